Background: an optimization exercise with open tools, aiming at small area. Do not read the settings as production practice.
Function was checked by simulation only, so behaviour that the tests miss may differ from the original.
Runs are listed by start time; runs that overlapped did not see each other's results, and the first one shown may already differ from the original design.
Not every run is shown, and edits may drop behaviour that the tests do not exercise.
No activity file was given, so power comes from the tool's default toggle rates.

$ cat flow/config.mk
export PLATFORM = sky130hd
export DESIGN_NAME = sorted_ready_queue
export DESIGN_NICKNAME = sorted_ready_queue
export VERILOG_FILES = /design/flow/design.v
export SDC_FILE = /design/flow/constraint.sdc
export NUM_CORES = 4
export LEC_CHECK = 0
export CAP_MARGIN = 20
export CORE_MARGIN = 2
export CORE_UTILIZATION = 40
export SLEW_MARGIN = 20
$ cat flow/design.v
`default_nettype none
package srq_pkg;
  localparam int QUEUE_DEPTH_DEF = 16;
  localparam int TIME_BITS_DEF   = 32;
  typedef enum logic [1:0] {
    CMD_ENQUEUE = 2'd0,
    CMD_SORT_IN = 2'd1,
    CMD_DEQUEUE = 2'd2,
    CMD_READ    = 2'd3
  } command_t;
  typedef struct packed {
    command_t    command;
    logic [7:0]  thread_handle;
    logic [31:0] ready_time;
  } in_t;
  typedef struct packed {
    logic [7:0]  out_handle;
    logic [31:0] out_ready_time;
    logic        found;
    logic        full_error;
    logic [4:0]  entry_count;
  } out_t;
  typedef struct packed {
    logic insert;   
    logic sort;     
    logic remove;   
  } srq_op_t;
endpackage
`default_nettype wire
`default_nettype none
module srq_cell #(
  parameter int TIME_BITS = srq_pkg::TIME_BITS_DEF
) (
  input  wire logic                 clk,
  input  wire logic                 rst_n,
  input  wire srq_pkg::srq_op_t     op,
  input  wire logic [7:0]           new_handle,
  input  wire logic [TIME_BITS-1:0] new_time,
  input  wire logic                 left_valid,
  input  wire logic [7:0]           left_handle,
  input  wire logic [TIME_BITS-1:0] left_time,
  input  wire logic                 right_valid,
  input  wire logic [7:0]           right_handle,
  input  wire logic [TIME_BITS-1:0] right_time,
  input  wire logic                 hit_in,
  output logic                      hit_out,
  output logic                      valid,
  output logic [7:0]                handle,
  output logic [TIME_BITS-1:0]      cell_time
);
  logic                 valid_r, valid_nxt;
  logic [7:0]           handle_r, handle_nxt;
  logic [TIME_BITS-1:0] time_r, time_nxt;
  logic                 hit_self;
  assign hit_self = !valid_r || (op.sort && (time_r >= new_time));
  assign hit_out  = hit_in || hit_self;
  always_comb begin
    valid_nxt  = valid_r;
    handle_nxt = handle_r;
    time_nxt   = time_r;
    priority if (op.insert && hit_in) begin
      valid_nxt  = left_valid;
      handle_nxt = left_handle;
      time_nxt   = left_time;
    end else if (op.insert && hit_self) begin
      valid_nxt  = 1'b1;
      handle_nxt = new_handle;
      time_nxt   = new_time;
    end else if (op.remove) begin
      valid_nxt  = right_valid;
      handle_nxt = right_handle;
      time_nxt   = right_time;
    end else begin
      valid_nxt  = valid_r;
      handle_nxt = handle_r;
      time_nxt   = time_r;
    end
  end
  always_ff @(posedge clk) begin
    if (!rst_n) begin
      valid_r <= 1'b0;
    end else begin
      valid_r <= valid_nxt;
    end
  end
  always_ff @(posedge clk) begin
    handle_r <= handle_nxt;
    time_r   <= time_nxt;
  end
  assign valid     = valid_r;
  assign handle    = handle_r;
  assign cell_time = time_r;
endmodule
`default_nettype wire
`default_nettype none
module sorted_ready_queue #(
  parameter int QUEUE_DEPTH = srq_pkg::QUEUE_DEPTH_DEF,
  parameter int TIME_BITS   = srq_pkg::TIME_BITS_DEF
) (
  input  wire logic clk,
  input  wire logic rst_n,
  input  wire logic start,
  output logic      busy,
  input  wire logic [41:0] in_data,
  output logic      out_strobe,
  output logic [46:0] out_data
);
  srq_pkg::in_t                  in_d;
  localparam int CNT_W = $clog2(QUEUE_DEPTH + 1);
  logic                 ext_valid  [0:QUEUE_DEPTH+1];
  logic [7:0]           ext_handle [0:QUEUE_DEPTH+1];
  logic [TIME_BITS-1:0] ext_time   [0:QUEUE_DEPTH+1];
  logic                 hit_chain  [0:QUEUE_DEPTH];
  logic [TIME_BITS-1:0] new_time;
  logic                 accept;
  logic                 is_insert, is_take;
  logic                 full, empty;
  srq_pkg::srq_op_t              op;
  logic [CNT_W-1:0]     count_r, count_nxt;
  logic                 strobe_r;
  srq_pkg::out_t                 result_r, result_nxt;
  assign busy   = 1'b0;
  assign accept = start;
  assign in_d      = srq_pkg::in_t'(in_data);
  assign new_time  = TIME_BITS'(in_d.ready_time);
  assign full      = (count_r == CNT_W'(QUEUE_DEPTH));
  assign empty     = (count_r == '0);
  assign is_insert = (in_d.command == srq_pkg::CMD_ENQUEUE) || (in_d.command == srq_pkg::CMD_SORT_IN);
  assign is_take   = (in_d.command == srq_pkg::CMD_DEQUEUE) || (in_d.command == srq_pkg::CMD_READ);
  assign op.insert = accept && is_insert && !full;
  assign op.sort   = (in_d.command == srq_pkg::CMD_SORT_IN);
  assign op.remove = accept && (in_d.command == srq_pkg::CMD_DEQUEUE) && !empty;
  assign ext_valid[0]              = 1'b0;
  assign ext_handle[0]             = in_d.thread_handle;
  assign ext_time[0]               = new_time;
  assign ext_valid[QUEUE_DEPTH+1]  = 1'b0;
  assign ext_handle[QUEUE_DEPTH+1] = in_d.thread_handle;
  assign ext_time[QUEUE_DEPTH+1]   = new_time;
  assign hit_chain[0]              = 1'b0;
  for (genvar k = 0; k < QUEUE_DEPTH; k++) begin : g_cell
    srq_cell #(
      .TIME_BITS (TIME_BITS)
    ) u_cell (
      .clk          (clk),
      .rst_n        (rst_n),
      .op           (op),
      .new_handle   (in_d.thread_handle),
      .new_time     (new_time),
      .left_valid   (ext_valid[k]),
      .left_handle  (ext_handle[k]),
      .left_time    (ext_time[k]),
      .right_valid  (ext_valid[k+2]),
      .right_handle (ext_handle[k+2]),
      .right_time   (ext_time[k+2]),
      .hit_in       (hit_chain[k]),
      .hit_out      (hit_chain[k+1]),
      .valid        (ext_valid[k+1]),
      .handle       (ext_handle[k+1]),
      .cell_time    (ext_time[k+1])
    );
  end
  always_comb begin
    count_nxt = count_r;
    priority if (op.insert) begin
      count_nxt = count_r + CNT_W'(1);
    end else if (op.remove) begin
      count_nxt = count_r - CNT_W'(1);
    end else begin
      count_nxt = count_r;
    end
  end
  always_comb begin
    result_nxt                = '0;
    result_nxt.full_error     = is_insert && full;
    result_nxt.entry_count    = 5'(count_nxt);
    if (is_take && !empty) begin
      result_nxt.out_handle     = ext_handle[1];
      result_nxt.out_ready_time = 32'(ext_time[1]);
      result_nxt.found          = 1'b1;
    end
  end
  always_ff @(posedge clk) begin
    if (!rst_n) begin
      count_r  <= '0;
      strobe_r <= 1'b0;
    end else begin
      count_r  <= count_nxt;
      strobe_r <= accept;
    end
  end
  always_ff @(posedge clk) begin
    if (accept) begin
      result_r <= result_nxt;
    end
  end
  assign out_strobe = strobe_r;
  assign out_data   = 47'(result_r);
endmodule
`default_nettype wire
$ cat flow/constraint.sdc
create_clock -name core_clock -period 5.5 [get_ports {clk}]
set_input_delay 1.1000 -clock core_clock [delete_from_list [all_inputs] [get_ports {clk}]]
set_output_delay 1.1000 -clock core_clock [all_outputs]
set_load 0.01 [all_outputs]
$ cat flow/run.sh
#!/bin/bash
# synth_recipe.tcl (not shown) runs the flow's synth.tcl, then flattens the netlist and writes it again
# the make line also repeats each setting of config.mk as NAME=value (left out here)
make -C /OpenROAD-flow-scripts/flow DESIGN_CONFIG=/design/flow/config.mk WORK_HOME=/design/flow/orfs CLKGATE_MAP_FILE= SYNTH_SCRIPT=/design/flow/synth_recipe.tcl finish
==> run summary, run 1 <==
syn nets=5199; worst r2r src=g_cell[11].u_cell.time_r[0]; register area=21070 sq um; Routability Congestion=0.9623; crit path max fanout=14; Vias/cell=5.893; HP Class=register to register; Synth Warn #=10; Reg clk slew, reported paths=0.06 ns; Core Footprint=112700 sq um; top cell type's share of synthesized area=45.37%; Post-CTS Setup Bufs=0; total chip power=18.98 mW; Worst setup EP type=register; CTS tree=built; htree depth=3; leakage power=21.15 nW; Routed Wire Length=153.8 mm; die span in x=341.2 um; total CTS buffers=84; Hold Vio Cnt, Final=0; Area growth syn-to-layout=17.28%; Synth Area per Inst=9.801 sq um; port bufs=92; Reg2Reg Setup Slack=0.93 ns; Synth area leaders=edfxtp_1 45%, ha_1 14%, a21oi_1 8.0%; Rel. slew slack=32.61%; Tightest Pin Transition=1.011 ns; VDD IR max=0.0002177 V; Yosys cell types=74; Startpoint Class=input port; Final Setup Violations=0; n_diodes=0; Synth Register Bits=709; first-pass GRT wire length=230.1 mm; CP Class=input port to register; Final Cell Area=53330 sq um; Critical R2R Capture=g_cell[15].u_cell.time_r[3]; Post-CTS Resized=0; nets@finish=5405; Via Count=37783; Root Driver=clkbuf_16; max_cap viols=0; unrepaired setup endpoints after global routing=no; fmax=0.1923 GHz; ANT nets after route=0; # rows=123; most frequent cells in the layout=726 x a21oi_1, 687 x edfxtp_1, 679 x nor2_1; DR pass1 iterations=5; drt wl/cell=23.98 um; prevailing post-synth register cell=edfxtp_1; Pwr Density=355.9 nW/um^2; die area=116400 sq um; outcome=no timing/DRC/antenna violations; Critical Path Source=in_data[0]; Cell Count, Final, Fillers Out=6412; number of global-route vias before repair=36346; setup TNS=0 ns; leading area contributor after synthesis=edfxtp_1; CTS Buffer Depth=3; FF-to-FF path depth=15; HPWL Detailed=112.5 mm; post-placement cell count=6260; Core Util, Final=47.34%; asr flop ratio synth=0%; commonest non-fill, non-tap cell in the layout=a21oi_1; data required time of the worst path=5.91 ns; number of synthesized flops with an enable pin=687; share of layout cells above drive strength 1=11.32%; GR Util All Layers=25.90%; area of the multi-input gates=23300 sq um; Critical Path AT=5.61 ns; Filler cells=10578; DR iter-0 viols=3842; Synth Instances=4640; final slew viol count=0; total gr overflow=0; Mapped Area=45470 sq um; hold_ws=0.4815 ns; Clock Latency Late Sink=0.68 ns; Worst Setup EP=g_cell[15].u_cell.time_r[3]; clock sinks=709; Final Skew=0.02963 ns; Residual DRC=0; final worst setup slack=0.3001 ns; Initial Util=40.37%; Tcrit/Tclk final=94.54%; initial antenna violation count=2; pin count of the biggest net entering global routing=99; sequential-to-total area share from yosys stat=46.33%; hold-fix buffers at CTS=0; # IOs=94; Die Y=341.2 um; post-route minimum period=5.200 ns; pre-CTS setup slack=-0.3000 ns; Post-DP Area=50700 sq um
==> worst max-delay path, stage by stage <==
cell	delay (ns)
clkdlybuf4s50_1	0.45
buf_12	0.17
ha_1	0.29
nand2b_1	0.16
a2111oi_0	0.65
o211ai_1	0.29
a211oi_1	0.29
buf_4	0.17
nor2_1	0.10
or4b_1	0.52
a21oi_1	0.31
a21oi_4	0.12
nor3_4	0.24
buf_12	0.19
buf_12	0.17
mux2_1	0.35
==> worst min path at each step <==
stage,startpoint,endpoint,slack [ns],cells after the start
after floorplan,g_cell[11].u_cell.valid_r,g_cell[11].u_cell.valid_r,0.45,2
after global placement,g_cell[11].u_cell.valid_r,g_cell[11].u_cell.valid_r,0.46,2
after detailed placement,g_cell[11].u_cell.valid_r,g_cell[11].u_cell.valid_r,0.47,2
after CTS,g_cell[11].u_cell.valid_r,g_cell[11].u_cell.valid_r,0.48,2
after global routing,g_cell[11].u_cell.valid_r,g_cell[11].u_cell.valid_r,0.52,2
final,g_cell[11].u_cell.valid_r,g_cell[11].u_cell.valid_r,0.48,2
==> synthesized netlist by cell type, types with 8 or more instances <==
library cell and count:
o21ai_0 407, nor4_1 12, nand3_1 34, clkinv_1 32, nand2_1 412, nor3_1 14
clkbuf_1 242, nor2_1 685, dfxtp_1 22, mux2i_1 202, a2111oi_0 9, buf_1 20
o211ai_1 23, mux2_2 42, a31oi_1 8, buf_2 8, a211oi_1 77, nand4_1 68
nand2b_1 19, edfxtp_1 687, nor2b_1 14, clkbuf_2 8, o21a_1 15, ha_1 514
a221oi_1 11, and2_1 52, a21oi_1 730, mux2_1 36, inv_1 44, and4_1 9
a21o_1 76
==> state kept, by name, summed over array words and instances, names as in the netlist <==
signal	count
g_cell.u_cell.time_r	512
count_r	5
g_cell.u_cell.handle_r	128
strobe_r	1
result_r	47
g_cell.u_cell.valid_r	16
==> kinds of logic after synthesis <==
family / synth area share (%)
compound gates: 17.34
xor+xnor: 0.05779
fa+ha+maj: 14.14
buf+inv: 3.082
flops: 46.33
mux: 6.378
other cells: 0.008246
simple gates: 12.66
==> area by class of cell <==
type | count | share of cell area, %
tap | 1500 | 3.519
timing repair buffer | 403 | 7.620
clock buffer | 104 | 4.082
inverter | 76 | 0.7343
sequential | 709 | 39.51
clock inverter | 48 | 0.8516
multi-input combinational | 3572 | 43.69
==> layer usage <==
layer	up-vias	track usage (%)	wire length, um
met2	1449	40.13	68020
li1	17590	-	-
met5	-	0	30
met4	4	11.10	6569
met3	267	3.339	11030
met1	18473	36.43	68120
==> where the power goes <==
group / switching [mW] / internal [mW]
Sequential: 0.963 / 7.43
Clock: 2.44 / 3.11
Combinational: 2.95 / 2.08
Total: 6.35 / 12.6
==> inputs of run 2 (changes only) <==
==> flow/design.v (replaced) <==
`default_nettype none
package srq_pkg;
  localparam int QUEUE_DEPTH_DEF = 16;
  localparam int TIME_BITS_DEF   = 32;
  localparam int ENTRY_BITS      = 8 + TIME_BITS_DEF;
  localparam logic [1:0] CMD_ENQUEUE = 2'd0;
  localparam logic [1:0] CMD_SORT_IN = 2'd1;
  localparam logic [1:0] CMD_DEQUEUE = 2'd2;
  localparam logic [1:0] CMD_READ    = 2'd3;
endpackage
`default_nettype wire
`default_nettype none
module srq_cell #(
  parameter int TIME_BITS = srq_pkg::TIME_BITS_DEF,
  parameter int W         = 8 + TIME_BITS
) (
  input  wire logic                 clk,
  input  wire logic                 sel_hold,
  input  wire logic                 sel_left,
  input  wire logic                 sel_right,
  input  wire logic                 sel_new,
  input  wire logic [W-1:0]         new_word,
  input  wire logic [W-1:0]         left_word,
  input  wire logic [W-1:0]         right_word,
  input  wire logic [TIME_BITS-1:0] new_time,
  output logic                      ge,
  output logic [W-1:0]              word
);
  logic [W-1:0] word_r;
  logic [TIME_BITS:0] c;
  assign c[0] = 1'b1;
  for (genvar i = 0; i < TIME_BITS; i++) begin : g_rip
    assign c[i+1] = (word_r[i] & ~new_time[i]) | (word_r[i] & c[i]) | (~new_time[i] & c[i]);
  end
  assign ge = c[TIME_BITS];
  always_ff @(posedge clk) begin
    word_r <= ({W{sel_hold}}  & word_r)
            | ({W{sel_left}}  & left_word)
            | ({W{sel_right}} & right_word)
            | ({W{sel_new}}   & new_word);
  end
  assign word = word_r;
endmodule
`default_nettype wire
`default_nettype none
module sorted_ready_queue #(
  parameter int QUEUE_DEPTH = srq_pkg::QUEUE_DEPTH_DEF,
  parameter int TIME_BITS   = srq_pkg::TIME_BITS_DEF
) (
  input  wire logic clk,
  input  wire logic rst_n,
  input  wire logic start,
  output logic      busy,
  input  wire logic [41:0] in_data,
  output logic      out_strobe,
  output logic [46:0] out_data
);
  localparam int W     = 8 + TIME_BITS;
  localparam int CNT_W = $clog2(QUEUE_DEPTH + 1);
  logic [1:0]           cmd;
  logic [W-1:0]         new_word;
  logic [TIME_BITS-1:0] new_time;
  assign cmd      = in_data[41:40];
  assign new_word = in_data[39:0];
  assign new_time = in_data[TIME_BITS-1:0];
  logic [CNT_W-1:0] count_r;
  logic             pend_r;
  logic             strobe_r, found_r, full_r;
  logic is_insert, is_sort, is_take, is_deq;
  logic full, empty, ins, shift_all;
  assign is_insert = !cmd[1];
  assign is_sort   = (cmd == srq_pkg::CMD_SORT_IN);
  assign is_take   = cmd[1];
  assign is_deq    = (cmd == srq_pkg::CMD_DEQUEUE);
  assign full      = (count_r == CNT_W'(QUEUE_DEPTH));
  assign empty     = (count_r == '0);
  assign ins       = start && is_insert && !full;
  assign shift_all = start && is_take && pend_r;
  logic [W-1:0] word [0:QUEUE_DEPTH+1];
  logic         ge   [0:QUEUE_DEPTH-1];
  assign word[0]             = new_word;
  assign word[QUEUE_DEPTH+1] = new_word;
  logic [QUEUE_DEPTH:0] hit_self;
  logic [QUEUE_DEPTH:0] upto;    
  logic [QUEUE_DEPTH:0] first;
  for (genvar k = 0; k < QUEUE_DEPTH; k++) begin : g_hit
    logic live;
    if (k == 0) begin : g0
      assign live        = !pend_r && !empty;
      assign hit_self[k] = !pend_r && (!live || (is_sort && ge[k]));
    end else begin : gk
      assign live        = pend_r ? (CNT_W'(k - 1) < count_r) : (CNT_W'(k) < count_r);
      assign hit_self[k] = !live || (is_sort && ge[k]);
    end
  end
  assign hit_self[QUEUE_DEPTH] = 1'b1;
  assign upto[0]  = hit_self[0];
  assign first[0] = hit_self[0];
  for (genvar k = 1; k <= QUEUE_DEPTH; k++) begin : g_upto
    assign upto[k]  = upto[k-1] | hit_self[k];
    assign first[k] = hit_self[k] && !upto[k-1];
  end
  for (genvar k = 0; k < QUEUE_DEPTH; k++) begin : g_cell
    logic s_hold, s_left, s_right, s_new, prev_hit;
    if (k == 0) begin : g0
      assign prev_hit = 1'b0;
    end else begin : gk
      assign prev_hit = upto[k-1];
    end
    assign s_hold  = ins ? (pend_r ? upto[k] : !upto[k]) : !shift_all;
    assign s_right = ins ? (pend_r && !upto[k+1]) : shift_all;
    assign s_new   = ins && (pend_r ? first[k+1] : first[k]);
    assign s_left  = ins && !pend_r && prev_hit;
    srq_cell #(
      .TIME_BITS (TIME_BITS)
    ) u_cell (
      .clk        (clk),
      .sel_hold   (s_hold),
      .sel_left   (s_left),
      .sel_right  (s_right),
      .sel_new    (s_new),
      .new_word   (new_word),
      .left_word  (word[k]),
      .right_word (word[k+2]),
      .new_time   (new_time),
      .ge         (ge[k]),
      .word       (word[k+1])
    );
  end
  assign busy = 1'b0;
  always_ff @(posedge clk) begin
    if (!rst_n) begin
      count_r  <= '0;
      pend_r   <= 1'b0;
      strobe_r <= 1'b0;
    end else begin
      strobe_r <= start;
      if (start) begin
        if (is_insert) begin
          if (!full) begin
            count_r <= count_r + CNT_W'(1);
            pend_r  <= 1'b0;
          end
        end else begin
          pend_r <= is_deq;
          if (is_deq && !empty) count_r <= count_r - CNT_W'(1);
        end
      end
    end
  end
  always_ff @(posedge clk) begin
    if (start) begin
      found_r <= is_take && !empty;
      full_r  <= is_insert && full;
    end
  end
  assign out_strobe = strobe_r;
  assign out_data   = {word[1] & {W{found_r}}, found_r, full_r, 5'(count_r)};
endmodule
`default_nettype wire
==> run 2 against run 1 <==
- critical endpoint is now g_cell[15].u_cell.word_r[34]
- sequential power up 14%
- critical path depth grew 4
- die area down 21%
- utilization up 1.6 points
- clock power is 6.3% lower
- combinational power is 45% higher
- non-clock buffer count up 72
- power up 16%
- register-to-register slack worse by 0.14 ns
==> run summary, run 2 <==
commonest non-fill, non-tap cell in the layout=dfxtp_1; Critical Path Source=in_data[14]; Core Util, Final=48.98%; DR pass1 iterations=14; share of layout cells above drive strength 1=13.57%; first-pass GRT wire length=242.0 mm; port bufs=92; number of global-route vias before repair=35058; asr flop ratio synth=0%; initial antenna violation count=2; outcome=no timing/DRC/antenna violations; data required time of the worst path=6.00 ns; die area=91420 sq um; Routability Congestion=1.000; top cell type's share of synthesized area=36.37%; Initial Util=40.36%; Critical R2R Capture=g_cell[13].u_cell.word_r[22]; Critical Path AT=5.73 ns; Root Driver=clkbuf_16; Die Y=302.4 um; Final Skew=0.03770 ns; Synth Register Bits=649; leading area contributor after synthesis=dfxtp_1; hold-fix buffers at CTS=0; fmax=0.1912 GHz; worst r2r src=pend_r; syn nets=4371; CTS Buffer Depth=3; Reg2Reg Setup Slack=0.79 ns; Final Setup Violations=0; Core Footprint=88240 sq um; Synth Area per Inst=8.239 sq um; CTS tree=built; clock sinks=649; Residual DRC=0; die span in x=302.4 um; Via Count=39133; max_cap viols=0; Mapped Area=35610 sq um; prevailing post-synth register cell=dfxtp_1; leakage power=16.43 nW; nets@finish=4490; total gr overflow=0; Hold Vio Cnt, Final=0; most frequent cells in the layout=647 x dfxtp_1, 641 x nand2_1, 399 x a222oi_1; Synth Warn #=5; final worst setup slack=0.2686 ns; total CTS buffers=75; HP Start=g_cell[7].u_cell.word_r[35]; Yosys cell types=88; Clock Latency Late Sink=0.64 ns; pre-CTS setup slack=-0.3037 ns; setup TNS=0 ns; crit path max fanout=19; Synth top cells by count=647 x dfxtp_1, 643 x nand2_1, 399 x a222oi_1; Post-CTS Setup Bufs=0; GR Util All Layers=35.04%; Largest regs=g_cell.u_cell.word_r (640), count_r (5); drt wl/cell=29.26 um; final slew viol count=0; Reg clk slew, reported paths=0.06 ns; Area growth syn-to-layout=21.36%; ANT nets after route=0; Routed Wire Length=165.8 mm; n_diodes=0; max reg flops=640; Startpoint Class=input port; HP Class=register to register; Largest Register=g_cell.u_cell.word_r; HPWL Detailed=119.7 mm; htree depth=3; sequential-to-total area share from yosys stat=36.54%; most common cell in the netlist=dfxtp_1; pin count of the biggest net entering global routing=42; # rows=109; Hold Path Sink=g_cell[6].u_cell.word_r[35]; Rel. slew slack=40.72%; Pwr Density=510.6 nW/um^2; post-route minimum period=5.231 ns; Worst setup EP type=register; Min-Delay Path Depth=2; Synth Instances=4322; VDD IR max=0.0002753 V; number of synthesized flops with an enable pin=2; Tightest Pin Transition=0.8858 ns; Tcrit/Tclk final=95.12%; CP Class=input port to register; DR iter-0 viols=7826; Synth area leaders=dfxtp_1 36%, a222oi_1 11%, nand2_1 6.8%; # IOs=94; Vias/cell=6.904; FF-to-FF path depth=14
run 2: per-layer routing:
metal  up-vias  GRT usage, %  wire length (um)  part of all wire, %
li1      17066             -                 -                    -
met1     18851         49.71             67360                   41
met2      2845         51.50             69640                   42
met3       367         7.620             21630                   13
met4         4         13.70              7192                  4.3
met5         -             0                23                0.014
run 2: cell type report:
type	count	area [sq um]
fillers	8393	45020
multi-input cells	2958	20270
flip-flops and latches	649	13010
repair buffers	475	4910
clock buffers	115	2220
well taps	1165	1458
inverters	282	1059
clock inverters	24	286.5
run 2: worst max path at each step:
stage,endpoint,slack [ns],depth (start not counted)
2_1_floorplan,g_cell[14].u_cell.word_r[10],0.79,20
6_report,g_cell[15].u_cell.word_r[34],0.27,20
3_3_place_gp,g_cell[15].u_cell.word_r[39],-0.36,21
4_1_cts,g_cell[15].u_cell.word_r[27],0.34,18
5_1_grt,g_cell[15].u_cell.word_r[29],-0.05,20
3_5_place_dp,g_cell[15].u_cell.word_r[36],-0.30,18
run 2: critical path, cell delays in order:
cell and delay, ns:
clkdlybuf4s50_1 0.46, buf_4 0.18, buf_12 0.18, nor2b_1 0.05, a2111oi_0 0.34, buf_4 0.24, nor4b_1 0.52, o21ai_2 0.31
o2111ai_1 0.22, a41oi_1 0.20, o311ai_1 0.39, a221oi_1 0.19, o21ai_0 0.20, and2_1 0.15, ha_1 0.22, nor2_1 0.18
nor2_4 0.06, buf_4 0.20, a22oi_1 0.18, o21ai_0 0.11
run 2: where the power goes:
group,total (mW),internal (mW),switching (mW)
sequential,9.59,6.79,2.80
clock,5.20,3.03,2.17
combinational,7.27,3.47,3.81
total,22.1,13.3,8.77
run 2: cells by family after synthesis:
| kind of cell | count (synthesis) | share of synthesized area (%) |
|---|---|---|
| compound gates | 1660 | 37.26 |
| xor+xnor | 4 | 0.09840 |
| fa+ha+maj | 90 | 2.576 |
| buf+inv | 715 | 7.755 |
| flops | 649 | 36.54 |
| mux | 1 | 0.02811 |
| other cells | 1 | 0.01053 |
| simple gates | 1202 | 15.73 |
run 2: timing repair:
item	in CTS	in global routing
gates resized for setup	0	2
endpoints found under the setup margin	0	85
endpoints found under the hold margin	0	0
run 2: per-stage QoR:
step | cell area (sq um) | instances | hold slack (ns) | power [mW]
final | 43220 | 5668 | 0.4531 | 22.07
after global routing | 43220 | 5668 | 0.4759 | 23.06
after CTS | 43210 | 5668 | 0.4506 | 21.74
after detailed placement | 40700 | 5529 | 0.4489 | 16.56
after global placement | 40700 | 5529 | 0.4516 | 16.48
after floorplan | 35610 | 4322 | 0.4307 | 13.15
==> inputs of run 3 (changes only) <==
==> flow/flow/run.sh (new file) <==
#!/bin/bash
# Standard ORFS flow (standard synthesis unchanged) with smaller port
# buffers and a lighter clock tree. Each tool's output goes to its own log.
set -euo pipefail
bash standard.sh \
  "BUFFER_PORTS_ARGS=-buffer_cell sky130_fd_sc_hd__buf_1" \
  "CTS_ARGS=-sink_clustering_enable -repair_clock_nets -buf_list sky130_fd_sc_hd__clkbuf_8 -sink_clustering_size 20 -sink_clustering_max_diameter 60 -dont_use_dummy_load" \
  finish > standard.log 2>&1
==> flow/standard.sh (new file) <==
#!/bin/bash
# synth_recipe.tcl (not shown) runs the flow's synth.tcl, then flattens the netlist and writes it again
# the make line also repeats each setting of config.mk as NAME=value (left out here)
make -C /OpenROAD-flow-scripts/flow DESIGN_CONFIG=/design/flow/config.mk WORK_HOME=/design/flow/orfs CLKGATE_MAP_FILE= SYNTH_SCRIPT=/design/flow/synth_recipe.tcl "${@:-finish}"
--- a/flow/config.mk
+++ b/flow/config.mk
@@ -7,5 +7,6 @@
 export LEC_CHECK = 0
 export CAP_MARGIN = 20
 export CORE_MARGIN = 2
-export CORE_UTILIZATION = 40
+export CORE_UTILIZATION = 45
+export GPL_TIMING_DRIVEN = 0
 export SLEW_MARGIN = 20
removed: flow/run.sh
==> run 3 against run 2 <==
- now fails the layout checks on negative setup slack
- die area decreased by 11%
- non-clock buffer count increased by 70
- fmax down 10%
- utilization increased by 0.70 points
- sequential cell count unchanged
- final cell count shrank 1.9%
- critical endpoint is now g_cell[3].u_cell.word_r[1]
- largest power group unchanged
- power fell by 11%
- critical path depth down 7
- highest routed layer unchanged
==> run summary, run 3 <==
outcome=complete, but fails checks; Violated Checks=negative setup slack; data required time of the worst path=6.14 ns; Vias/cell=7.314; sequential-to-total area share from yosys stat=36.54%; GR Util All Layers=44.20%; Synth area leaders=dfxtp_1 36%, a222oi_1 11%, nand2_1 6.8%; initial antenna violation count=19; Largest regs=g_cell.u_cell.word_r (640), count_r (5); final worst setup slack=-0.3378 ns; register area=13010 sq um; Hold Vio Cnt, Final=0; Routability Congestion=1.037; Root Driver=clkbuf_8; HPWL Detailed=138.9 mm; Synth top cells by count=647 x dfxtp_1, 643 x nand2_1, 399 x a222oi_1; Startpoint Class=input port; # IOs=94; htree depth=3; Filler cells=7992; Clock Latency Late Sink=0.73 ns; Levels on crit path=13; max_cap viols=0; Synth Area per Inst=8.239 sq um; Synth Warn #=5; Critical Path Source=in_data[4]; max incr delay on CP=0.87 ns; Reg2Reg Setup Slack=-0.20 ns; total gr overflow=0; area of the multi-input gates=20340 sq um; post-route minimum period=5.838 ns; # rows=103; Post-DP Area=37380 sq um; hold-fix buffers at CTS=0; nets@finish=4554; Final Skew=0.09547 ns; die span in x=285.3 um; Yosys cell types=88; CP top delay family=buffers and inverters; Mapped Area=35610 sq um; fmax=0.1713 GHz; Die Y=285.3 um; Routed Wire Length=188.6 mm; CP Class=input port to register; Critical R2R Capture=g_cell[3].u_cell.word_r[1]; Cell Count, Final, Fillers Out=5563; port bufs=82; Synth Register Bits=649; Worst Setup EP=g_cell[3].u_cell.word_r[1]; Synth Instances=4322; DR iter-0 viols=8865; ANT nets after route=0; number of global-route vias before repair=37193; Rel. slew slack=10.21%; DR pass1 iterations=13; HP Class=register to register; die area=81400 sq um; final slew viol count=0; number of synthesized flops with an enable pin=2; Residual DRC=0; leakage power=14.18 nW; Core Footprint=78610 sq um; syn nets=4371; crit path max fanout=10; VDD IR max=0.0002798 V; CTS tree=built; max reg flops=640; CTS Buffer Depth=3; drt wl/cell=33.90 um; Reg clk slew, reported paths=0.12 ns; Tcrit/Tclk final=106.1%; first-pass GRT wire length=264.9 mm; commonest non-fill, non-tap cell in the layout=dfxtp_1; Via Count=40690; FF-to-FF path depth=11; prevailing post-synth register cell=dfxtp_1; Tightest Pin Transition=1.347 ns; CP Buf/Inv Count=5; Critical Path AT=6.47 ns; Final Setup Violations=358; Largest Register=g_cell.u_cell.word_r; top cell type's share of synthesized area=36.37%; Initial Util=45.30%; worst r2r src=g_cell[3].u_cell.word_r[29]; post-placement cell count=5461; leading area contributor after synthesis=dfxtp_1; asr flop ratio synth=0%; Pwr Density=505.5 nW/um^2; Cell Chain, Critical Path=buf_1 > inv_2 > clkbuf_1 > buf_2 > nand2_1 > a31oi_2 > o21ai_1 > a31oi_2 > o21ai_1 > nor2_2 > clkbuf_1 > a222oi_1 > nand2_1; most common cell in the netlist=dfxtp_1; clock sinks=649; Area growth syn-to-layout=9.677%; CP max stage cell=clkbuf_1; pin count of the biggest net entering global routing=21; Final Cell Area=39060 sq um; Worst setup EP type=register; most frequent cells in the layout=647 x dfxtp_1, 643 x nand2_1, 399 x a222oi_1; share of layout cells above drive strength 1=7.528%; total CTS buffers=69
run 3: changes by cell type in the layout (fill, tap and decap cells not counted), sizes merged:
cell | before | now
clkinv | 17 | 3
inv | 281 | 278
diode | 0 | 10
bufinv | 5 | 0
clkbuf | 115 | 435
clkinvlp | 3 | 1
buf | 383 | 179
clkdlybuf4s50 | 92 | 0
run 3: how the worst min path moves through the flow:
stage / from / end / slack, ns / depth (start not counted)
floorplan: g_cell[7].u_cell.word_r[19] / g_cell[6].u_cell.word_r[19] / 0.43 / 2
CTS: g_cell[7].u_cell.word_r[23] / g_cell[6].u_cell.word_r[23] / 0.45 / 2
finish: g_cell[7].u_cell.word_r[32] / g_cell[6].u_cell.word_r[32] / 0.45 / 2
detailed placement: g_cell[7].u_cell.word_r[31] / g_cell[6].u_cell.word_r[31] / 0.45 / 2
global route: g_cell[7].u_cell.word_r[32] / g_cell[6].u_cell.word_r[32] / 0.48 / 2
global placement: g_cell[7].u_cell.word_r[31] / g_cell[6].u_cell.word_r[31] / 0.45 / 2
run 3: layer usage:
layer | global-route usage (%) | up-vias | routed length, um
li1 | - | 17111 | -
met1 | 58.45 | 19711 | 72260
met2 | 64.20 | 3225 | 78290
met3 | 15.14 | 621 | 27560
met4 | 21.22 | 22 | 10310
met5 | 0 | - | 161
run 3: layout make-up:
cell class	count	area share, %
well taps	1050	3.364
multi-input cells	2958	52.09
inverters	282	2.720
diodes	10	0.06407
plain buffers	433	4.581
flip-flops and latches	649	33.32
repair buffers	112	1.429
clock buffers	69	2.432
run 3: logic make-up (layout without fill, tap and decap cells):
kind of cell,Yosys count,in the layout,share of synthesized area (%)
AOI/OAI and AO/OA,1660,1660,37.26
xor gates and xnor gates,4,4,0.09840
adders and majority gates,90,90,2.576
buffers and inverters,715,896,7.755
DFF,649,649,36.54
muxes,1,1,0.02811
other,1,11,0.01053
and+or+nand+nor,1202,1202,15.73
run 3: repair_timing:
action / CTS / global route
pin swaps: 6 / 8
cloned: 0 / 0
setup buffers: 8 / 14
resized for setup: 81 / 93
hold endpoints to repair: 0 / 0
setup endpoints to repair: 605 / 501
run 3: power by group:
part | total, mW | switching [mW] | internal [mW]
Clock | 2.92 | 1.80 | 1.12
Combinational | 7.02 | 3.98 | 3.04
Sequential | 9.80 | 3.02 | 6.78
run 3: metrics by stage:
| step | hold slack (ns) | setup TNS [ns] | util [%] | power (mW) | setup slack (ns) |
|---|---|---|---|---|---|
| 2_1_floorplan | 0.4307 | 0 | - | 13.15 | 0.7865 |
| 3_5_place_dp | 0.4515 | -932.04 | 47.55 | 16.18 | -2.101 |
| 3_3_place_gp | 0.4489 | -1203.44 | 47.36 | 16.11 | -2.688 |
| 6_report | 0.4531 | -50.94 | 49.68 | 19.74 | -0.3378 |
| 5_1_grt | 0.4763 | -0.1882 | 49.66 | 20.47 | -0.02899 |
| 4_1_cts | 0.4528 | -0.0009956 | 49.21 | 19.12 | -0.0009956 |
run 3: worst min-delay path: stages, from the launching register on:
cell and delay, ns:
dfxtp_1 0.35, nand2_1 0.07, nand2_1 0.04
==> inputs of run 4 (changes only) <==
==> flow/flow/run.sh (replaced) <==
#!/bin/bash
# Standard ORFS flow (standard synthesis unchanged) with smaller port
# buffers and a lighter clock tree.
# make's output goes to standard.log; ORFS keeps each step's log in orfs/logs.
set -euo pipefail
bash standard.sh \
  "BUFFER_PORTS_ARGS=-buffer_cell sky130_fd_sc_hd__buf_1" \
  "CTS_ARGS=-sink_clustering_enable -repair_clock_nets -buf_list sky130_fd_sc_hd__clkbuf_8 -sink_clustering_size 16 -sink_clustering_max_diameter 50 -dont_use_dummy_load" \
  finish > standard.log 2>&1
--- a/flow/config.mk
+++ b/flow/config.mk
@@ -7,6 +7,5 @@
 export LEC_CHECK = 0
 export CAP_MARGIN = 20
 export CORE_MARGIN = 2
-export CORE_UTILIZATION = 45
-export GPL_TIMING_DRIVEN = 0
+export CORE_UTILIZATION = 50
 export SLEW_MARGIN = 20
==> run 4 against run 3 <==
- the run now finishes clean
- count of clock-buffer cells in the layout is 17 higher
- area after synthesis stayed put
- synthesized cell count stayed put
- combinational power is 2% lower
- die area is 9.9% lower
- first-iteration DRC count is 4.6% lower
- non-clock buffer count is 141 lower
- fmax is 10% higher
- power is 0.14% higher
- hold slack worse by 0.0048 ns
==> run summary, run 4 <==
Mapped Area=35610 sq um; DR pass1 iterations=13; Final Skew=0.1310 ns; Final Cell Area=40310 sq um; Area growth syn-to-layout=13.19%; CTS tree=built; crit path max fanout=23; Routability Congestion=0.9825; DR iter-0 viols=8456; Rel. slew slack=25.34%; Via Count=39486; Initial Util=50.67%; Metal-1 WL=64.53 mm; # IOs=94; setup TNS=0 ns; Synth Area per Inst=8.239 sq um; asr flop ratio synth=0%; max reg flops=640; Pwr Density=490.5 nW/um^2; Cell Chain, Critical Path=buf_1 > buf_4 > nor2b_1 > a2111oi_2 > nor4b_1 > o31ai_1 > buf_4 > a31oi_1 > o31ai_1 > and3_4 > buf_4 > and4_1 > buf_12 > a31o_2 > buf_12 > a22o_1 > a221o_1; outcome=no timing/DRC/antenna violations; share of layout cells above drive strength 1=11.72%; clock sinks=649; Synth Register Bits=649; GR Util All Layers=43.92%; Synth Instances=4322; VDD IR max=0.0002687 V; Hold Vio Cnt, Final=0; Tightest Pin Transition=1.120 ns; CTS Buffer Depth=3; die span in x=270.9 um; Largest regs=g_cell.u_cell.word_r (640), count_r (5); Root Driver=clkbuf_8; Reg clk slew, reported paths=0.08 ns; Yosys cell types=88; die area=73370 sq um; Post-CTS Setup Bufs=0; Core Footprint=70270 sq um; Critical Path AT=5.84 ns; Hold Path Sink=g_cell[5].u_cell.word_r[34]; Clock Latency Late Sink=0.74 ns; final worst setup slack=0.1956 ns; pin count of the biggest net entering global routing=42; Startpoint Class=input port; nets@finish=4430; Synth top cells by count=647 x dfxtp_1, 643 x nand2_1, 399 x a222oi_1; max_cap viols=0; sequential-to-total area share from yosys stat=36.54%; drt wl/cell=31.54 um; HP Start=g_cell[6].u_cell.word_r[34]; Min-Delay Path Depth=2; most common cell in the netlist=dfxtp_1; port bufs=92; unrepaired setup endpoints after global routing=no; Die Y=270.9 um; hold-fix buffers at CTS=0; Critical R2R Capture=g_cell[10].u_cell.word_r[36]; Post-DP Area=39110 sq um; Post-CTS Resized=0; Filler cells=6578; leading area contributor after synthesis=dfxtp_1; uppermost layer routed=met5; Tcrit/Tclk final=96.44%; total CTS buffers=86; total gr overflow=0; Largest Register=g_cell.u_cell.word_r; worst r2r src=g_cell[4].u_cell.word_r[10]; Synth Warn #=5; ANT nets after route=0; top cell type's share of synthesized area=36.37%; Top cell by count, worst path=buf_4; Final Setup Violations=0; met3 WL=22.97 mm; max incr delay on CP=0.75 ns; data required time of the worst path=6.04 ns; Met2 Wirelength=70.29 mm; Worst setup EP type=register; syn nets=4371; Reg2Reg Setup Slack=0.54 ns; htree depth=3; initial antenna violation count=4; total chip power=19.77 mW; first-pass GRT wire length=245.0 mm; leakage power=15.14 nW; final slew viol count=0; prevailing post-synth register cell=dfxtp_1; Routed Wire Length=167.8 mm; most frequent cells in the layout=647 x dfxtp_1, 640 x nand2_1, 399 x a222oi_1; HPWL Detailed=117.2 mm; Residual DRC=0; FF-to-FF path depth=15; CP Class=input port to register; number of synthesized flops with an enable pin=2; # rows=97; pre-CTS setup slack=-0.4373 ns; Vias/cell=7.419; Synth area leaders=dfxtp_1 36%, a222oi_1 11%, nand2_1 6.8%; fmax=0.1885 GHz; CP max stage cell=a2111oi_2; HP Class=register to register; Core Util, Final=57.36%; commonest non-fill, non-tap cell in the layout=dfxtp_1; post-route minimum period=5.304 ns; number of global-route vias before repair=36506
[run 4: worst max-delay path by stage]
stage | from | cells past startpoint | endpoint | slack [ns]
after floorplan | in_data[13] | 20 | g_cell[14].u_cell.word_r[10] | 0.79
after global placement | in_data[10] | 17 | g_cell[10].u_cell.word_r[7] | -0.72
after detailed placement | in_data[10] | 17 | g_cell[10].u_cell.word_r[0] | -0.44
after CTS | in_data[10] | 17 | g_cell[10].u_cell.word_r[36] | 0.25
after global routing | in_data[10] | 17 | g_cell[15].u_cell.word_r[23] | 0.33
final | in_data[10] | 17 | g_cell[10].u_cell.word_r[36] | 0.20
[run 4: cell type report]
type	count	area, sq um	area share (%)
repair buffers	404	3590	8.906
flip-flops and latches	649	13010	32.28
clock buffers	86	1184	2.937
inverters	282	1059	2.626
multi-input cells	2958	20280	50.31
well taps	940	1176	2.918
diodes	3	7.507	0.01862
[run 4: kinds of logic (layout without fill, tap and decap cells)]
group,count (synthesis),in the layout,share of synthesized area (%)
AOI/OAI and AO/OA,1660,1660,37.26
and+or+nand+nor,1202,1202,15.73
buffers and inverters,715,772,7.755
DFF,649,649,36.54
adders and majority gates,90,90,2.576
xor gates and xnor gates,4,4,0.09840
other,1,4,0.01053
muxes,1,1,0.02811
[run 4: critical path: cells and delay by family]
family	cells	cell delay, ns
and+or+nand+nor	4	1.02
buffers and inverters	6	1.13
AOI/OAI and AO/OA	7	2.56
[run 4: layer usage]
layer	global-route usage, %	vias to the layer above
met2	64.69	3118
met5	0	-
met3	11.87	603
met4	23.18	2
li1	-	16868
met1	58.48	18895
[run 4: per-stage QoR]
stage | hold slack [ns] | std cells
finish | 0.4482 | 5322
global route | 0.4738 | 5321
CTS | 0.4379 | 5319
detailed placement | 0.4517 | 5233
global placement | 0.4503 | 5233
floorplan | 0.4307 | 4322
[run 4: where the power goes]
| part | internal [mW] | switching (mW) | leakage [nW] | total [mW] |
|---|---|---|---|---|
| sequential | 6.79 | 2.89 | 5.35 | 9.68 |
| combinational | 3.22 | 3.66 | 9.17 | 6.88 |
| clock | 1.38 | 1.83 | 0.618 | 3.21 |
==> inputs of run 5 (changes only) <==
==> flow/flow/run.sh (replaced) <==
#!/bin/bash
# ORFS flow with the standard synthesis script, except that ABC maps
# with abc_map.script (one restructuring round instead of five), plus
# smaller port buffers and a lighter clock tree. make's output goes to
# standard.log; ORFS keeps each step's log in orfs/logs.
set -euo pipefail
here=$(pwd)
bash standard.sh \
  "SYNTH_SCRIPT=$here/flow/my_synth.tcl" \
  "BUFFER_PORTS_ARGS=-buffer_cell sky130_fd_sc_hd__buf_1" \
  "CTS_ARGS=-sink_clustering_enable -repair_clock_nets -buf_list sky130_fd_sc_hd__clkbuf_8 -sink_clustering_size 16 -sink_clustering_max_diameter 50 -dont_use_dummy_load" \
  finish > standard.log 2>&1
==> flow/flow/abc_map.script (new file) <==
&get -n
&st
&dch
&nf
&st
&syn2
&if -g -K 6
&synch2
&nf
&put
buffer -c
topo
stime -c
upsize -c
dnsize -c
==> flow/flow/my_synth.tcl (new file) <==
# The standard synthesis script (synth_recipe.tcl), with ABC's mapping
# script swapped for abc_map.script beside this file. Everything else,
# flip-flop mapping included, is the standard synthesis.
set my_abc_script [file join [file dirname [file normalize [info script]]] abc_map.script]
proc synth {args} { yosys synth -nofsm -noshare {*}$args }
proc abc {args} {
  set i [lsearch -exact $args -script]
  if { $i >= 0 } { lset args [expr { $i + 1 }] $::my_abc_script }
  yosys abc {*}$args
}
source $::env(SCRIPTS_DIR)/synth.tcl
# left out here: clear keep_hierarchy, flatten, clean up, hide names made inside functions, write 1_2_yosys.v
--- a/flow/config.mk
+++ b/flow/config.mk
@@ -5,7 +5,8 @@
 export SDC_FILE = /design/flow/constraint.sdc
 export NUM_CORES = 4
 export LEC_CHECK = 0
-export CAP_MARGIN = 20
+export CAP_MARGIN = 10
 export CORE_MARGIN = 2
 export CORE_UTILIZATION = 50
-export SLEW_MARGIN = 20
+export SETUP_SLACK_MARGIN = 0.15
+export SLEW_MARGIN = 10
==> run 5 against run 4 <==
- die area fell by 6.1%
- via count down 3.4%
- clock power down 4%
- power fell by 1.6%
- final cell count is 6.1% lower
- synthesized cell count is 7.3% lower
- critical path depth rose by 4
- fmax up 0.24%
- non-clock buffer count up 65
- critical path type unchanged
- highest routed layer unchanged
==> run summary, run 5 <==
unrepaired setup endpoints after global routing=no; Die Y=262.5 um; Tcrit/Tclk final=96.21%; total CTS buffers=82; data required time of the worst path=6.11 ns; final slew viol count=0; DR pass1 iterations=11; CTS Buffer Depth=3; Synth top cells by count=784 x nand2_1, 647 x dfxtp_1, 469 x a222oi_1; Clock Latency Late Sink=0.77 ns; Synth Register Bits=649; nets@finish=4184; HP Class=register to register; Routed Wire Length=159.7 mm; number of global-route vias before repair=35366; Largest Register=g_cell.u_cell.word_r; port bufs=92; number of synthesized flops with an enable pin=2; Critical Path AT=5.91 ns; ANT nets after route=0; Hold Vio Cnt, Final=0; prevailing post-synth register cell=dfxtp_1; most common cell in the netlist=nand2_1; sequential-to-total area share from yosys stat=38.94%; first-pass GRT wire length=232.9 mm; initial antenna violation count=6; crit path max fanout=23; pin count of the biggest net entering global routing=41; die span in x=262.5 um; Via Count=38163; Startpoint Class=input port; Area growth syn-to-layout=17.31%; VDD IR max=0.0002666 V; Routability Congestion=1.012; Tightest Pin Transition=1.216 ns; Vias/cell=7.636; die area=68910 sq um; drt wl/cell=31.95 um; fmax=0.1890 GHz; hold-fix buffers at CTS=0; Largest regs=g_cell.u_cell.word_r (640), count_r (5); # rows=94; Yosys cell types=80; Synth Instances=4008; outcome=no timing/DRC/antenna violations; asr flop ratio synth=0%; post-route minimum period=5.292 ns; Mapped Area=33410 sq um; most frequent cells in the layout=780 x nand2_1, 647 x dfxtp_1, 469 x a222oi_1; Synth Area per Inst=8.337 sq um; commonest non-fill, non-tap cell in the layout=nand2_1; syn nets=4057; Core Util, Final=59.41%; # IOs=94; share of layout cells above drive strength 1=14.06%; Filler cells=5895; Root Driver=clkbuf_8; DR iter-0 viols=8540; Rel. slew slack=18.68%; Synth Warn #=5; leading area contributor after synthesis=dfxtp_1; clock sinks=649; Worst setup EP type=register; max_cap viols=0; leakage power=15.52 nW; CTS tree=built; Reg clk slew, reported paths=0.07 ns; CP Class=input port to register; Residual DRC=0; total gr overflow=0; Synth area leaders=dfxtp_1 39%, a222oi_1 14%, nand2_1 8.8%; Final Skew=0.1082 ns; Pwr Density=496.5 nW/um^2; htree depth=3; hold_ws=0.4589 ns; Core Footprint=65980 sq um; Initial Util=50.64%; max reg flops=640; top cell type's share of synthesized area=38.76%; Final Setup Violations=0; GR Util All Layers=43.77%; HPWL Detailed=110.2 mm
run 5: cell families (layout without fill, tap and decap cells):
kind of cell,count (synthesis),in the layout,synth area share (%)
xor gates and xnor gates,3,3,0.07865
buffers and inverters,605,730,6.980
DFF,649,649,38.94
and+or+nand+nor,1085,1085,13.63
AOI/OAI and AO/OA,1652,1652,39.93
muxes,1,1,0.03370
other,1,2,0.01122
adders and majority gates,12,12,0.3895
run 5: repair_timing:
| action | 4_1_cts | 5_1_grt |
|---|---|---|
| pin swaps | 1 | 5 |
| hold endpoints to repair | 0 | 0 |
| setup buffers | 2 | 1 |
| setup endpoints to repair | 254 | 454 |
| resized for setup | 4 | 45 |
| gates cloned | 0 | 5 |
run 5: per-layer routing:
metal	vias to the layer above	GRT usage, %	share of wire (%)
li1	16031	-	-
met1	18239	59.01	38
met2	3292	62.96	41
met3	597	10.82	14
met4	4	26.51	6.7
met5	-	0	0.014
run 5: worst paths after layout:
check / startpoint / endpoint / slack, ns / cells after the start
worst max-delay path: in_data[3] / g_cell[8].u_cell.word_r[4] / 0.21 / 21
worst min-delay path: g_cell[1].u_cell.word_r[39] / g_cell[1].u_cell.word_r[39] / 0.46 / 2
worst max register to register: g_cell[1].u_cell.word_r[0] / g_cell[8].u_cell.word_r[4] / 0.51 / 19
worst min register to register: g_cell[1].u_cell.word_r[39] / g_cell[1].u_cell.word_r[39] / 0.46 / 2
run 5: per-stage QoR:
step                worst slack [ns]  setup TNS [ns]  instance area (sq um)  power (mW)  cells
floorplan                     0.5136               0                  33410       12.76   4008
global placement             -0.8754         -318.37                  37740       15.71   4907
detailed placement           -0.7895         -286.52                  37740       15.93   4907
CTS                           0.1628               0                  38910       18.98   4991
global route                  0.1297               0                  39200       20.36   4998
finish                        0.2084               0                  39200       19.46   4998
run 5: worst max-delay path, cell delays in order:
cell	delay, ns
buf_1	0.12
inv_1	0.16
buf_4	0.20
a22oi_1	0.21
o21ai_0	0.11
o21ai_1	0.14
buf_4	0.16
a211oi_1	0.08
buf_4	0.17
o21ai_1	0.35
a211oi_2	0.20
buf_4	0.17
o211ai_1	0.34
a31oi_1	0.19
o21ai_0	0.41
or3b_4	0.47
buf_4	0.19
o41ai_4	0.39
buf_4	0.43
a222oi_1	0.18
nand2_1	0.08
run 5: area by class of cell:
class	count	area (sq um)	share of cell area [%]
clock buffers	82	1129	2.879
diodes	1	2.502	0.006384
multi-input cells	2754	18740	47.80
repair buffers	469	4563	11.64
well taps	864	1081	2.758
inverters	179	671.9	1.714
flip-flops and latches	649	13010	33.20
run 5: report_power, final:
group          internal, mW  switching (mW)  total, mW
Combinational          3.08            3.51       6.59
Sequential             6.79            2.99       9.78
Clock                  1.32            1.78       3.09
==> inputs of run 6 (changes only) <==
==> flow/flow/abc_map.script (replaced) <==
&get -n
&st
&dch
&nf
&st
&syn2
&if -g -K 6
&synch2
&nf
&put
topo
dnsize -c
==> run 6 against run 5 <==
- design area fell by 3.4%
- combinational power fell by 14%
- clock power fell by 5%
- highest routed layer is now met4
- count of clock-buffer cells in the layout fell by 5
- synthesized cell count fell by 11%
- critical path depth rose by 3
- register-to-register slack improved by 0.13 ns
- sequential cell count did not move
- critical endpoint is now g_cell[15].u_cell.word_r[0]
- fmax rose by 1.4%
- sequential power fell by 0.7%
- largest cell class unchanged
- sequential share of layout area rose by 1.2 points
==> run summary, run 6 <==
outcome=no timing/DRC/antenna violations; post-placement cell count=4818; max_cap viols=0; nets@finish=4113; asr flop ratio synth=0%; worst r2r src=g_cell[1].u_cell.word_r[0]; post-route minimum period=5.218 ns; total CTS buffers=77; Initial Util=50.44%; Final Skew=0.08639 ns; HP Class=register to register; Via Count=35536; Clock Latency Late Sink=0.71 ns; Cell Chain, Critical Path=buf_1 > buf_4 > nand2_1 > buf_4 > nor3_1 > nor4_1 > buf_4 > o31ai_1 > a211oi_1 > a211oi_1 > a2111oi_0 > a311oi_1 > maj3_1 > o221ai_1 > a21o_1 > a211oi_2 > o21a_1 > and2_0 > ha_1 > nor2_4 > buf_12 > nor2_4 > a22oi_1 > o21ai_0; Critical Path AT=5.82 ns; Tightest Pin Transition=1.120 ns; Worst setup EP type=register; most frequent cells in the layout=784 x nand2_1, 647 x dfxtp_1, 469 x a222oi_1; CTS tree=built; pin count of the biggest net entering global routing=42; VDD IR max=0.0002915 V; unrepaired setup endpoints after global routing=no; die span in x=255.8 um; Reg2Reg Setup Slack=0.64 ns; Tcrit/Tclk final=94.87%; Min-Delay Path Depth=2; switching fraction of total power=40.68%; HPWL Detailed=87.23 mm; htree depth=3; Flop pwr share=52.9%; DR pass1 iterations=11; CP Class=input port to register; Synth Register Bits=649; max reg flops=640; fmax=0.1917 GHz; # rows=92; FF-to-FF path depth=19; top cell type's share of synthesized area=40.85%; # IOs=94; Synth top cells by count=784 x nand2_1, 647 x dfxtp_1, 469 x a222oi_1; Routability Congestion=0.9531; die area=65440 sq um; drt wl/cell=24.98 um; Core Footprint=62850 sq um; GR Util All Layers=35.26%; Cell Count, Final, Fillers Out=4909; number of synthesized flops with an enable pin=2; Rel. slew slack=25.17%; Critical Path Source=in_data[0]; number of global-route vias before repair=32571; Synth Warn #=5; first-pass GRT wire length=190.0 mm; Internal=10.88 mW; Worst Setup EP=g_cell[15].u_cell.word_r[0]; prevailing post-synth register cell=dfxtp_1; Area growth syn-to-layout=19.48%; Vias/cell=7.239; Synth Instances=3585; initial antenna violation count=1; most common cell in the netlist=nand2_1; sequential-to-total area share from yosys stat=41.04%; data required time of the worst path=6.10 ns; Synth area leaders=dfxtp_1 41%, a222oi_1 15%, nand2_1 9.3%; max incr delay on CP=0.41 ns; share of layout cells above drive strength 1=11.82%; Routed Wire Length=122.6 mm; hold_ws=0.4668 ns; leading area contributor after synthesis=dfxtp_1; syn nets=3634; Yosys cell types=61; Startpoint Class=input port; commonest non-fill, non-tap cell in the layout=nand2_1; Final Setup Violations=0; CP max stage cell=a211oi_1; final slew viol count=0; CTS Buffer Depth=3; Hold Vio Cnt, Final=0; Mapped Area=31700 sq um; Switch Pwr=7.464 mW; power share of the clock group=16.1%; area of the multi-input gates=18600 sq um; Reg clk slew, reported paths=0.07 ns; Synth Area per Inst=8.844 sq um; Pwr Density=484.3 nW/um^2; Filler cells=5648; Die Y=255.8 um; register area=13010 sq um; crit path max fanout=10; Residual DRC=0; leakage power=14.49 nW; total gr overflow=0; combinational power share=31.0%; Largest Register=g_cell.u_cell.word_r; DR iter-0 viols=5918; ANT nets after route=0; port bufs=92; Top cell by count, worst path=buf_4; Critical R2R Capture=g_cell[11].u_cell.word_r[6]; clock sinks=649; Root Driver=clkbuf_8; Largest regs=g_cell.u_cell.word_r (640), count_r (5)
==> run 6: metal layers <==
metal | vias up | global-route usage, % | part of all wire, % | routed length (um)
li1 | 15934 | - | - | -
met1 | 17083 | 54.09 | 44 | 54440
met2 | 2307 | 50.09 | 41 | 50310
met3 | 212 | 5.991 | 12 | 14840
met4 | 0 | 10.20 | 2.5 | 3041
met5 | - | 0 | 0 | 0
==> run 6: layout make-up <==
type / instances / share of cell area [%]
Antenna cell: 1 / 0.006606
Multi-Input combinational cell: 2762 / 49.09
Clock buffer: 77 / 2.798
Timing Repair Buffer: 395 / 8.664
Sequential cell: 649 / 34.35
Tap cell: 846 / 2.794
Inverter: 179 / 2.292
==> run 6: repair_timing <==
item                                    in CTS  in global routing
gates resized for setup                      2                 12
setup buffers                                0                  4
endpoints found under the setup margin      40                150
pin swaps                                    1                  7
endpoints found under the hold margin        0                  0
hold buffers                                 0                  0
gates cloned                                 1                  7
==> run 6: how the worst min path moves through the flow <==
| stage | startpoint | to | slack (ns) |
|---|---|---|---|
| floorplan | g_cell[7].u_cell.word_r[39] | g_cell[7].u_cell.word_r[39] | 0.43 |
| global placement | g_cell[1].u_cell.word_r[34] | g_cell[1].u_cell.word_r[34] | 0.44 |
| detailed placement | g_cell[1].u_cell.word_r[34] | g_cell[1].u_cell.word_r[34] | 0.45 |
| CTS | g_cell[1].u_cell.word_r[34] | g_cell[1].u_cell.word_r[34] | 0.46 |
| global route | g_cell[10].u_cell.word_r[33] | g_cell[10].u_cell.word_r[33] | 0.48 |
| finish | g_cell[2].u_cell.word_r[37] | g_cell[2].u_cell.word_r[37] | 0.47 |
==> run 6: logic make-up after synthesis <==
family / synth area share (%)
and+or+nand+nor: 14.27
muxes: 0.03552
xor gates and xnor gates: 0.08289
adders and majority gates: 0.4105
other: 0.01183
AOI/OAI and AO/OA: 41.95
DFF: 41.04
buffers and inverters: 2.190
==> run 6: power by group through the flow <==
stage	Clock (mW)	Combinational [mW]	Sequential (mW)
floorplan	0	4.09	8.58
global placement	0	5.38	9.55
detailed placement	0	5.56	9.65
CTS	2.98	5.58	9.56
global route	3.16	6.31	9.99
finish	2.95	5.69	9.71
==> run 6: worst max-delay path, delay by kind of cell <==
kind                     cells  cell delay, ns
adder cells (fa/ha/maj)      2            0.42
AND/OR/NAND/NOR              6            1.08
buffers and inverters        5            0.84
AO/OA/AOI/OAI               11            2.38
==> run 6: per-stage QoR <==
stage	total power [mW]	setup slack, ns	setup TNS, ns	cell area [sq um]	utilization [%]
2_1_floorplan	12.67	-0.1281	-7.317	32220	-
3_3_place_gp	14.93	-0.5809	-106.61	36640	58.30
3_5_place_dp	15.21	-0.6513	-106.53	36640	58.30
4_1_cts	18.13	0.1558	0	37710	60.01
5_1_grt	19.47	0.1458	0	37880	60.27
6_report	18.35	0.2823	0	37880	60.27
==> inputs of run 7 (changes only) <==
--- a/flow/design.v
+++ b/flow/design.v
@@ -57,40 +57,40 @@
 );
   localparam int W     = 8 + TIME_BITS;
   localparam int CNT_W = $clog2(QUEUE_DEPTH + 1);
-  logic [1:0]           cmd;
-  logic [W-1:0]         new_word;
-  logic [TIME_BITS-1:0] new_time;
-  assign cmd      = in_data[41:40];
-  assign new_word = in_data[39:0];
-  assign new_time = in_data[TIME_BITS-1:0];
+  logic [1:0] cmd;
+  assign cmd = in_data[41:40];
   logic [CNT_W-1:0] count_r;
   logic             pend_r;
   logic             strobe_r, found_r, full_r;
+  logic             stg_valid_r, stg_sort_r;
+  logic [W-1:0]     stg_word_r;
   logic is_insert, is_sort, is_take, is_deq;
-  logic full, empty, ins, shift_all;
+  logic full, empty;
   assign is_insert = !cmd[1];
   assign is_sort   = (cmd == srq_pkg::CMD_SORT_IN);
   assign is_take   = cmd[1];
   assign is_deq    = (cmd == srq_pkg::CMD_DEQUEUE);
-  assign full      = (count_r == CNT_W'(QUEUE_DEPTH));
-  assign empty     = (count_r == '0);
-  assign ins       = start && is_insert && !full;
-  assign shift_all = start && is_take && pend_r;
+  assign full  = (count_r == CNT_W'(QUEUE_DEPTH));
+  assign empty = (count_r == '0);
+  logic [CNT_W-1:0] row_end_r;
+  logic [TIME_BITS-1:0] stg_time;
+  assign stg_time = stg_word_r[TIME_BITS-1:0];
   logic [W-1:0] word [0:QUEUE_DEPTH+1];
   logic         ge   [0:QUEUE_DEPTH-1];
-  assign word[0]             = new_word;
-  assign word[QUEUE_DEPTH+1] = new_word;
+  assign word[0]             = stg_word_r;
+  assign word[QUEUE_DEPTH+1] = stg_word_r;
+  logic                 place_sort;
   logic [QUEUE_DEPTH:0] hit_self;
   logic [QUEUE_DEPTH:0] upto;    
   logic [QUEUE_DEPTH:0] first;
+  assign place_sort = stg_valid_r && stg_sort_r;
   for (genvar k = 0; k < QUEUE_DEPTH; k++) begin : g_hit
     logic live;
+    assign live = (CNT_W'(k) < row_end_r);
     if (k == 0) begin : g0
-      assign live        = !pend_r && !empty;
-      assign hit_self[k] = !pend_r && (!live || (is_sort && ge[k]));
+      assign hit_self[k] = !pend_r && (!live || (place_sort && ge[k]));
     end else begin : gk
-      assign live        = pend_r ? (CNT_W'(k - 1) < count_r) : (CNT_W'(k) < count_r);
-      assign hit_self[k] = !live || (is_sort && ge[k]);
+      assign hit_self[k] = !live || (place_sort && ge[k]);
     end
   end
   assign hit_self[QUEUE_DEPTH] = 1'b1;
@@ -107,10 +107,10 @@
     end else begin : gk
       assign prev_hit = upto[k-1];
     end
-    assign s_hold  = ins ? (pend_r ? upto[k] : !upto[k]) : !shift_all;
-    assign s_right = ins ? (pend_r && !upto[k+1]) : shift_all;
-    assign s_new   = ins && (pend_r ? first[k+1] : first[k]);
-    assign s_left  = ins && !pend_r && prev_hit;
+    assign s_hold  = pend_r ? upto[k] : !upto[k];
+    assign s_right = pend_r && !upto[k+1];
+    assign s_new   = pend_r ? first[k+1] : first[k];
+    assign s_left  = !pend_r && prev_hit;
     srq_cell #(
       .TIME_BITS (TIME_BITS)
     ) u_cell (
@@ -119,10 +119,10 @@
       .sel_left   (s_left),
       .sel_right  (s_right),
       .sel_new    (s_new),
-      .new_word   (new_word),
+      .new_word   (stg_word_r),
       .left_word  (word[k]),
       .right_word (word[k+2]),
-      .new_time   (new_time),
+      .new_time   (stg_time),
       .ge         (ge[k]),
       .word       (word[k+1])
     );
@@ -130,25 +130,26 @@
   assign busy = 1'b0;
   always_ff @(posedge clk) begin
     if (!rst_n) begin
-      count_r  <= '0;
-      pend_r   <= 1'b0;
-      strobe_r <= 1'b0;
+      count_r     <= '0;
+      row_end_r   <= '0;
+      pend_r      <= 1'b0;
+      stg_valid_r <= 1'b0;
+      strobe_r    <= 1'b0;
     end else begin
-      strobe_r <= start;
-      if (start) begin
-        if (is_insert) begin
-          if (!full) begin
-            count_r <= count_r + CNT_W'(1);
-            pend_r  <= 1'b0;
-          end
-        end else begin
-          pend_r <= is_deq;
-          if (is_deq && !empty) count_r <= count_r - CNT_W'(1);
-        end
+      strobe_r    <= start;
+      row_end_r   <= count_r;
+      pend_r      <= start && is_deq && !empty;
+      stg_valid_r <= start && is_insert && !full;
+      if (start && is_insert && !full) begin
+        count_r <= count_r + CNT_W'(1);
+      end else if (start && is_deq && !empty) begin
+        count_r <= count_r - CNT_W'(1);
       end
     end
   end
   always_ff @(posedge clk) begin
+    stg_word_r <= in_data[W-1:0];
+    stg_sort_r <= is_sort;
     if (start) begin
       found_r <= is_take && !empty;
       full_r  <= is_insert && full;
==> run 7 against run 6 <==
- synthesized cell count increased by 1.5%
- largest cell class unchanged
- fmax up 3.0%
- critical endpoint is now g_cell[9].u_cell.word_r[9]
- first-iteration DRC count grew 3.3%
- via count decreased by 0.17%
- clock skew is 0.012 ns lower
- design area fell by 0.54%
- non-clock buffer count shrank 165
- utilization is 4.0 points lower
- hold slack got worse by 0.0066 ns
- combinational power up 38%
- setup slack improved by 0.15 ns
==> run summary, run 7 <==
CP Class=register to register; Core Util, Final=56.30%; GRT met3 Usage=5.463%; sequential-to-total area share from yosys stat=41.42%; VDD IR max=0.0005085 V; Initial Util=50.34%; max incr delay on CP=0.65 ns; hold_ws=0.4602 ns; Rel. slew slack=20.83%; CTS tree=built; Residual DRC=0; clock sinks=696; pin count of the biggest net entering global routing=106; Largest regs=g_cell.u_cell.word_r (640), stg_word_r (40); leakage power=13.92 nW; die area=69470 sq um; Synth Area per Inst=9.255 sq um; leading area contributor after synthesis=dfxtp_1; pre-CTS setup slack=0.05342 ns; Critical Path AT=5.60 ns; setup TNS=0 ns; prevailing post-synth register cell=dfxtp_1; Synth top cells by count=694 x dfxtp_1, 604 x nand2_1, 446 x a222oi_1; Hold Vio Cnt, Final=0; post-route minimum period=5.064 ns; CP Buf/Inv Count=2; CP max stage cell=or4_1; Core Footprint=66920 sq um; fmax=0.1975 GHz; Root Driver=clkbuf_8; max reg flops=640; Startpoint Class=register; Critical Path Source=stg_word_r[13]; Synth area leaders=dfxtp_1 41%, a222oi_1 13%, nand2_1 6.7%; Final Cell Area=37680 sq um; Synth Register Bits=696; port bufs=92; max_cap viols=0; Cell Chain, Critical Path=nor2b_1 > a2111oi_1 > o2111ai_1 > a21oi_1 > o21ai_0 > a21o_1 > nor2_1 > o31ai_1 > buf_4 > or4_1 > or3_2 > ha_1 > buf_4 > a22o_1 > a221o_1; die span in x=263.6 um; DR pass1 iterations=13; HP Class=register to register; GR Util All Layers=33.48%; unrepaired setup endpoints after global routing=no; Routed Wire Length=122.1 mm; ANT nets after route=0; Final Skew=0.07409 ns; # rows=95; asr flop ratio synth=0%; htree depth=3; Top cell by count, worst path=buf_4; crit path max fanout=40; worst r2r src=stg_word_r[13]; Via Count=35474; Reg2Reg Setup Slack=0.44 ns; FF-to-FF path depth=15; Reg clk slew, reported paths=0.09 ns; GR peak layer=met1; Synth Instances=3640; Mapped Area=33690 sq um; Routability Congestion=0.9114; number of global-route vias before repair=32837; Levels on crit path=15; total gr overflow=0; Yosys cell types=68; CTS Buffer Depth=3; met2 usage in global routing=49.36%; Tcrit/Tclk final=92.06%; nets@finish=4020; most common cell in the netlist=dfxtp_1; Pwr Density=586.3 nW/um^2; Clock Latency Late Sink=0.72 ns; outcome=no timing/DRC/antenna violations; Area growth syn-to-layout=11.85%; Filler cells=6199; data required time of the worst path=6.03 ns; first-pass GRT wire length=191.3 mm; Critical R2R Capture=g_cell[9].u_cell.word_r[9]; total CTS buffers=87; top cell type's share of synthesized area=41.24%; Final Setup Violations=0; Worst Setup EP=g_cell[9].u_cell.word_r[9]; final slew viol count=0; Largest Register=g_cell.u_cell.word_r; # IOs=94; share of layout cells above drive strength 1=7.258%; Tightest Pin Transition=1.185 ns; initial antenna violation count=2; Vias/cell=7.348; drt wl/cell=25.30 um; syn nets=3704; DR iter-0 viols=6116; number of synthesized flops with an enable pin=2; final worst setup slack=0.4365 ns; Post-DP Area=36410 sq um; Worst setup EP type=register; most frequent cells in the layout=693 x dfxtp_1, 604 x nand2_1, 446 x a222oi_1; met1 Track Usage GR=50.39%; Synth Warn #=5; Die Y=263.6 um; commonest non-fill, non-tap cell in the layout=dfxtp_1; CP top delay family=compound AO/OA/AOI/OAI gates; HPWL Detailed=86.65 mm
==> run 7: how the worst min path moves through the flow <==
stage | startpoint | to | slack (ns) | cells after the start
6_report | g_cell[0].u_cell.word_r[36] | g_cell[1].u_cell.word_r[36] | 0.46 | 2
5_1_grt | in_data[33] | stg_word_r[33] | 0.44 | 1
4_1_cts | in_data[1] | stg_word_r[1] | 0.41 | 1
3_5_place_dp | g_cell[9].u_cell.word_r[34] | g_cell[8].u_cell.word_r[34] | 0.46 | 2
3_3_place_gp | g_cell[15].u_cell.word_r[39] | g_cell[14].u_cell.word_r[39] | 0.46 | 2
2_1_floorplan | g_cell[9].u_cell.word_r[39] | g_cell[8].u_cell.word_r[39] | 0.43 | 2
==> run 7: repair_timing <==
item,4_1_cts,5_1_grt
resized for setup,3,9
hold buffers,0,0
cloned,0,0
setup buffers,0,0
endpoints found under the setup margin,119,222
pin swaps,0,0
==> run 7: cells by family after synthesis <==
group,after synthesis,share of synthesized area (%)
other cells,1,0.01113
flops,696,41.42
fa+ha+maj,31,1.085
compound gates,1723,41.34
xor+xnor,6,0.1560
buf+inv,121,1.382
mux,5,0.1523
simple gates,1057,14.45
==> run 7: final cells by class <==
class / instances / area (sq um) / area share [%]
multi-input combinational: 2823 / 19550 / 51.89
sequential: 696 / 13950 / 37.04
antenna: 1 / 2.502 / 0.006641
clock buffer: 87 / 1197 / 3.178
tap: 873 / 1092 / 2.899
inverter: 118 / 475.5 / 1.262
timing repair buffer: 230 / 1405 / 3.729
==> run 7: tightest hold or removal path, cell delays in order, from the launching register on <==
cell      delay (ns)
dfxtp_1         0.33
a222oi_1        0.09
nand2_1         0.06
==> run 7: per-stage QoR <==
step	cells	total power, mW
after floorplan	3640	15.77
after global placement	4739	18.27
after detailed placement	4739	18.64
after CTS	4826	21.86
after global routing	4828	23.50
final	4828	22.09
==> run 7: per-layer routing <==
metal,part of all wire [%],up-vias
met4,2.1,0
met1,45,17178
li1,-,16148
met2,42,1985
met5,0,-
met3,10,163
==> run 7: where the power goes <==
part / switching (mW) / internal, mW / total, mW
combinational: 3.92 / 3.96 / 7.87
clock: 1.82 / 1.40 / 3.21
sequential: 3.47 / 7.53 / 11.0
total: 9.20 / 12.9 / 22.1
==> inputs of run 8 (changes only) <==
==> flow/flow/abc_map.script (replaced) <==
&get -n
&st
&dch
&nf
&st
&syn2
&if -g -K 6
&synch2
&nf
&st
&dch
&nf
&put
topo
dnsize -c
--- a/flow/config.mk
+++ b/flow/config.mk
@@ -8,5 +8,5 @@
 export CAP_MARGIN = 10
 export CORE_MARGIN = 2
 export CORE_UTILIZATION = 50
-export SETUP_SLACK_MARGIN = 0.15
+export SETUP_SLACK_MARGIN = 0.1
 export SLEW_MARGIN = 10
==> run 8 against run 7 <==
- clock skew shrank 0.0040 ns
- count of clock-buffer cells in the layout down 3
- sequential cell count did not move
- fmax decreased by 2.5%
- combinational power is 17% lower
- setup slack got worse by 0.13 ns
- utilization up 0.53 points
- non-clock buffer count is 5 lower
- critical endpoint is now g_cell[8].u_cell.word_r[5]
- sequential power about the same
- largest power group unchanged
- still clean
- critical path depth up 2
- global-route usage rose by 0.17 points
==> run summary, run 8 <==
DR iter-0 viols=6068; GR Util All Layers=33.66%; Top cell by count, worst path=clkinv_1; VDD IR max=0.0002642 V; Tightest Pin Transition=1.253 ns; prevailing post-synth register cell=dfxtp_1; post-route minimum period=5.195 ns; syn nets=3620; post-synthesis simple-gate area fraction=13.84%; max incr delay on CP=0.49 ns; most frequent cells in the layout=672 x dfxtp_1, 583 x nand2_1, 366 x a222oi_1; port bufs=92; Cell Chain, Critical Path=clkinv_8 > a22oi_2 > o221ai_2 > a211oi_1 > a2111oi_0 > buf_4 > o31ai_1 > a31oi_1 > nor2_2 > and4_4 > clkinv_1 > nor2_1 > clkinv_1 > or2_0 > ha_1 > buf_12 > a221o_1; top cell type's share of synthesized area=41.63%; Critical Path AT=5.73 ns; Routability Congestion=0.9073; Worst Setup EP=g_cell[8].u_cell.word_r[5]; worst r2r src=stg_word_r[13]; Final Skew=0.07012 ns; Post-DP Area=36290 sq um; Largest Register=g_cell.u_cell.word_r; Startpoint Class=register; max_cap viols=0; total CTS buffers=84; HPWL Detailed=86.84 mm; setup TNS=0 ns; most common cell in the netlist=dfxtp_1; commonest non-fill, non-tap cell in the layout=dfxtp_1; number of synthesized flops with an enable pin=2; fmax=0.1925 GHz; Clock Latency Late Sink=0.71 ns; Pwr Density=547.3 nW/um^2; Synth top cells by count=694 x dfxtp_1, 583 x nand2_1, 366 x a222oi_1; Compound-Gate Fraction of Synth Area=41.49%; leakage power=13.87 nW; outcome=no timing/DRC/antenna violations; Yosys cell types=68; Final Setup Violations=0; Root Driver=clkbuf_8; Synth Register Bits=696; Core Footprint=65980 sq um; Synth Area per Inst=9.386 sq um; # rows=94; Initial Util=50.59%; Rel. slew slack=16.28%; Worst setup EP type=register; largest family of logic cells by synthesized area=compound AO/OA/AOI/OAI gates; Synth Warn #=5; Die Y=262.4 um; CTS tree=built; Reg clk slew, reported paths=0.09 ns; final slew viol count=0; unrepaired setup endpoints after global routing=no; number of global-route vias before repair=32259; Critical R2R Capture=g_cell[8].u_cell.word_r[5]; post-synthesis mux area share=0.03374%; # IOs=94; die area=68840 sq um; first-pass GRT wire length=190.2 mm; leading area contributor after synthesis=dfxtp_1; data required time of the worst path=6.03 ns; total gr overflow=0; initial antenna violation count=1; Levels on crit path=17; CP Class=register to register; Synth area leaders=dfxtp_1 42%, a222oi_1 11%, a221o_1 6.6%; clock sinks=696; CP Buf/Inv Count=5; die span in x=262.4 um; Residual DRC=0; Area growth syn-to-layout=12.34%; Synth Instances=3556; CTS Buffer Depth=3; crit path max fanout=35; ANT nets after route=0; Via Count=35031; drt wl/cell=25.74 um; xor/xnor share of the synthesized area=0.1050%; max reg flops=640; share of layout cells above drive strength 1=7.768%; Reg2Reg Setup Slack=0.30 ns; Hold Vio Cnt, Final=0; pin count of the biggest net entering global routing=82; asr flop ratio synth=0%; total chip power=20.52 mW; htree depth=3; FF-to-FF path depth=17; Largest regs=g_cell.u_cell.word_r (640), stg_word_r (40); Final Cell Area=37500 sq um; CP max stage cell=dfxtp_4; Mapped Area=33380 sq um; Tcrit/Tclk final=94.46%; sequential-to-total area share from yosys stat=41.81%; DR pass1 iterations=10; CP top delay family=compound AO/OA/AOI/OAI gates; nets@finish=3928; Critical Path Source=stg_word_r[13]; Routed Wire Length=121.7 mm; Vias/cell=7.411; HP Class=register to register; area share of fa/ha/maj cells after synthesis=0.9147%
run 8: cell count changes after synthesis, moves of 40 or more:
cell	change
o31ai_1	-235
a221o_1	+150
o21ai_0	+100
a32o_1	+82
a31oi_1	-81
a222oi_1	-80
o22ai_1	-42
o311ai_0	+40
run 8: what timing repair did:
action                     4_1_cts  5_1_grt
setup buffers                    0        0
hold buffers                     0        0
gates resized for setup          0        8
setup endpoints to repair        0      296
run 8: logic make-up after synthesis:
| kind of cell | count (synthesis) |
|---|---|
| muxes | 1 |
| AOI/OAI and AO/OA | 1659 |
| adders and majority gates | 25 |
| xor gates and xnor gates | 4 |
| buffers and inverters | 157 |
| other | 1 |
| and+or+nand+nor | 1013 |
| DFF | 696 |
run 8: how the worst min path moves through the flow:
stage | endpoint | cells past startpoint | slack (ns) | from
after floorplan | g_cell[5].u_cell.word_r[36] | 2 | 0.43 | g_cell[5].u_cell.word_r[36]
after global placement | g_cell[2].u_cell.word_r[35] | 2 | 0.45 | g_cell[1].u_cell.word_r[35]
after detailed placement | g_cell[2].u_cell.word_r[39] | 2 | 0.46 | g_cell[2].u_cell.word_r[39]
after CTS | stg_word_r[8] | 1 | 0.43 | in_data[8]
after global routing | stg_word_r[8] | 1 | 0.44 | in_data[8]
final | g_cell[1].u_cell.word_r[34] | 2 | 0.46 | g_cell[0].u_cell.word_r[34]
run 8: where the power goes:
| group | switching, mW | total [mW] | internal [mW] |
|---|---|---|---|
| logic | 3.02 | 6.54 | 3.52 |
| clock network | 1.80 | 3.15 | 1.35 |
| registers | 3.38 | 10.8 | 7.45 |
run 8: cell type report:
cell class | count | area [sq um]
Antenna cell | 1 | 2.502
Tap cell | 864 | 1081
Inverter | 154 | 725.7
Sequential cell | 696 | 14020
Timing Repair Buffer | 225 | 1444
Multi-Input combinational cell | 2703 | 19070
Fill cell | 5973 | 28480
Clock buffer | 84 | 1156
run 8: tightest hold or removal path: stages, from the launching register on:
cell      delay, ns
dfxtp_1        0.32
clkinv_1       0.04
o21ai_0        0.07
run 8: through the flow:
step	utilization, %	hold WS, ns	cells	worst slack [ns]
global route	56.83	0.4422	4727	0.1088
finish	56.83	0.4627	4727	0.3047
global placement	55.01	0.4544	4642	0.3334
detailed placement	55.01	0.4569	4642	0.1607
CTS	56.76	0.4350	4726	0.1625
floorplan	-	0.4300	3556	-0.7588
run 8: per-layer routing:
metal  wire [um]  GRT usage (%)  vias to the layer above
met4        2768          9.553                        0
met3       13200          6.147                      183
met1       54460          50.07                    17027
met2       51260          49.48                     2013
li1            -              -                    15808
met5           0              0                        -
==> inputs of run 9 (changes only) <==
--- a/flow/flow/run.sh
+++ b/flow/flow/run.sh
@@ -8,5 +8,5 @@
 bash standard.sh \
   "SYNTH_SCRIPT=$here/flow/my_synth.tcl" \
   "BUFFER_PORTS_ARGS=-buffer_cell sky130_fd_sc_hd__buf_1" \
-  "CTS_ARGS=-sink_clustering_enable -repair_clock_nets -buf_list sky130_fd_sc_hd__clkbuf_8 -sink_clustering_size 16 -sink_clustering_max_diameter 50 -dont_use_dummy_load" \
+  "CTS_ARGS=-sink_clustering_enable -repair_clock_nets -buf_list sky130_fd_sc_hd__clkbuf_4 -sink_clustering_size 12 -sink_clustering_max_diameter 40 -dont_use_dummy_load" \
   finish > standard.log 2>&1
--- a/flow/config.mk
+++ b/flow/config.mk
@@ -5,8 +5,8 @@
 export SDC_FILE = /design/flow/constraint.sdc
 export NUM_CORES = 4
 export LEC_CHECK = 0
-export CAP_MARGIN = 10
+export CAP_MARGIN = 5
 export CORE_MARGIN = 2
 export CORE_UTILIZATION = 50
-export SETUP_SLACK_MARGIN = 0.1
-export SLEW_MARGIN = 10
+export SETUP_SLACK_MARGIN = 0.05
+export SLEW_MARGIN = 5
==> run 9 against run 8 <==
- first-iteration DRC count rose by 5.8%
- sequential share of layout area rose by 0.27 points
- hold slack got worse by 0.23 ns
- area after synthesis did not move
- non-clock buffer count rose by 3
- setup slack got worse by 0.0060 ns
- global-route usage fell by 0.17 points
- utilization fell by 0.41 points
- register-to-register slack barely moved
- die area did not move
- fmax fell by 0.12%
- power fell by 2.1%
==> run summary, run 9 <==
outcome=no timing/DRC/antenna violations; hold_ws=0.2358 ns; Die Y=262.4 um; Residual DRC=0; Min-Delay Path Depth=1; Worst setup EP type=register; Final Skew=0.1092 ns; total gr overflow=0; top cell type's share of synthesized area=41.63%; Root Driver=clkbuf_4; htree depth=3; # IOs=94; most common cell in the netlist=dfxtp_1; Final Cell Area=37230 sq um; most frequent cells in the layout=672 x dfxtp_1, 583 x nand2_1, 366 x a222oi_1; Clock Latency Late Sink=0.96 ns; Tightest Pin Transition=1.130 ns; Post-DP Area=36300 sq um; Core Util, Final=56.42%; Reg2Reg Setup Slack=0.30 ns; FF-to-FF path depth=16; initial antenna violation count=3; Synth Instances=3556; Synth area leaders=dfxtp_1 42%, a222oi_1 11%, a221o_1 6.6%; leading area contributor after synthesis=dfxtp_1; Largest Register=g_cell.u_cell.word_r; Critical Path AT=5.96 ns; Critical R2R Capture=g_cell[8].u_cell.word_r[1]; clock sinks=696; Post-CTS Setup Bufs=0; share of layout cells above drive strength 1=8.571%; Yosys cell types=68; Synth Register Bits=696; Largest regs=g_cell.u_cell.word_r (640), stg_word_r (40); HPWL Detailed=86.91 mm; worst r2r src=stg_word_r[3]; number of global-route vias before repair=32538; CTS Buffer Depth=3; CP Class=register to register; sequential-to-total area share from yosys stat=41.81%; register area=14020 sq um; max_cap viols=0; ANT nets after route=0; Tcrit/Tclk final=94.57%; Final Setup Violations=0; leakage power=13.81 nW; Core Footprint=65980 sq um; Mapped Area=33380 sq um; Routed Wire Length=121.1 mm; # rows=94; unrepaired setup endpoints after global routing=no; nets@finish=3963; Reg clk slew, reported paths=0.09 ns; die area=68840 sq um; Hold Path Sink=stg_word_r[7]; Filler cells=6078; die span in x=262.4 um; prevailing post-synth register cell=dfxtp_1; Area growth syn-to-layout=11.53%; number of synthesized flops with an enable pin=2; data required time of the worst path=6.26 ns; CTS tree=built; Synth Warn #=5; Initial Util=50.59%; VDD IR max=0.0002208 V; Synth top cells by count=694 x dfxtp_1, 583 x nand2_1, 366 x a222oi_1; port bufs=92; Pwr Density=539.5 nW/um^2; Vias/cell=7.419; Via Count=35353; drt wl/cell=25.42 um; total CTS buffers=116; max reg flops=640; Routability Congestion=0.8934; post-route minimum period=5.201 ns; commonest non-fill, non-tap cell in the layout=dfxtp_1; syn nets=3620; DR pass1 iterations=13; asr flop ratio synth=0%; fmax=0.1923 GHz; first-pass GRT wire length=189.6 mm; Hold Vio Cnt, Final=0; crit path max fanout=29; DR iter-0 viols=6420; area of the multi-input gates=19060 sq um; pin count of the biggest net entering global routing=81; Synth Area per Inst=9.386 sq um; final slew viol count=0; Startpoint Class=register; HP Start=in_data[7]; HP Class=input port to register; Rel. slew slack=24.50%; GR Util All Layers=33.49%
[run 9: stage by stage]
stage	setup TNS [ns]	cells	setup slack, ns	power [mW]
floorplan	-85.93	3556	-0.7588	14.68
global placement	0	4645	0.1459	16.85
detailed placement	0	4645	0.04663	17.14
CTS	0	4761	0.06723	19.87
global route	0	4764	0.1024	21.34
finish	0	4765	0.2987	20.08
[run 9: area by class of cell]
type                    instances  share of cell area [%]
flip-flops and latches        696                   37.65
inverters                     154                   1.939
repair buffers                228                   3.939
clock buffers                 116                   2.339
diodes                          4                 0.02689
well taps                     864                   2.904
multi-input cells            2703                   51.20
[run 9: cells by family (layout without fill, tap and decap cells)]
logic type | after synthesis | in the layout | share of synthesized area (%)
and+or+nand+nor | 1013 | 1013 | 13.84
xor gates and xnor gates | 4 | 4 | 0.1050
adders and majority gates | 25 | 25 | 0.9147
buffers and inverters | 157 | 498 | 1.799
muxes | 1 | 1 | 0.03374
AOI/OAI and AO/OA | 1659 | 1659 | 41.49
DFF | 696 | 696 | 41.81
other | 1 | 5 | 0.01124
[run 9: worst max path at each step]
| stage | startpoint | end | cells after the start |
|---|---|---|---|
| final | stg_word_r[3] | g_cell[8].u_cell.word_r[1] | 16 |
| after CTS | stg_word_r[3] | g_cell[15].u_cell.word_r[33] | 16 |
| after global placement | stg_word_r[3] | g_cell[14].u_cell.word_r[36] | 15 |
| after floorplan | stg_word_r[14] | g_cell[13].u_cell.word_r[0] | 12 |
| after detailed placement | stg_word_r[3] | g_cell[14].u_cell.word_r[4] | 15 |
| after global routing | stg_word_r[3] | g_cell[8].u_cell.word_r[18] | 16 |
[run 9: metal layers]
metal / up-vias / GRT usage, % / wire, um
met5: - / 0 / 0
met4: 0 / 8.962 / 2619
met3: 201 / 6.297 / 13410
met2: 2072 / 48.77 / 50670
met1: 17178 / 50.30 / 54460
li1: 15902 / - / -
[run 9: worst max-delay path, stage by stage (launching register included)]
cell and delay (ns):
dfxtp_4 0.53, clkinv_4 0.28, o22ai_1 0.23, a21oi_1 0.07
o311a_1 0.38, o21ai_1 0.37, a211oi_1 0.19, o32a_1 0.48
nor4b_2 0.35, and4_4 0.34, clkinv_1 0.11, nor2_1 0.21
clkinv_1 0.13, or2_0 0.24, ha_1 0.48, buf_12 0.25
a221o_1 0.35
[run 9: power breakdown]
group	switching [mW]	leakage (nW)	internal [mW]
Sequential	3.36	5.85	7.44
Clock	1.78	0.534	0.955
Combinational	3.02	7.43	3.52
[run 9: timing repair]
item	4_1_cts	5_1_grt
endpoints found under the setup margin	2	224
hold buffers	0	0
hold endpoints to repair	0	0
gates resized for setup	1	6
==> inputs of run 10 (changes only) <==
==> flow/flow/abc_map.script (replaced) <==
&get -n
&st
&dch
&nf
&st
&syn2
&if -g -K 4
&synch2
&nf
&st
&dc2
&dch
&nf
&put
topo
dnsize -c
==> run 10 against run 9 <==
- power shrank 0.82%
- sequential share of layout area grew 0.89 points
- still clean
- final cell count shrank 3.8%
- area after synthesis shrank 4.1%
- critical endpoint is now g_cell[14].u_cell.word_r[12]
- largest power group unchanged
- global-route usage grew 0.32 points
- register-to-register slack lost 0.06 ns
==> run summary, run 10 <==
CP max stage cell=dfxtp_1; syn nets=3414; initial antenna violation count=2; Synth Area per Inst=9.552 sq um; Mapped Area=32000 sq um; HPWL Detailed=81.22 mm; total CTS buffers=113; port bufs=92; Reg clk slew, reported paths=0.10 ns; outcome=no timing/DRC/antenna violations; most frequent cells in the layout=684 x dfxtp_1, 496 x nand2_1, 426 x a222oi_1; total gr overflow=0; # IOs=94; setup TNS=0 ns; prevailing post-synth register cell=dfxtp_1; drt wl/cell=25.51 um; VDD IR max=0.0003005 V; max reg flops=640; Initial Util=50.63%; leading area contributor after synthesis=dfxtp_1; Die Y=257.0 um; ANT nets after route=0; most common cell in the netlist=dfxtp_1; CTS tree=built; Worst setup EP type=register; clock sinks=696; Critical Path Source=stg_word_r[20]; die span in x=257.0 um; die area=66040 sq um; Cell Count, Final, Fillers Out=4583; Final Setup Violations=0; Residual DRC=0; Tightest Pin Transition=1.023 ns; hold-fix buffers at CTS=0; Hold Vio Cnt, Final=0; Synth Warn #=5; crit path max fanout=20; Cell Chain, Critical Path=clkinv_4 > a22o_1 > o21bai_1 > a221oi_1 > o31ai_2 > a222oi_1 > o211ai_1 > a41oi_2 > o22a_1 > o211ai_1 > or4_4 > nor4_4 > nand2_1 > buf_4 > ha_4 > buf_16 > a222oi_1 > o21ai_0; worst r2r src=stg_word_r[20]; HP Start=in_data[7]; nets@finish=3801; DR iter-0 viols=5797; Final Skew=0.1035 ns; final worst setup slack=0.2363 ns; Pwr Density=549.2 nW/um^2; Tcrit/Tclk final=95.70%; unrepaired setup endpoints after global routing=yes; Root Driver=clkbuf_4; # rows=92; max incr delay on CP=0.66 ns; number of global-route vias before repair=30645; sequential-to-total area share from yosys stat=43.61%; Synth area leaders=dfxtp_1 43%, a222oi_1 13%, a221o_1 5.8%; final slew viol count=0; pin count of the biggest net entering global routing=57; first-pass GRT wire length=182.0 mm; share of layout cells above drive strength 1=10.07%; CP Class=register to register; Via Count=33722; HP Class=input port to register; Rel. slew slack=31.30%; top cell type's share of synthesized area=43.42%; htree depth=3; GR Util All Layers=33.80%; data required time of the worst path=6.33 ns; Core Footprint=63200 sq um; max_cap viols=0; Routed Wire Length=116.9 mm; asr flop ratio synth=0%; Clock Latency Late Sink=0.96 ns; Routability Congestion=0.9209; Synth Instances=3350; number of synthesized flops with an enable pin=2; Synth top cells by count=694 x dfxtp_1, 496 x nand2_1, 426 x a222oi_1; Yosys cell types=60; register area=13980 sq um; DR pass1 iterations=10; Filler cells=5676; Critical Path AT=6.09 ns; fmax=0.1900 GHz; Startpoint Class=register; post-placement cell count=4453; pre-CTS setup slack=-0.06112 ns; post-route minimum period=5.264 ns; Synth Register Bits=696; Area growth syn-to-layout=13.34%; leakage power=13.52 nW; area of the multi-input gates=17820 sq um; Largest Register=g_cell.u_cell.word_r; Vias/cell=7.358; Largest regs=g_cell.u_cell.word_r (640), stg_word_r (40); commonest non-fill, non-tap cell in the layout=dfxtp_1; CTS Buffer Depth=3
[run 10: layout make-up]
cell class,instances,share of cell area (%)
antenna,2,0.01380
clock buffer,113,2.339
inverter,143,1.763
multi-input combinational,2508,49.14
sequential,696,38.54
tap,846,2.919
timing repair buffer,274,5.265
timing repair inverter,1,0.01380
[run 10: power by group]
group	leakage, nW	internal, mW	total (mW)	switching (mW)
registers	5.85	7.45	10.7	3.25
logic	7.15	3.64	6.53	2.89
clock network	0.520	0.930	2.70	1.77
[run 10: final timing paths]
path,end,slack [ns],cells past startpoint
setup reg to reg,g_cell[14].u_cell.word_r[12],0.24,18
hold reg to reg,g_cell[6].u_cell.word_r[32],0.43,2
hold / removal,stg_word_r[7],0.22,1
setup / recovery,g_cell[14].u_cell.word_r[12],0.24,18
[run 10: cells by family (layout without fill, tap and decap cells)]
kind of cell	Yosys count	count (layout)	synth area share (%)
simple gates	723	723	9.928
fa+ha+maj	19	19	0.7664
other cells	1	3	0.01172
buf+inv	146	531	1.748
xor+xnor	3	3	0.08213
flops	696	696	43.61
compound gates	1762	1762	43.86
[run 10: critical path: cells and delay by family, from the launching register on]
kind / cells / cell delay, ns
compound gates: 11 / 2.53
fa+ha+maj: 1 / 0.27
buf+inv: 3 / 0.57
flops: 1 / 0.66
simple gates: 3 / 1.09
[run 10: repair_timing]
action	CTS	global route
pin swaps	1	68
resized for setup	2	57
setup buffers	0	14
cloned	0	1
endpoints found under the setup margin	42	320
[run 10: layer usage]
layer,up-vias,track usage [%],share of wire [%]
li1,15217,-,-
met1,16255,52.07,46
met2,2082,47.64,40
met3,168,6.895,13
met4,0,8.204,1.8
met5,-,0,0
[run 10: stage by stage]
| step | hold slack, ns | total power [mW] | cell area, sq um | utilization [%] |
|---|---|---|---|---|
| 6_report | 0.2217 | 19.92 | 36270 | 57.39 |
| 5_1_grt | 0.1400 | 21.22 | 36270 | 57.39 |
| 4_1_cts | 0.1386 | 19.64 | 35980 | 56.94 |
| 3_5_place_dp | 0.4511 | 16.96 | 35120 | 55.57 |
| 3_3_place_gp | 0.4480 | 16.66 | 35120 | 55.57 |
| 2_1_floorplan | 0.4302 | 14.63 | 32270 | - |
==> inputs of run 11 (changes only) <==
--- a/flow/flow/run.sh
+++ b/flow/flow/run.sh
@@ -8,5 +8,5 @@
 bash standard.sh \
   "SYNTH_SCRIPT=$here/flow/my_synth.tcl" \
   "BUFFER_PORTS_ARGS=-buffer_cell sky130_fd_sc_hd__buf_1" \
-  "CTS_ARGS=-sink_clustering_enable -repair_clock_nets -buf_list sky130_fd_sc_hd__clkbuf_4 -sink_clustering_size 12 -sink_clustering_max_diameter 40 -dont_use_dummy_load" \
+  "CTS_ARGS=-sink_clustering_enable -repair_clock_nets -buf_list sky130_fd_sc_hd__clkbuf_4 -sink_clustering_size 10 -sink_clustering_max_diameter 35 -dont_use_dummy_load" \
   finish > standard.log 2>&1
==> run 11 against run 10 <==
- still clean on timing, DRC and antenna
- routed wire length is 0.44% higher
- design area grew 0.50%
- setup slack got worse by 0.013 ns
- clock skew hardly changed
- clock power increased by about 10%
- synthesized cell count did not move
- global-route usage up 0.22 points
- first-iteration DRC count grew 4.1%
- sequential cell count unchanged
- fmax fell by 0.24%
- critical path type unchanged
- critical endpoint is now g_cell[14].u_cell.word_r[38]
- largest cell class unchanged
- largest power group unchanged
==> run summary, run 11 <==
pre-CTS setup slack=-0.06112 ns; final worst setup slack=0.2236 ns; GRT met3 Usage=6.403%; fmax=0.1895 GHz; CP Class=register to register; Cell Count, Final, Fillers Out=4611; Via Count=34011; Area growth syn-to-layout=13.91%; Largest regs=g_cell.u_cell.word_r (640), stg_word_r (40); total gr overflow=0; commonest non-fill, non-tap cell in the layout=dfxtp_1; HP Class=input port to register; Initial Util=50.63%; Reg clk slew, reported paths=0.10 ns; share of layout cells above drive strength 1=10.61%; hold-fix buffers at CTS=0; register area=13970 sq um; Filler cells=5673; leading area contributor after synthesis=dfxtp_1; DR iter-0 viols=6035; most common cell in the netlist=dfxtp_1; sequential-to-total area share from yosys stat=43.61%; Pwr Density=554.8 nW/um^2; DR pass1 iterations=14; top cell type's share of synthesized area=43.42%; port bufs=92; Hold Vio Cnt, Final=0; Reg2Reg Setup Slack=0.22 ns; unrepaired setup endpoints after global routing=yes; number of synthesized flops with an enable pin=2; max_cap viols=0; Final Setup Violations=0; area of the multi-input gates=17810 sq um; drt wl/cell=25.46 um; first-pass GRT wire length=182.2 mm; Yosys cell types=60; Final Skew=0.1034 ns; Critical Path Source=stg_word_r[1]; Residual DRC=0; total CTS buffers=137; max reg flops=640; die span in x=257.0 um; hold_ws=0.1628 ns; Synth Instances=3350; clock sinks=696; Largest Register=g_cell.u_cell.word_r; data required time of the worst path=6.37 ns; Root Driver=clkbuf_4; most frequent cells in the layout=685 x dfxtp_1, 496 x nand2_1, 426 x a222oi_1; syn nets=3414; CTS Buffer Depth=3; post-placement cell count=4453; htree depth=4; Core Util, Final=57.68%; crit path max fanout=9; HPWL Detailed=81.22 mm; outcome=no timing/DRC/antenna violations; pin count of the biggest net entering global routing=57; Post-DP Area=35120 sq um; HP Start=in_data[30]; worst r2r src=stg_word_r[1]; die area=66040 sq um; Synth area leaders=dfxtp_1 43%, a222oi_1 13%, a221o_1 5.8%; prevailing post-synth register cell=dfxtp_1; leakage power=13.64 nW; initial antenna violation count=2; GR peak layer=met1; GR Util All Layers=34.02%; VDD IR max=0.0002769 V; Worst setup EP type=register; post-route minimum period=5.276 ns; Critical Path AT=6.15 ns; Synth Register Bits=696; Vias/cell=7.376; Startpoint Class=register; asr flop ratio synth=0%; number of global-route vias before repair=30790; Routability Congestion=0.9209; met1 Track Usage GR=52.46%; Core Footprint=63200 sq um; Rel. slew slack=37.31%; Synth Area per Inst=9.552 sq um; Die Y=257.0 um; Synth Warn #=5; CTS tree=built; met2 usage in global routing=47.74%; Routed Wire Length=117.4 mm; # IOs=94; Synth top cells by count=694 x dfxtp_1, 496 x nand2_1, 426 x a222oi_1; ANT nets after route=0; # rows=92; final slew viol count=0; Clock Latency Late Sink=1.02 ns; nets@finish=3826; Mapped Area=32000 sq um; Final Cell Area=36450 sq um; Tightest Pin Transition=0.9331 ns; Tcrit/Tclk final=95.93%
==> run 11: per-stage QoR <==
stage | setup TNS (ns) | total power, mW
after floorplan | -29.75 | 14.63
after global placement | -0.1697 | 16.66
after detailed placement | -0.4269 | 16.96
after CTS | 0 | 19.92
after global routing | 0 | 21.51
final | 0 | 20.22
==> run 11: cell families after synthesis <==
| kind of cell | Yosys count | share of synthesized area, % |
|---|---|---|
| xor gates and xnor gates | 3 | 0.08213 |
| buffers and inverters | 146 | 1.748 |
| and+or+nand+nor | 723 | 9.928 |
| adders and majority gates | 19 | 0.7664 |
| AOI/OAI and AO/OA | 1762 | 43.86 |
| DFF | 696 | 43.61 |
| other | 1 | 0.01172 |
==> run 11: where the power goes <==
part	total, mW	switching (mW)	leakage, nW	internal (mW)
combinational	6.54	2.90	7.16	3.64
sequential	10.7	3.25	5.85	7.45
clock	2.98	1.84	0.630	1.14
total	20.2	8.00	13.6	12.2
==> run 11: what timing repair did <==
item | CTS | global route
endpoints found under the setup margin | 66 | 320
hold endpoints to repair | 0 | 0
pin swaps | 1 | 64
setup buffers | 2 | 14
resized for setup | 2 | 66
==> run 11: final cells by class <==
class	instances	share of cell area [%]
clock buffers	137	2.822
well taps	846	2.904
inverters	143	1.747
flip-flops and latches	696	38.34
repair buffers	276	5.286
diodes	5	0.03433
multi-input cells	2508	48.87
==> run 11: final timing paths <==
| path | endpoint | cells after the start |
|---|---|---|
| max | g_cell[14].u_cell.word_r[38] | 21 |
| min | stg_word_r[30] | 1 |
| max reg2reg | g_cell[14].u_cell.word_r[38] | 21 |
| min reg2reg | g_cell[7].u_cell.word_r[34] | 2 |
==> run 11: per-layer routing <==
metal  routed length, um  vias to the layer above
li1                    -                    15282
met1               53860                    16519
met2               47290                     2062
met3               14380                      148
met4                1882                        0
met5                   0                        -
==> run 11: critical path: stages, from the launching register on <==
cell      delay, ns
dfxtp_4        0.43
buf_4          0.14
nand2b_1       0.05
a221oi_1       0.27
o21ai_1        0.13
a222oi_1       0.33
o21ai_1        0.15
a21oi_2        0.20
o31ai_2        0.12
a222oi_1       0.36
o211ai_1       0.17
a41oi_2        0.28
o22a_1         0.18
o211ai_1       0.20
or4_4          0.57
nor4_4         0.36
nand2_1        0.13
buf_4          0.16
ha_4           0.27
buf_12         0.16
a222oi_1       0.37
o21ai_1        0.12
==> inputs of run 12 (changes only) <==
==> flow/flow/abc_map.script (replaced) <==
&get -n
&st
&dch
&nf
&st
&if -g -K 4
&synch2
&nf
&st
&dc2
&dch
&nf
&put
topo
dnsize -c
==> run 12 against run 11 <==
- sequential cell count is the same
- still clean on timing, DRC and antenna
- synthesized cell count grew 3.7%
- critical endpoint is now g_cell[14].u_cell.word_r[34]
- non-clock buffer count shrank 39
- first-iteration DRC count shrank 5.8%
- area after synthesis shrank 0.42%
- clock power is essentially flat
==> run summary, run 12 <==
ANT nets after route=0; fmax=0.1911 GHz; clock sinks=696; post-placement cell count=4547; Min-Delay Path Depth=1; final worst setup slack=0.2670 ns; Die Y=256.4 um; Pwr Density=546.2 nW/um^2; CP Class=register to register; Tightest Pin Transition=1.199 ns; hold-fix buffers at CTS=0; most common cell in the netlist=nand2_1; HP Start=in_data[5]; nets@finish=3913; total gr overflow=0; max_cap viols=0; Hold Path Sink=stg_word_r[5]; DR pass1 iterations=11; htree depth=4; HPWL Detailed=80.00 mm; prevailing post-synth register cell=dfxtp_1; total CTS buffers=139; max reg flops=640; Routability Congestion=0.8723; Hold Vio Cnt, Final=0; commonest non-fill, non-tap cell in the layout=nand2_1; GR Util All Layers=32.05%; Synth Register Bits=696; Via Count=33435; Cell Count, Final, Fillers Out=4694; most frequent cells in the layout=738 x nand2_1, 680 x dfxtp_1, 515 x a222oi_1; sequential-to-total area share from yosys stat=43.79%; syn nets=3538; initial antenna violation count=1; Worst setup EP type=register; data required time of the worst path=6.37 ns; Reg clk slew, reported paths=0.08 ns; leading area contributor after synthesis=dfxtp_1; Synth Instances=3474; # rows=92; share of layout cells above drive strength 1=9.410%; Tcrit/Tclk final=95.15%; drt wl/cell=23.44 um; Mapped Area=31860 sq um; crit path max fanout=40; Critical R2R Capture=g_cell[14].u_cell.word_r[34]; post-route minimum period=5.233 ns; Rel. slew slack=20.03%; FF-to-FF path depth=22; Initial Util=50.51%; Final Skew=0.1004 ns; # IOs=94; VDD IR max=0.0002677 V; unrepaired setup endpoints after global routing=no; Core Footprint=63080 sq um; Area growth syn-to-layout=12.92%; number of global-route vias before repair=30505; number of synthesized flops with an enable pin=2; Largest Register=g_cell.u_cell.word_r; HP Class=input port to register; DR iter-0 viols=5683; leakage power=13.52 nW; CTS tree=built; final slew viol count=0; Largest regs=g_cell.u_cell.word_r (640), stg_word_r (40); pre-CTS setup slack=-0.01379 ns; Vias/cell=7.123; Root Driver=clkbuf_4; Synth Warn #=5; top cell type's share of synthesized area=43.60%; Reg2Reg Setup Slack=0.27 ns; Synth top cells by count=739 x nand2_1, 694 x dfxtp_1, 515 x a222oi_1; Synth area leaders=dfxtp_1 44%, a222oi_1 16%, nand2_1 8.7%; worst r2r src=g_cell[1].u_cell.word_r[1]; Startpoint Class=register; port bufs=92; asr flop ratio synth=0%; die area=65760 sq um; Synth Area per Inst=9.172 sq um; Routed Wire Length=110.0 mm; Clock Latency Late Sink=1.02 ns; CTS Buffer Depth=3; outcome=no timing/DRC/antenna violations; Yosys cell types=61; pin count of the biggest net entering global routing=42; Final Setup Violations=0; Critical Path AT=6.10 ns; first-pass GRT wire length=174.7 mm; die span in x=256.4 um; Residual DRC=0
run 12: cell count changes after synthesis, sizes merged, moves of 25 or more:
cell,delta
nand2,+243
a221o,-168
a22o,-138
a22oi,+94
a222oi,+89
o21ai,-76
o31ai,+30
o211ai,+25
run 12: logic make-up (layout without fill, tap and decap cells):
family	Yosys count	after routing	synth area share (%)
AO/OA/AOI/OAI	1657	1657	41.02
XOR/XNOR	3	3	0.08247
adder cells (fa/ha/maj)	21	21	0.8325
buffers and inverters	158	531	1.897
flip-flops	696	696	43.79
multiplexers	1	1	0.03534
other	1	2	0.01177
AND/OR/NAND/NOR	937	937	12.33
run 12: report_power, final:
group	switching, mW	total, mW	internal, mW	leakage [nW]
registers	3.18	10.6	7.44	5.85
logic	2.78	6.07	3.30	7.03
clock network	1.81	2.96	1.15	0.640
run 12: worst max-delay path by stage:
stage               slack, ns                           end                  startpoint
floorplan               -0.83   g_cell[12].u_cell.word_r[0]               stg_word_r[1]
global placement         0.05  g_cell[13].u_cell.word_r[31]               stg_word_r[1]
detailed placement      -0.01  g_cell[14].u_cell.word_r[34]               stg_word_r[2]
CTS                      0.06  g_cell[14].u_cell.word_r[34]               stg_word_r[1]
global route             0.03  g_cell[10].u_cell.word_r[16]               stg_word_r[1]
finish                   0.27  g_cell[14].u_cell.word_r[34]  g_cell[1].u_cell.word_r[1]
run 12: area by class of cell:
cell class              count  area, sq um
diodes                      1        2.502
clock buffers             139         1044
fillers                  5898        27100
inverters                 155        683.2
multi-input cells        2620        17570
flip-flops and latches    696        13980
well taps                 846         1059
repair buffers            237         1648
run 12: metrics by stage:
step	hold WS (ns)	TNS, ns	instance area, sq um	utilization (%)	power (mW)
after CTS	0.07536	0	35840	56.82	19.51
after global placement	0.4530	0	34790	55.15	16.20
final	0.1750	0	35980	57.04	19.65
after global routing	0.1186	0	35980	57.04	21.01
after floorplan	0.4301	-175.23	32110	-	14.34
after detailed placement	0.4539	-0.01379	34790	55.15	16.55
run 12: timing repair:
| action | CTS | global route |
|---|---|---|
| pin swaps | 0 | 15 |
| cloned | 0 | 1 |
| setup buffers | 0 | 6 |
| resized for setup | 2 | 18 |
| endpoints found under the setup margin | 22 | 306 |
run 12: critical path: stages, from the launching register on:
cell and delay (ns):
dfxtp_1 0.34, nand2b_1 0.16, a221oi_2 0.23, o21ai_1 0.12, a2bb2oi_2 0.15, o211a_1 0.17, o211ai_1 0.13, a221o_1 0.33
a222oi_1 0.37, o2111ai_1 0.23, a21o_1 0.24, a221o_1 0.37, nor4_1 0.19, buf_4 0.19, clkinvlp_4 0.11, nor3_2 0.13
buf_4 0.19, and4_4 0.26, nand3_1 0.12, ha_1 0.35, buf_12 0.18, a222oi_1 0.35, o21ai_0 0.15
run 12: metal layers:
layer / part of all wire (%) / vias to the layer above / global-route usage (%) / routed length [um]
met5: 0 / - / 0 / 0
met4: 1.8 / 0 / 8.737 / 1998
met3: 10 / 165 / 6.089 / 11220
met2: 42 / 1719 / 46.36 / 45750
met1: 46 / 16115 / 48.30 / 51060
li1: - / 15436 / - / -
==> inputs of run 13 (changes only) <==
--- a/flow/config.mk
+++ b/flow/config.mk
@@ -7,6 +7,6 @@
 export LEC_CHECK = 0
 export CAP_MARGIN = 5
 export CORE_MARGIN = 2
-export CORE_UTILIZATION = 50
+export CORE_UTILIZATION = 60
 export SETUP_SLACK_MARGIN = 0.05
 export SLEW_MARGIN = 5
==> run 13 against run 12 <==
- routed wire length shrank 2.8%
- synthesized cell count is the same
- count of clock-buffer cells in the layout shrank 9
- hold slack gained 0.021 ns
- non-clock buffer count is the same
- combinational power grew 0.8%
- power shrank 0.25%
- critical path type unchanged
==> run summary, run 13 <==
outcome=no timing/DRC/antenna violations; prevailing post-synth register cell=dfxtp_1; Largest regs=g_cell.u_cell.word_r (640), stg_word_r (40); HPWL Detailed=76.61 mm; Clock Latency Late Sink=1.00 ns; hold-fix buffers at CTS=0; syn nets=3538; Initial Util=60.64%; DR pass1 iterations=13; post-route minimum period=5.185 ns; leading area contributor after synthesis=dfxtp_1; Tcrit/Tclk final=94.26%; Core Footprint=52550 sq um; pin count of the biggest net entering global routing=42; max_cap viols=0; ANT nets after route=0; Startpoint Class=register; VDD IR max=0.0002922 V; # rows=84; die area=54970 sq um; total chip power=19.61 mW; sequential-to-total area share from yosys stat=43.79%; port bufs=92; Reg clk slew, reported paths=0.10 ns; HP Class=input port to register; fmax=0.1929 GHz; Final Setup Violations=0; CTS tree=built; GR Util All Layers=37.78%; most frequent cells in the layout=738 x nand2_1, 680 x dfxtp_1, 515 x a222oi_1; htree depth=4; CTS Buffer Depth=3; clock sinks=696; Rel. slew slack=14.63%; die span in x=234.5 um; max reg flops=640; top cell type's share of synthesized area=43.60%; Synth Warn #=5; initial antenna violation count=3; Synth Instances=3474; Routability Congestion=0.8877; Hold Vio Cnt, Final=0; Synth Area per Inst=9.172 sq um; final worst setup slack=0.3154 ns; Die Y=234.5 um; Worst setup EP type=register; Tightest Pin Transition=1.281 ns; nets@finish=3904; commonest non-fill, non-tap cell in the layout=nand2_1; data required time of the worst path=6.29 ns; pre-CTS setup slack=0.05115 ns; Area growth syn-to-layout=12.13%; Vias/cell=7.512; drt wl/cell=23.63 um; number of global-route vias before repair=30502; total CTS buffers=130; leakage power=13.49 nW; Residual DRC=0; Filler cells=4344; Routed Wire Length=107.0 mm; Core Util, Final=67.99%; final slew viol count=0; Final Skew=0.09862 ns; Synth Register Bits=696; Synth top cells by count=739 x nand2_1, 694 x dfxtp_1, 515 x a222oi_1; Critical Path AT=5.97 ns; crit path max fanout=40; asr flop ratio synth=0%; Synth area leaders=dfxtp_1 44%, a222oi_1 16%, nand2_1 8.7%; # IOs=94; setup TNS=0 ns; Mapped Area=31860 sq um; unrepaired setup endpoints after global routing=yes; first-pass GRT wire length=169.9 mm; Largest Register=g_cell.u_cell.word_r; Final Cell Area=35730 sq um; Via Count=34015; total gr overflow=0; Yosys cell types=61; most common cell in the netlist=nand2_1; Pwr Density=548.7 nW/um^2; share of layout cells above drive strength 1=9.119%; Root Driver=clkbuf_4; Post-DP Area=34630 sq um; DR iter-0 viols=6737; CP Class=register to register; number of synthesized flops with an enable pin=2
run 13: final timing paths:
check	startpoint	end	slack [ns]	cells after the start
setup / recovery	g_cell[1].u_cell.word_r[1]	g_cell[14].u_cell.word_r[31]	0.32	22
hold / removal	in_data[35]	stg_word_r[35]	0.20	1
setup reg to reg	g_cell[1].u_cell.word_r[1]	g_cell[14].u_cell.word_r[31]	0.32	22
hold reg to reg	g_cell[6].u_cell.word_r[15]	g_cell[5].u_cell.word_r[15]	0.48	2
run 13: cells by family after synthesis:
family / synth area share [%]
AO/OA/AOI/OAI: 41.02
XOR/XNOR: 0.08247
adder cells (fa/ha/maj): 0.8325
buffers and inverters: 1.897
flip-flops: 43.79
multiplexers: 0.03534
other: 0.01177
AND/OR/NAND/NOR: 12.33
run 13: cell type report:
type | count | area, sq um | share of cell area (%)
Tap cell | 688 | 860.8 | 2.409
Timing Repair Buffer | 237 | 1680 | 4.703
Multi-Input combinational cell | 2620 | 17550 | 49.13
Inverter | 155 | 675.6 | 1.891
Sequential cell | 696 | 13980 | 39.12
Antenna cell | 2 | 5.005 | 0.01401
Clock buffer | 130 | 975.9 | 2.731
run 13: what timing repair did:
item                                    in CTS  in global routing
resized for setup                            5                 14
endpoints found under the setup margin       3                294
pin swaps                                    2                 19
cloned                                       0                  0
setup buffers                                0                  5
run 13: worst max-delay path: stages, from the launching register on:
cell       delay (ns)
dfxtp_1          0.35
nand2b_1         0.16
a221oi_2         0.22
o21ai_1          0.11
a2bb2oi_1        0.16
o211a_1          0.17
o211ai_1         0.15
a221o_1          0.32
a222oi_1         0.38
o2111ai_1        0.23
a21o_1           0.23
a221o_1          0.38
nor4_4           0.18
buf_4            0.17
clkinv_1         0.08
nor3_2           0.16
buf_4            0.18
and4_4           0.25
nand3_1          0.16
ha_4             0.28
buf_12           0.16
a222oi_1         0.36
o21ai_1          0.14
run 13: per-layer routing:
metal	vias up	GRT usage (%)	wire length, um
met4	0	11.03	2075
met5	-	0	0
met2	2363	55.03	45240
met3	214	7.679	13880
met1	16022	56.16	45800
li1	15416	-	-
run 13: where the power goes:
group / switching (mW) / leakage (nW) / internal (mW)
Combinational: 2.82 / 7.04 / 3.30
Clock: 1.77 / 0.598 / 1.08
Sequential: 3.20 / 5.85 / 7.44
run 13: through the flow:
stage,hold WS [ns],instances
finish,0.1955,4528
global route,0.1326,4528
CTS,0.1082,4521
detailed placement,0.4550,4391
global placement,0.4525,4391
floorplan,0.4301,3474
==> inputs of run 14 (changes only) <==
--- a/flow/config.mk
+++ b/flow/config.mk
@@ -5,8 +5,8 @@
 export SDC_FILE = /design/flow/constraint.sdc
 export NUM_CORES = 4
 export LEC_CHECK = 0
-export CAP_MARGIN = 5
+export CAP_MARGIN = 0
 export CORE_MARGIN = 2
-export CORE_UTILIZATION = 60
+export CORE_UTILIZATION = 50
 export SETUP_SLACK_MARGIN = 0.05
-export SLEW_MARGIN = 5
+export SLEW_MARGIN = 0
==> run 14 against run 13 <==
- still clean on timing, DRC and antenna
- design area is 0.71% higher
- clock power is 4% higher
- first-iteration DRC count is 16% lower
- sequential share of layout area is 0.27 points lower
- die area is 20% higher
- final cell count is 3.7% higher
- count of clock-buffer cells in the layout is 9 higher
- utilization is 11 points lower
- global-route usage is 5.7 points lower
==> run summary, run 14 <==
Compound-Gate Fraction of Synth Area=41.02%; die span in x=256.4 um; initial antenna violation count=1; outcome=no timing/DRC/antenna violations; HP Start=in_data[5]; Via Count=33435; htree depth=4; asr flop ratio synth=0%; DR iter-0 viols=5683; xor/xnor share of the synthesized area=0.08246%; total gr overflow=0; CP Class=register to register; top cell type's share of synthesized area=43.60%; Residual DRC=0; Final Cell Area=35980 sq um; Startpoint Class=register; leading area contributor after synthesis=dfxtp_1; Initial Util=50.51%; fmax=0.1911 GHz; syn nets=3538; Rel. slew slack=20.03%; most frequent cells in the layout=738 x nand2_1, 680 x dfxtp_1, 515 x a222oi_1; nets@finish=3913; Vias/cell=7.123; Tightest Pin Transition=1.199 ns; hold_ws=0.1750 ns; # IOs=94; Final Skew=0.1004 ns; clock sinks=696; worst r2r src=g_cell[1].u_cell.word_r[1]; VDD IR max=0.0002677 V; Critical Path Source=g_cell[1].u_cell.word_r[1]; post-route minimum period=5.233 ns; max reg flops=640; Yosys cell types=61; Reg clk slew, reported paths=0.08 ns; GR Util All Layers=32.05%; Routed Wire Length=110.0 mm; data required time of the worst path=6.37 ns; # rows=92; ANT nets after route=0; post-placement cell count=4547; Pwr Density=546.2 nW/um^2; Final Setup Violations=0; die area=65760 sq um; final worst setup slack=0.2670 ns; drt wl/cell=23.44 um; Synth Register Bits=696; Core Util, Final=57.04%; CTS tree=built; total CTS buffers=139; Synth top cells by count=739 x nand2_1, 694 x dfxtp_1, 515 x a222oi_1; Worst setup EP type=register; Cell Count, Final, Fillers Out=4694; Post-DP Area=34790 sq um; unrepaired setup endpoints after global routing=no; area of the multi-input gates=17570 sq um; Synth Area per Inst=9.172 sq um; Critical Path AT=6.10 ns; Synth Warn #=5; first-pass GRT wire length=174.7 mm; HPWL Detailed=80.00 mm; number of global-route vias before repair=30505; Synth area leaders=dfxtp_1 44%, a222oi_1 16%, nand2_1 8.7%; area share of fa/ha/maj cells after synthesis=0.8324%; CTS Buffer Depth=3; Area growth syn-to-layout=12.92%; post-synthesis mux area share=0.03534%; HP Class=input port to register; share of layout cells above drive strength 1=9.410%; Root Driver=clkbuf_4; Routability Congestion=0.8723; Filler cells=5898; pre-CTS setup slack=-0.01379 ns; Mapped Area=31860 sq um; number of synthesized flops with an enable pin=2; Largest Register=g_cell.u_cell.word_r; Hold Vio Cnt, Final=0; Synth Instances=3474; most common cell in the netlist=nand2_1; setup TNS=0 ns; DR pass1 iterations=11; leakage power=13.52 nW; largest family of logic cells by synthesized area=compound AO/OA/AOI/OAI gates; crit path max fanout=40; Reg2Reg Setup Slack=0.27 ns; Die Y=256.4 um; post-synthesis simple-gate area fraction=12.33%; final slew viol count=0; total chip power=19.65 mW; pin count of the biggest net entering global routing=42; Largest regs=g_cell.u_cell.word_r (640), stg_word_r (40); max_cap viols=0; commonest non-fill, non-tap cell in the layout=nand2_1; Tcrit/Tclk final=95.15%; sequential-to-total area share from yosys stat=43.79%; prevailing post-synth register cell=dfxtp_1; register area=13980 sq um; port bufs=92; Clock Latency Late Sink=1.02 ns; Core Footprint=63080 sq um
[run 14: cell types whose count changed in the layout (fill, tap and decap cells not counted), sizes merged]
cell	before	now
clkinv	154	153
inv	1	0
clkinvlp	0	2
clkbuf	131	141
diode	2	1
buf	236	235
[run 14: final timing paths]
| check | to | cells past startpoint |
|---|---|---|
| hold reg to reg | g_cell[3].u_cell.word_r[38] | 2 |
| hold / removal | stg_word_r[5] | 1 |
| setup reg to reg | g_cell[14].u_cell.word_r[34] | 22 |
| setup / recovery | g_cell[14].u_cell.word_r[34] | 22 |
[run 14: report_power, final]
part           switching (mW)  internal (mW)  total, mW
Sequential               3.18           7.44       10.6
Combinational            2.78           3.30       6.07
Clock                    1.81           1.15       2.96
[run 14: layout make-up]
cell class	instances	area share, %
diodes	1	0.006955
clock buffers	139	2.900
inverters	155	1.899
multi-input cells	2620	48.82
flip-flops and latches	696	38.86
well taps	846	2.942
repair buffers	237	4.580
[run 14: timing repair]
action | 4_1_cts | 5_1_grt
pin swaps | 0 | 15
setup buffers | 0 | 6
hold buffers | 0 | 0
gates cloned | 0 | 1
gates resized for setup | 2 | 18
endpoints found under the setup margin | 22 | 306
[run 14: cell families after synthesis]
logic type / count (synthesis)
AOI/OAI and AO/OA: 1657
adders and majority gates: 21
other: 1
xor gates and xnor gates: 3
DFF: 696
buffers and inverters: 158
muxes: 1
and+or+nand+nor: 937
[run 14: critical path: stages, from the launching register on]
cell	delay, ns
dfxtp_1	0.34
nand2b_1	0.16
a221oi_2	0.23
o21ai_1	0.12
a2bb2oi_2	0.15
o211a_1	0.17
o211ai_1	0.13
a221o_1	0.33
a222oi_1	0.37
o2111ai_1	0.23
a21o_1	0.24
a221o_1	0.37
nor4_1	0.19
buf_4	0.19
clkinvlp_4	0.11
nor3_2	0.13
buf_4	0.19
and4_4	0.26
nand3_1	0.12
ha_1	0.35
buf_12	0.18
a222oi_1	0.35
o21ai_0	0.15
[run 14: routing by layer]
layer | up-vias | part of all wire, % | track usage, %
met5 | - | 0 | 0
met4 | 0 | 1.8 | 8.737
met3 | 165 | 10 | 6.089
met2 | 1719 | 42 | 46.36
met1 | 16115 | 46 | 48.30
li1 | 15436 | - | -

-- static timing again, ports no longer ideal --
Ports are ideal in the flow. The routed layouts listed here were re-timed in OpenROAD. Step 1 (the two cells are an assumption about what drives the block):
set clk [get_ports {clk}]
set_driving_cell -lib_cell sky130_fd_sc_hd__clkbuf_16 $clk
set_driving_cell -lib_cell sky130_fd_sc_hd__buf_2 [delete_from_list [all_inputs] $clk]
Step 2 times the ports against the registers' clock, not the clock port: input delays grow and output delays shrink by t, the midpoint of the rising clock arrivals with the driver on. Three values: ideal ports, drivers, drivers and shift; two values: the first two.
run | t (ns) | setup slack, ns | clock arrival spread, ns | slew at the worst register clock pin (ns)
run 1 | 0.740 | 0.300 / 0.347 / -0.393 | 0.030 / 0.029 | 0.07 / 0.07
run 2 | 0.685 | 0.269 / 0.309 / -0.376 | 0.038 / 0.038 | 0.07 / 0.07
run 3 | 0.760 | -0.338 / -0.286 / -1.046 | 0.095 / 0.095 | 0.12 / 0.12
run 4 | 0.748 | 0.196 / 0.248 / -0.501 | 0.131 / 0.131 | 0.09 / 0.09
run 5 | 0.783 | 0.208 / 0.242 / -0.541 | 0.108 / 0.108 | 0.11 / 0.11
run 6 | 0.736 | 0.282 / 0.321 / -0.415 | 0.086 / 0.087 | 0.10 / 0.10
run 7 | 0.752 | 0.436 / 0.436 / 0.436 | 0.074 / 0.074 | 0.10 / 0.10
run 8 | 0.739 | 0.305 / 0.305 / 0.305 | 0.070 / 0.070 | 0.10 / 0.10
run 9 | 0.960 | 0.299 / 0.299 / 0.299 | 0.109 / 0.109 | 0.12 / 0.12
run 10 | 0.974 | 0.236 / 0.236 / 0.236 | 0.103 / 0.104 | 0.12 / 0.12
run 11 | 1.025 | 0.224 / 0.224 / 0.224 | 0.104 / 0.104 | 0.11 / 0.11
run 12 | 1.039 | 0.267 / 0.267 / 0.267 | 0.100 / 0.100 | 0.11 / 0.11
run 13 | 1.007 | 0.315 / 0.315 / 0.315 | 0.098 / 0.099 | 0.11 / 0.11
run 14 | 1.039 | 0.267 / 0.267 / 0.267 | 0.100 / 0.100 | 0.11 / 0.11
Met with ideal ports but missed after step 2: setup timing in 5 of these runs. For run 5, which loses most, drivers alone change the setup slack by +0.034 ns; drivers and shift together by -0.749 ns.
